This is an optimization exercise on Yosys and OpenROAD, whose aim is small area, a short achievable clock period and few clock cycles, not a production implementation. At most, simulation tests tie the RTL to the original design; equivalence was not proved. The runs stand in the order in which they began. Some may have run side by side, so a run need not build on the results above it, and the first need not be the original design. Some runs may be left out. An edit can pass the tests and still lose a function that they never use. The RTL of runs 2 to 4 was laid out without a check of its function.

<file path="flow/run.sh">
#!/bin/bash
# synth_recipe.tcl (not shown) runs the flow's synth.tcl, then flattens the netlist and writes it again
# the make line also repeats each setting of config.mk as NAME=value (left out here)
make -C /OpenROAD-flow-scripts/flow DESIGN_CONFIG=/design/flow/config.mk WORK_HOME=/design/flow/orfs CLKGATE_MAP_FILE= SYNTH_SCRIPT=/design/flow/synth_recipe.tcl finish
</file>
<file path="flow/design.v">
package rv_mem_pkg;
    typedef logic [31:0] word_t;
    typedef logic [3:0]  byte_mask_t;
    typedef enum logic [2:0] {
        lb  = 3'b000,
        lh  = 3'b001,
        lw  = 3'b010,
        lbu = 3'b100,
        lhu = 3'b101
    } mem_funct3_e;
    localparam mem_funct3_e sb = lb;
    localparam mem_funct3_e sh = lh;
    localparam mem_funct3_e sw = lw;
    function automatic logic [3:0] access_mask(logic [2:0] funct3, logic [1:0] addr_lo);
        case (funct3[1:0])
            2'b00:   access_mask = 4'b0001 << addr_lo;
            2'b01:   access_mask = 4'b0011 << addr_lo;
            default: access_mask = 4'b1111;
        endcase
    endfunction
    function automatic logic [31:0] store_lanes(logic [2:0] funct3, logic [1:0] addr_lo,
                                                logic [31:0] value);
        logic [31:0] lanes;
        lanes = '0;
        case (funct3[1:0])
            2'b00:   lanes[8*addr_lo +: 8] = value[7:0];
            2'b01:   lanes[16*addr_lo[1] +: 16] = value[15:0];
            default: lanes = value;
        endcase
        store_lanes = lanes;
    endfunction
endpackage
package lsu_cfg_pkg;
    localparam int queue_depth  = 8;
    localparam int rob_id_width = 4;
    localparam int qptr_width   = $clog2(queue_depth);
    typedef logic [rob_id_width-1:0] rob_id_t;
    typedef logic [qptr_width-1:0]   qptr_t;
    typedef logic [qptr_width:0]     qcount_t;
endpackage
`timescale 1ns/1ns
module load_queue (
    input  logic                    clk,
    input  logic                    rst_n,
    input  logic                    flush,
    input  logic                    disp_valid,
    input  logic                    disp_is_store,
    input  rv_mem_pkg::mem_funct3_e disp_funct3,
    input  lsu_cfg_pkg::rob_id_t    disp_rob_id,
    input  rv_mem_pkg::word_t       disp_imm,
    input  lsu_cfg_pkg::rob_id_t    disp_rs1_id,
    input  logic                    disp_rs1_ready,
    input  rv_mem_pkg::word_t       disp_rs1_value,
    input  logic                    cdb_valid,
    input  lsu_cfg_pkg::rob_id_t    cdb_rob_id,
    input  rv_mem_pkg::word_t       cdb_data,
    input  logic                    grant,
    output logic                    full,
    output logic                    sta_valid,
    output lsu_cfg_pkg::rob_id_t    sta_rob_id,
    output rv_mem_pkg::word_t       sta_addr,
    output rv_mem_pkg::byte_mask_t  sta_rmask,
    output rv_mem_pkg::mem_funct3_e sta_funct3
);
    rv_mem_pkg::mem_funct3_e funct3_q  [lsu_cfg_pkg::queue_depth];
    lsu_cfg_pkg::rob_id_t     rob_id_q  [lsu_cfg_pkg::queue_depth];
    rv_mem_pkg::word_t       imm_q     [lsu_cfg_pkg::queue_depth];
    lsu_cfg_pkg::rob_id_t     rs1_id_q  [lsu_cfg_pkg::queue_depth];
    logic        rs1_rdy_q [lsu_cfg_pkg::queue_depth];
    rv_mem_pkg::word_t       rs1_val_q [lsu_cfg_pkg::queue_depth];
    lsu_cfg_pkg::qptr_t   head;
    lsu_cfg_pkg::qptr_t   tail;
    lsu_cfg_pkg::qcount_t count;
    logic [lsu_cfg_pkg::queue_depth-1:0] in_use;
    logic  push;
    logic  pop;
    logic  head_ready;
    logic  rs1_hit;
    rv_mem_pkg::word_t head_addr;
    assign full       = (count == lsu_cfg_pkg::qcount_t'(lsu_cfg_pkg::queue_depth));
    assign push       = disp_valid && !disp_is_store && !full;
    assign head_ready = (count != '0) && rs1_rdy_q[head];
    assign pop        = head_ready && (!sta_valid || grant);
    assign rs1_hit    = cdb_valid && (cdb_rob_id == disp_rs1_id);
    assign head_addr  = rs1_val_q[head] + imm_q[head];
    always_comb begin
        for (int i = 0; i < lsu_cfg_pkg::queue_depth; i++) begin
            in_use[i] = ({1'b0, lsu_cfg_pkg::qptr_t'(i) - head} < count);
        end
    end
    always_ff @(posedge clk) begin
        if (!rst_n || flush) begin
            head      <= '0;
            tail      <= '0;
            count     <= '0;
            sta_valid <= 1'b0;
        end else begin
            if (push) begin
                tail <= tail + 1'b1;
            end
            if (pop) begin
                head <= head + 1'b1;
            end
            case ({push, pop})
                2'b10:   count <= count + 1'b1;
                2'b01:   count <= count - 1'b1;
                default: count <= count;
            endcase
            if (pop) begin
                sta_valid <= 1'b1;
            end else if (grant) begin
                sta_valid <= 1'b0;
            end
        end
    end
    always_ff @(posedge clk) begin
        for (int i = 0; i < lsu_cfg_pkg::queue_depth; i++) begin
            if (in_use[i] && !rs1_rdy_q[i] && cdb_valid && (cdb_rob_id == rs1_id_q[i])) begin
                rs1_rdy_q[i] <= 1'b1;
                rs1_val_q[i] <= cdb_data;
            end
        end
        if (push) begin
            funct3_q[tail]  <= disp_funct3;
            rob_id_q[tail]  <= disp_rob_id;
            imm_q[tail]     <= disp_imm;
            rs1_id_q[tail]  <= disp_rs1_id;
            rs1_rdy_q[tail] <= disp_rs1_ready || rs1_hit;
            rs1_val_q[tail] <= disp_rs1_ready ? disp_rs1_value : cdb_data;
        end
        if (pop) begin
            sta_rob_id <= rob_id_q[head];
            sta_addr   <= head_addr;
            sta_rmask  <= rv_mem_pkg::access_mask(funct3_q[head], head_addr[1:0]);
            sta_funct3 <= funct3_q[head];
        end
    end
endmodule
`timescale 1ns/1ns
module store_queue (
    input  logic                    clk,
    input  logic                    rst_n,
    input  logic                    flush,
    input  logic                    disp_valid,
    input  logic                    disp_is_store,
    input  rv_mem_pkg::mem_funct3_e disp_funct3,
    input  lsu_cfg_pkg::rob_id_t    disp_rob_id,
    input  rv_mem_pkg::word_t       disp_imm,
    input  lsu_cfg_pkg::rob_id_t    disp_rs1_id,
    input  logic                    disp_rs1_ready,
    input  rv_mem_pkg::word_t       disp_rs1_value,
    input  lsu_cfg_pkg::rob_id_t    disp_rs2_id,
    input  logic                    disp_rs2_ready,
    input  rv_mem_pkg::word_t       disp_rs2_value,
    input  logic                    cdb_valid,
    input  lsu_cfg_pkg::rob_id_t    cdb_rob_id,
    input  rv_mem_pkg::word_t       cdb_data,
    input  logic                    grant,
    output logic                    full,
    output logic                    sta_valid,
    output lsu_cfg_pkg::rob_id_t    sta_rob_id,
    output rv_mem_pkg::word_t       sta_addr,
    output rv_mem_pkg::byte_mask_t  sta_wmask,
    output rv_mem_pkg::word_t       sta_wdata
);
    rv_mem_pkg::mem_funct3_e funct3_q  [lsu_cfg_pkg::queue_depth];
    lsu_cfg_pkg::rob_id_t     rob_id_q  [lsu_cfg_pkg::queue_depth];
    rv_mem_pkg::word_t       imm_q     [lsu_cfg_pkg::queue_depth];
    lsu_cfg_pkg::rob_id_t     rs1_id_q  [lsu_cfg_pkg::queue_depth];
    logic        rs1_rdy_q [lsu_cfg_pkg::queue_depth];
    rv_mem_pkg::word_t       rs1_val_q [lsu_cfg_pkg::queue_depth];
    lsu_cfg_pkg::rob_id_t     rs2_id_q  [lsu_cfg_pkg::queue_depth];
    logic        rs2_rdy_q [lsu_cfg_pkg::queue_depth];
    rv_mem_pkg::word_t       rs2_val_q [lsu_cfg_pkg::queue_depth];
    lsu_cfg_pkg::qptr_t   head;
    lsu_cfg_pkg::qptr_t   tail;
    lsu_cfg_pkg::qcount_t count;
    logic [lsu_cfg_pkg::queue_depth-1:0] in_use;
    logic  push;
    logic  pop;
    logic  head_ready;
    logic  rs1_hit;
    logic  rs2_hit;
    rv_mem_pkg::word_t head_addr;
    assign full       = (count == lsu_cfg_pkg::qcount_t'(lsu_cfg_pkg::queue_depth));
    assign push       = disp_valid && disp_is_store && !full;
    assign head_ready = (count != '0) && rs1_rdy_q[head] && rs2_rdy_q[head];
    assign pop        = head_ready && (!sta_valid || grant);
    assign rs1_hit    = cdb_valid && (cdb_rob_id == disp_rs1_id);
    assign rs2_hit    = cdb_valid && (cdb_rob_id == disp_rs2_id);
    assign head_addr  = rs1_val_q[head] + imm_q[head];
    always_comb begin
        for (int i = 0; i < lsu_cfg_pkg::queue_depth; i++) begin
            in_use[i] = ({1'b0, lsu_cfg_pkg::qptr_t'(i) - head} < count);
        end
    end
    always_ff @(posedge clk) begin
        if (!rst_n || flush) begin
            head      <= '0;
            tail      <= '0;
            count     <= '0;
            sta_valid <= 1'b0;
        end else begin
            if (push) begin
                tail <= tail + 1'b1;
            end
            if (pop) begin
                head <= head + 1'b1;
            end
            case ({push, pop})
                2'b10:   count <= count + 1'b1;
                2'b01:   count <= count - 1'b1;
                default: count <= count;
            endcase
            if (pop) begin
                sta_valid <= 1'b1;
            end else if (grant) begin
                sta_valid <= 1'b0;
            end
        end
    end
    always_ff @(posedge clk) begin
        for (int i = 0; i < lsu_cfg_pkg::queue_depth; i++) begin
            if (in_use[i] && !rs1_rdy_q[i] && cdb_valid && (cdb_rob_id == rs1_id_q[i])) begin
                rs1_rdy_q[i] <= 1'b1;
                rs1_val_q[i] <= cdb_data;
            end
            if (in_use[i] && !rs2_rdy_q[i] && cdb_valid && (cdb_rob_id == rs2_id_q[i])) begin
                rs2_rdy_q[i] <= 1'b1;
                rs2_val_q[i] <= cdb_data;
            end
        end
        if (push) begin
            funct3_q[tail]  <= disp_funct3;
            rob_id_q[tail]  <= disp_rob_id;
            imm_q[tail]     <= disp_imm;
            rs1_id_q[tail]  <= disp_rs1_id;
            rs1_rdy_q[tail] <= disp_rs1_ready || rs1_hit;
            rs1_val_q[tail] <= disp_rs1_ready ? disp_rs1_value : cdb_data;
            rs2_id_q[tail]  <= disp_rs2_id;
            rs2_rdy_q[tail] <= disp_rs2_ready || rs2_hit;
            rs2_val_q[tail] <= disp_rs2_ready ? disp_rs2_value : cdb_data;
        end
        if (pop) begin
            sta_rob_id <= rob_id_q[head];
            sta_addr   <= head_addr;
            sta_wmask  <= rv_mem_pkg::access_mask(funct3_q[head], head_addr[1:0]);
            sta_wdata  <= rv_mem_pkg::store_lanes(funct3_q[head], head_addr[1:0], rs2_val_q[head]);
        end
    end
endmodule
`timescale 1ns/1ns
module mem_issue_arbiter (
    input  logic                    clk,
    input  logic                    rst_n,
    input  lsu_cfg_pkg::rob_id_t    commit_head,
    input  logic                    ld_sta_valid,
    input  lsu_cfg_pkg::rob_id_t    ld_sta_rob_id,
    input  rv_mem_pkg::word_t       ld_sta_addr,
    input  rv_mem_pkg::byte_mask_t  ld_sta_rmask,
    input  rv_mem_pkg::mem_funct3_e ld_sta_funct3,
    input  logic                    st_sta_valid,
    input  lsu_cfg_pkg::rob_id_t    st_sta_rob_id,
    input  rv_mem_pkg::word_t       st_sta_addr,
    input  rv_mem_pkg::byte_mask_t  st_sta_wmask,
    input  rv_mem_pkg::word_t       st_sta_wdata,
    output logic                    ld_grant,
    output logic                    st_grant,
    output logic                    mem_valid,
    output logic                    mem_write,
    output rv_mem_pkg::word_t       mem_addr,
    output rv_mem_pkg::byte_mask_t  mem_rmask,
    output rv_mem_pkg::byte_mask_t  mem_wmask,
    output rv_mem_pkg::word_t       mem_wdata,
    output rv_mem_pkg::mem_funct3_e mem_funct3,
    output lsu_cfg_pkg::rob_id_t    mem_rob_id,
    input  logic                    mem_ready
);
    logic active;
    logic ld_elig;
    logic st_elig;
    logic pick_store;
    logic xfer;
    always_ff @(posedge clk) begin
        if (!rst_n) begin
            active <= 1'b0;
        end else begin
            active <= 1'b1;
        end
    end
    assign ld_elig    = ld_sta_valid && (ld_sta_rob_id == commit_head);
    assign st_elig    = st_sta_valid && (st_sta_rob_id == commit_head);
    assign pick_store = st_elig;
    assign mem_valid  = active && (st_elig || ld_elig);
    assign mem_write  = pick_store;
    assign mem_addr   = pick_store ? st_sta_addr : ld_sta_addr;
    assign mem_rmask  = pick_store ? rv_mem_pkg::byte_mask_t'('0) : ld_sta_rmask;
    assign mem_wmask  = pick_store ? st_sta_wmask : rv_mem_pkg::byte_mask_t'('0);
    assign mem_wdata  = pick_store ? st_sta_wdata : rv_mem_pkg::word_t'('0);
    assign mem_funct3 = pick_store ? rv_mem_pkg::sw : ld_sta_funct3;
    assign mem_rob_id = pick_store ? st_sta_rob_id : ld_sta_rob_id;
    assign xfer     = mem_valid && mem_ready;
    assign st_grant = xfer && pick_store;
    assign ld_grant = xfer && !pick_store;
endmodule
`timescale 1ns/1ns
module load_store_unit (
    input  logic                    clk,
    input  logic                    rst_n,
    input  logic                    flush,
    input  logic                    disp_valid,
    input  logic                    disp_is_store,
    input  rv_mem_pkg::mem_funct3_e disp_funct3,
    input  lsu_cfg_pkg::rob_id_t    disp_rob_id,
    input  rv_mem_pkg::word_t       disp_imm,
    input  lsu_cfg_pkg::rob_id_t    disp_rs1_id,
    input  logic                    disp_rs1_ready,
    input  rv_mem_pkg::word_t       disp_rs1_value,
    input  lsu_cfg_pkg::rob_id_t    disp_rs2_id,
    input  logic                    disp_rs2_ready,
    input  rv_mem_pkg::word_t       disp_rs2_value,
    input  logic                    cdb_valid,
    input  lsu_cfg_pkg::rob_id_t    cdb_rob_id,
    input  rv_mem_pkg::word_t       cdb_data,
    input  lsu_cfg_pkg::rob_id_t    commit_head,
    output logic                    lq_full,
    output logic                    sq_full,
    output logic                    mem_valid,
    output logic                    mem_write,
    output rv_mem_pkg::word_t       mem_addr,
    output rv_mem_pkg::byte_mask_t  mem_rmask,
    output rv_mem_pkg::byte_mask_t  mem_wmask,
    output rv_mem_pkg::word_t       mem_wdata,
    output rv_mem_pkg::mem_funct3_e mem_funct3,
    output lsu_cfg_pkg::rob_id_t    mem_rob_id,
    input  logic                    mem_ready
);
    logic        ld_grant;
    logic        ld_sta_valid;
    lsu_cfg_pkg::rob_id_t     ld_sta_rob_id;
    rv_mem_pkg::word_t       ld_sta_addr;
    rv_mem_pkg::byte_mask_t  ld_sta_rmask;
    rv_mem_pkg::mem_funct3_e ld_sta_funct3;
    logic        st_grant;
    logic        st_sta_valid;
    lsu_cfg_pkg::rob_id_t     st_sta_rob_id;
    rv_mem_pkg::word_t       st_sta_addr;
    rv_mem_pkg::byte_mask_t  st_sta_wmask;
    rv_mem_pkg::word_t       st_sta_wdata;
    load_queue i_load_queue (
        .clk            (clk),
        .rst_n          (rst_n),
        .flush          (flush),
        .disp_valid     (disp_valid),
        .disp_is_store  (disp_is_store),
        .disp_funct3    (disp_funct3),
        .disp_rob_id    (disp_rob_id),
        .disp_imm       (disp_imm),
        .disp_rs1_id    (disp_rs1_id),
        .disp_rs1_ready (disp_rs1_ready),
        .disp_rs1_value (disp_rs1_value),
        .cdb_valid      (cdb_valid),
        .cdb_rob_id     (cdb_rob_id),
        .cdb_data       (cdb_data),
        .grant          (ld_grant),
        .full           (lq_full),
        .sta_valid      (ld_sta_valid),
        .sta_rob_id     (ld_sta_rob_id),
        .sta_addr       (ld_sta_addr),
        .sta_rmask      (ld_sta_rmask),
        .sta_funct3     (ld_sta_funct3)
    );
    store_queue i_store_queue (
        .clk            (clk),
        .rst_n          (rst_n),
        .flush          (flush),
        .disp_valid     (disp_valid),
        .disp_is_store  (disp_is_store),
        .disp_funct3    (disp_funct3),
        .disp_rob_id    (disp_rob_id),
        .disp_imm       (disp_imm),
        .disp_rs1_id    (disp_rs1_id),
        .disp_rs1_ready (disp_rs1_ready),
        .disp_rs1_value (disp_rs1_value),
        .disp_rs2_id    (disp_rs2_id),
        .disp_rs2_ready (disp_rs2_ready),
        .disp_rs2_value (disp_rs2_value),
        .cdb_valid      (cdb_valid),
        .cdb_rob_id     (cdb_rob_id),
        .cdb_data       (cdb_data),
        .grant          (st_grant),
        .full           (sq_full),
        .sta_valid      (st_sta_valid),
        .sta_rob_id     (st_sta_rob_id),
        .sta_addr       (st_sta_addr),
        .sta_wmask      (st_sta_wmask),
        .sta_wdata      (st_sta_wdata)
    );
    mem_issue_arbiter i_mem_issue_arbiter (
        .clk           (clk),
        .rst_n         (rst_n),
        .commit_head   (commit_head),
        .ld_sta_valid  (ld_sta_valid),
        .ld_sta_rob_id (ld_sta_rob_id),
        .ld_sta_addr   (ld_sta_addr),
        .ld_sta_rmask  (ld_sta_rmask),
        .ld_sta_funct3 (ld_sta_funct3),
        .st_sta_valid  (st_sta_valid),
        .st_sta_rob_id (st_sta_rob_id),
        .st_sta_addr   (st_sta_addr),
        .st_sta_wmask  (st_sta_wmask),
        .st_sta_wdata  (st_sta_wdata),
        .ld_grant      (ld_grant),
        .st_grant      (st_grant),
        .mem_valid     (mem_valid),
        .mem_write     (mem_write),
        .mem_addr      (mem_addr),
        .mem_rmask     (mem_rmask),
        .mem_wmask     (mem_wmask),
        .mem_wdata     (mem_wdata),
        .mem_funct3    (mem_funct3),
        .mem_rob_id    (mem_rob_id),
        .mem_ready     (mem_ready)
    );
endmodule
</file>
<file path="flow/config.mk">
export PLATFORM = sky130hd
export DESIGN_NAME = load_store_unit
export DESIGN_NICKNAME = load_store_unit
export VERILOG_FILES = /design/flow/design.v
export SDC_FILE = /design/flow/constraint.sdc
export NUM_CORES = 4
export LEC_CHECK = 0
export CAP_MARGIN = 20
export CORE_MARGIN = 2
export CORE_UTILIZATION = 40
export SLEW_MARGIN = 20
</file>
<file path="flow/constraint.sdc">
create_clock -name core_clock -period 5.0 [get_ports {clk}]
set_input_delay 1.0000 -clock core_clock [delete_from_list [all_inputs] [get_ports {clk}]]
set_output_delay 1.0000 -clock core_clock [all_outputs]
set_load 0.01 [all_outputs]
</file>
==> results of run 1 <==
==> per-layer routing <==
layer / track usage / vias up
met5: 0 / -
met4: 0.0536 / 6
met3: 0.0320 / 262
met2: 0.377 / 1985
met1: 0.330 / 23253
li1: - / 19857
==> final cells by class <==
class / instances / share of cell area
tap: 2480 / 0.0358
timing repair buffer: 410 / 0.0512
sequential: 1648 / 0.566
multi-input combinational: 2927 / 0.279
inverter: 68 / 0.00344
clock buffer: 211 / 0.0520
antenna: 2 / 0.0000578
clock inverter: 102 / 0.0128
==> how the worst max path moves through the flow <==
| stage | startpoint | to | slack, ns | cells past startpoint |
|---|---|---|---|---|
| after global placement | register | i_store_queue.sta_addr[30] | 0.61 | 11 |
| after detailed placement | register | i_store_queue.sta_addr[26] | 0.56 | 11 |
| final | register | i_load_queue.sta_addr[26] | 0.61 | 11 |
| after floorplan | cdb_rob_id[3] | i_store_queue.rs2_val_q[2][0] | -0.80 | 5 |
| after global routing | register | i_store_queue.sta_addr[27] | 0.39 | 12 |
| after CTS | register | i_store_queue.sta_addr[26] | 0.54 | 11 |
==> critical path, delay by kind of cell (launching register included) <==
| family | cells | cell delay [ns] |
|---|---|---|
| AOI/OAI and AO/OA | 6 | 1.77 |
| xor gates and xnor gates | 1 | 0.18 |
| adders and majority gates | 2 | 0.77 |
| DFF | 1 | 0.55 |
| muxes | 2 | 0.85 |
==> synthesized netlist by cell type (56+ instances only) <==
| library cell | count | area (um^2) |
|---|---|---|
| o21ai_0 | 159 | 796 |
| xor2_1 | 68 | 596 |
| nand2_1 | 232 | 871 |
| mux4_2 | 349 | 7860 |
| mux2_2 | 169 | 1900 |
| clkbuf_1 | 233 | 875 |
| buf_2 | 110 | 551 |
| nor2_1 | 454 | 1700 |
| edfxtp_1 | 1595 | 47900 |
| xnor2_1 | 115 | 1010 |
| inv_1 | 56 | 210 |
| ha_1 | 99 | 1240 |
| mux2i_1 | 100 | 1000 |
| a21oi_1 | 745 | 3730 |
==> flip-flops by register name, summed over array words and instances, names as in the netlist, 16 cells and up, named ones only <==
register,flops
i_store_queue.funct3_q,16
i_load_queue.rob_id_q,32
i_load_queue.rs1_val_q,256
i_store_queue.sta_wdata,32
i_store_queue.rob_id_q,32
i_store_queue.rs2_id_q,32
i_store_queue.rs1_val_q,256
i_store_queue.rs1_id_q,32
i_load_queue.funct3_q,24
i_store_queue.imm_q,256
i_load_queue.rs1_id_q,32
i_store_queue.sta_addr,32
i_load_queue.sta_addr,32
i_store_queue.rs2_val_q,256
i_load_queue.imm_q,256
==> cell families (layout without fill, tap and decap cells) <==
| logic type | Yosys count | after routing | share of synthesized area |
|---|---|---|---|
| buffers and inverters | 462 | 791 | 0.0259 |
| multiplexers | 619 | 619 | 0.144 |
| XOR/XNOR | 183 | 183 | 0.0215 |
| flip-flops | 1648 | 1648 | 0.656 |
| AO/OA/AOI/OAI | 1122 | 1122 | 0.0828 |
| other | 0 | 2 | 0 |
| adder cells (fa/ha/maj) | 101 | 101 | 0.0171 |
| AND/OR/NAND/NOR | 902 | 902 | 0.0527 |
==> through the flow <==
stage / TNS (ns) / cells
after floorplan: -51.99 / 5037
after global placement: 0 / 7532
final: 0 / 7848
after global routing: 0 / 7847
after detailed placement: 0 / 7532
after CTS: 0 / 7845
==> cell usage in the layout, fill, tap and decap left out, types with 20 or more instances in the layout <==
master           netlist  final
nand3_1               47     45
and2_1                46     44
clkinv_2               0     29
inv_1                 56     51
clkinv_1               0     31
mux2_2               169    169
buf_12                 0     60
o21ai_0              159    159
a21o_1                36     36
mux4_2               349    349
buf_4                 10    107
clkbuf_1             233     36
clkdlybuf4s50_1        0    240
ha_1                  99     99
nand2_1              232    228
o21ai_1               39     39
a21oi_1              745    745
dfxtp_1               53     47
clkbuf_16              0    174
xor2_1                68     68
xnor2_1              115    115
mux2i_1              100     91
edfxtp_1            1595   1595
nor2_1               454    454
nor2b_1               20     20
==> notes.md, run 1 <==
# TYPE chip_impl_metric gauge
chip_impl_info{name="timing.critical_path.mode_cell",value="a21o_1"} 1
chip_impl_metric{name="io_pins",unit=""} 243
chip_impl_metric{name="dp.final_hpwl",unit="um"} 143000
chip_impl_metric{name="route.met3.wl",unit="um"} 16600
chip_impl_metric{name="post_cts.resized_instances",unit=""} 0
chip_impl_metric{name="drtPass1Iterations",unit=""} 6
chip_impl_metric{name="timing_worst_slew_pin_value",unit="ns"} 1.14
chip_impl_metric{name="fp.coreArea",unit="um^2"} 185000
chip_impl_info{name="outcome",value="finished clean"} 1
chip_impl_metric{name="grt_overflow_total",unit=""} 0
chip_impl_metric{name="count_of_filler_cells_inserted_in_the_layout",unit=""} 16032
chip_impl_metric{name="min_path_cells",unit=""} 1
chip_impl_metric{name="final_setup_violating_endpoints",unit=""} 0
chip_impl_metric{name="finalHoldViolations",unit=""} 0
chip_impl_metric{name="std_cell_rows",unit=""} 158
chip_impl_metric{name="post_synth_inst_count",unit=""} 5037
chip_impl_metric{name="worstPathArrival",unit="ns"} 4.95
chip_impl_info{name="timing.hold.worst.start",value="i_load_queue.rs1_rdy_q[2]"} 1
chip_impl_metric{name="die_x",unit="um"} 436
chip_impl_metric{name="final.min_clock_period",unit="ns"} 4.39
chip_impl_info{name="setup.worst_path.class",value="register to register"} 1
chip_impl_metric{name="io_buffers",unit=""} 242
chip_impl_metric{name="wirelength_met1",unit="um"} 94000
chip_impl_metric{name="met2_length",unit="um"} 107000
chip_impl_info{name="critical-path-slowest-cell",value="mux4_2"} 1
chip_impl_metric{name="ff_latch_area",unit="um^2"} 49000
chip_impl_info{name="cts_tree",value="built"} 1
chip_impl_metric{name="period_share",unit=""} 0.877
chip_impl_metric{name="pin_count_of_the_biggest_net_entering_global_routing",unit=""} 109
chip_impl_metric{name="final_util",unit=""} 0.467
chip_impl_metric{name="postCtsHoldBufs",unit=""} 0
chip_impl_info{name="critical_path.endpoint_type",value="register"} 1
chip_impl_metric{name="required_time_of_the_critical_path",unit="ns"} 5.56
chip_impl_metric{name="total_number_of_clock_tree_sinks",unit=""} 1648
chip_impl_metric{name="detail_route.vias_per_cell",unit=""} 5.78
chip_impl_metric{name="cts_inserted_buffers",unit=""} 174
chip_impl_info{name="start_kind",value="register"} 1
chip_impl_metric{name="antenna_found_initial",unit=""} 14
chip_impl_info{name="rsz0062_at_grt",value="no"} 1
chip_impl_metric{name="areaGrowthSynthToFinish",unit="%"} 16.0
chip_impl_metric{name="synth_async_sr_flop_share",unit=""} 0
chip_impl_metric{name="drv.max_cap_violation_count",unit=""} 0
chip_impl_metric{name="synth.yosys.seq_area_share",unit=""} 0.656
chip_impl_metric{name="postCtsSetupBuffers",unit=""} 0
chip_impl_metric{name="final.setup.worst_slack",unit="ns"} 0.614
chip_impl_metric{name="path_clk_slew",unit="ns"} 0.06
chip_impl_info{name="clock_root_buffer",value="clkbuf_16"} 1
chip_impl_metric{name="die_height",unit="um"} 436
chip_impl_metric{name="synth-edff-count",unit=""} 1595
chip_impl_metric{name="mean_instance_size_in_the_synthesized_netlist",unit="um^2"} 14.8
chip_impl_metric{name="clock_insertion_delay_worst_skew",unit="ns"} 0.84
chip_impl_metric{name="synth.net_count",unit=""} 5298
chip_impl_metric{name="synth_cell_type_count",unit=""} 80
chip_impl_metric{name="timing.slew.headroom",unit=""} 0.225
chip_impl_metric{name="global_route.usage.total",unit=""} 0.232
chip_impl_metric{name="first_global_vias",unit=""} 44819
chip_impl_metric{name="design_area",unit="um^2"} 86600
chip_impl_metric{name="max-clock-path-buffers",unit=""} 3
chip_impl_metric{name="multi_input_area",unit="um^2"} 24200
chip_impl_info{name="worst_hold_path_type",value="register to register"} 1
chip_impl_metric{name="timing_limited_maximum_frequency",unit="MHz"} 228
chip_impl_info{name="worst_hold_path.endpoint",value="i_load_queue.rs1_rdy_q[2]"} 1
chip_impl_metric{name="layout.nets",unit=""} 5490
chip_impl_metric{name="max_stage_delay",unit="ns"} 0.56
chip_impl_metric{name="r2r.worst_path.cells",unit=""} 11
chip_impl_info{name="synth_top_flop_cell",value="edfxtp_1"} 1
chip_impl_metric{name="synth_warn",unit=""} 3
chip_impl_info{name="critical_path.reg2reg.endpoint",value="i_load_queue.sta_addr[26]"} 1
chip_impl_metric{name="floorplan.die_area",unit="um^2"} 190000
chip_impl_metric{name="detail_route.iter0.violations",unit=""} 5393
chip_impl_metric{name="first_pass_grt_wire_length",unit="um"} 320000
chip_impl_metric{name="htree_num_levels",unit=""} 4
chip_impl_metric{name="post_synthesis_register_bit_count",unit=""} 1648
chip_impl_metric{name="fin_worst_hold_slack",unit="ns"} 0.515
chip_impl_metric{name="final_antenna_net_count",unit=""} 0
chip_impl_metric{name="r2r_slack",unit="ns"} 0.61
chip_impl_metric{name="detailroute.via_count",unit=""} 45363
chip_impl_metric{name="drt_drc_violations_left",unit=""} 0
chip_impl_info{name="highest_layer",value="met5"} 1
chip_impl_metric{name="drive_gt1_frac",unit=""} 0.190
chip_impl_metric{name="initial_util",unit=""} 0.403
chip_impl_metric{name="place_worst_setup_slack",unit="ns"} 0.562
chip_impl_metric{name="path_max_fanout",unit=""} 14
chip_impl_metric{name="gpl.final_weighted_congestion",unit=""} 0.873
chip_impl_info{name="worstPathCellList",value="mux4_2, mux2_2, ha_1, fa_1, a21o_1, a21oi_1, o21ai_1, a211oi_1, a21o_1, o21ai_0, xnor2_1"} 1
chip_impl_metric{name="syn-cell-area",unit="um^2"} 74700
chip_impl_metric{name="detailed_place.area",unit="um^2"} 81000
chip_impl_metric{name="routed_wl",unit="um"} 222000
chip_impl_metric{name="wl_per_cell",unit="um"} 28.3
chip_impl_metric{name="slew_viol_final",unit=""} 0
chip_impl_metric{name="skew",unit="ns"} 0.0366
Testbench counts, summed over its fixed seeds: cycles 7,685.
Power of run 1 is not shown: the default activity estimate is doubtful for this run.
==> inputs of run 2 (changes only) <==
--- a/flow/design.v
+++ b/flow/design.v
@@ -47,3 +47,3 @@
     input  logic                    disp_is_store,
-    input  rv_mem_pkg::mem_funct3_e disp_funct3,
+    input  logic [2:0]              disp_funct3,
     input  lsu_cfg_pkg::rob_id_t    disp_rob_id,
@@ -62,10 +62,11 @@
     output rv_mem_pkg::byte_mask_t  sta_rmask,
-    output rv_mem_pkg::mem_funct3_e sta_funct3
+    output logic [2:0]              sta_funct3
 );
-    rv_mem_pkg::mem_funct3_e funct3_q  [lsu_cfg_pkg::queue_depth];
-    lsu_cfg_pkg::rob_id_t     rob_id_q  [lsu_cfg_pkg::queue_depth];
-    rv_mem_pkg::word_t       imm_q     [lsu_cfg_pkg::queue_depth];
-    lsu_cfg_pkg::rob_id_t     rs1_id_q  [lsu_cfg_pkg::queue_depth];
-    logic        rs1_rdy_q [lsu_cfg_pkg::queue_depth];
-    rv_mem_pkg::word_t       rs1_val_q [lsu_cfg_pkg::queue_depth];
+    localparam int D = lsu_cfg_pkg::queue_depth;
+    logic [2:0]            funct3_q  [D];
+    lsu_cfg_pkg::rob_id_t  rob_id_q  [D];
+    logic [11:0]           imm_q     [D];
+    lsu_cfg_pkg::rob_id_t  rs1_id_q  [D];
+    logic                  rs1_rdy_q [D];
+    rv_mem_pkg::word_t     rs1_val_q [D];
     lsu_cfg_pkg::qptr_t   head;
@@ -73,19 +74,40 @@
     lsu_cfg_pkg::qcount_t count;
-    logic [lsu_cfg_pkg::queue_depth-1:0] in_use;
-    logic  push;
-    logic  pop;
-    logic  head_ready;
-    logic  rs1_hit;
-    rv_mem_pkg::word_t head_addr;
-    assign full       = (count == lsu_cfg_pkg::qcount_t'(lsu_cfg_pkg::queue_depth));
-    assign push       = disp_valid && !disp_is_store && !full;
-    assign head_ready = (count != '0) && rs1_rdy_q[head];
-    assign pop        = head_ready && (!sta_valid || grant);
-    assign rs1_hit    = cdb_valid && (cdb_rob_id == disp_rs1_id);
-    assign head_addr  = rs1_val_q[head] + imm_q[head];
+    logic empty;
+    logic disp;
+    logic push;
+    logic pop;
+    logic rs1_hit;
+    logic take;
+    logic c_valid;
+    logic c_rdy;
+    rv_mem_pkg::word_t c_base;
+    logic [11:0]       c_imm;
+    logic [2:0]        c_funct3;
+    lsu_cfg_pkg::rob_id_t c_rob_id;
+    rv_mem_pkg::word_t c_addr;
+    assign full    = count[lsu_cfg_pkg::qptr_width];
+    assign empty   = (count == '0);
+    assign disp    = disp_valid && !disp_is_store;
+    assign rs1_hit = cdb_valid && (cdb_rob_id == disp_rs1_id);
     always_comb begin
-        for (int i = 0; i < lsu_cfg_pkg::queue_depth; i++) begin
-            in_use[i] = ({1'b0, lsu_cfg_pkg::qptr_t'(i) - head} < count);
+        if (!empty) begin
+            c_valid  = 1'b1;
+            c_rdy    = rs1_rdy_q[head] || (cdb_valid && (cdb_rob_id == rs1_id_q[head]));
+            c_base   = rs1_rdy_q[head] ? rs1_val_q[head] : cdb_data;
+            c_imm    = imm_q[head];
+            c_funct3 = funct3_q[head];
+            c_rob_id = rob_id_q[head];
+        end else begin
+            c_valid  = disp;
+            c_rdy    = disp_rs1_ready || rs1_hit;
+            c_base   = disp_rs1_ready ? disp_rs1_value : cdb_data;
+            c_imm    = disp_imm[11:0];
+            c_funct3 = disp_funct3;
+            c_rob_id = disp_rob_id;
         end
     end
+    assign c_addr = c_base + {{20{c_imm[11]}}, c_imm};
+    assign take   = c_valid && c_rdy && (!sta_valid || grant);
+    assign pop    = take && !empty;
+    assign push   = disp && !(take && empty);
     always_ff @(posedge clk) begin
@@ -97,18 +119,8 @@
         end else begin
-            if (push) begin
-                tail <= tail + 1'b1;
-            end
-            if (pop) begin
-                head <= head + 1'b1;
-            end
-            case ({push, pop})
-                2'b10:   count <= count + 1'b1;
-                2'b01:   count <= count - 1'b1;
-                default: count <= count;
-            endcase
-            if (pop) begin
-                sta_valid <= 1'b1;
-            end else if (grant) begin
-                sta_valid <= 1'b0;
-            end
+            if (push) tail <= tail + 1'b1;
+            if (pop)  head <= head + 1'b1;
+            if (push && !pop)      count <= count + 1'b1;
+            else if (pop && !push) count <= count - 1'b1;
+            if (take)       sta_valid <= 1'b1;
+            else if (grant) sta_valid <= 1'b0;
         end
@@ -116,4 +128,4 @@
     always_ff @(posedge clk) begin
-        for (int i = 0; i < lsu_cfg_pkg::queue_depth; i++) begin
-            if (in_use[i] && !rs1_rdy_q[i] && cdb_valid && (cdb_rob_id == rs1_id_q[i])) begin
+        for (int i = 0; i < D; i++) begin
+            if (!rs1_rdy_q[i] && cdb_valid && (cdb_rob_id == rs1_id_q[i])) begin
                 rs1_rdy_q[i] <= 1'b1;
@@ -125,3 +137,3 @@
             rob_id_q[tail]  <= disp_rob_id;
-            imm_q[tail]     <= disp_imm;
+            imm_q[tail]     <= disp_imm[11:0];
             rs1_id_q[tail]  <= disp_rs1_id;
@@ -130,7 +142,7 @@
         end
-        if (pop) begin
-            sta_rob_id <= rob_id_q[head];
-            sta_addr   <= head_addr;
-            sta_rmask  <= rv_mem_pkg::access_mask(funct3_q[head], head_addr[1:0]);
-            sta_funct3 <= funct3_q[head];
+        if (take) begin
+            sta_rob_id <= c_rob_id;
+            sta_addr   <= c_addr;
+            sta_rmask  <= rv_mem_pkg::access_mask(c_funct3, c_addr[1:0]);
+            sta_funct3 <= c_funct3;
         end
@@ -145,3 +157,3 @@
     input  logic                    disp_is_store,
-    input  rv_mem_pkg::mem_funct3_e disp_funct3,
+    input  logic [2:0]              disp_funct3,
     input  lsu_cfg_pkg::rob_id_t    disp_rob_id,
@@ -165,11 +177,12 @@
 );
-    rv_mem_pkg::mem_funct3_e funct3_q  [lsu_cfg_pkg::queue_depth];
-    lsu_cfg_pkg::rob_id_t     rob_id_q  [lsu_cfg_pkg::queue_depth];
-    rv_mem_pkg::word_t       imm_q     [lsu_cfg_pkg::queue_depth];
-    lsu_cfg_pkg::rob_id_t     rs1_id_q  [lsu_cfg_pkg::queue_depth];
-    logic        rs1_rdy_q [lsu_cfg_pkg::queue_depth];
-    rv_mem_pkg::word_t       rs1_val_q [lsu_cfg_pkg::queue_depth];
-    lsu_cfg_pkg::rob_id_t     rs2_id_q  [lsu_cfg_pkg::queue_depth];
-    logic        rs2_rdy_q [lsu_cfg_pkg::queue_depth];
-    rv_mem_pkg::word_t       rs2_val_q [lsu_cfg_pkg::queue_depth];
+    localparam int D = lsu_cfg_pkg::queue_depth;
+    logic [1:0]            size_q    [D];
+    lsu_cfg_pkg::rob_id_t  rob_id_q  [D];
+    logic [11:0]           imm_q     [D];
+    lsu_cfg_pkg::rob_id_t  rs1_id_q  [D];
+    logic                  rs1_rdy_q [D];
+    rv_mem_pkg::word_t     rs1_val_q [D];
+    lsu_cfg_pkg::rob_id_t  rs2_id_q  [D];
+    logic                  rs2_rdy_q [D];
+    rv_mem_pkg::word_t     rs2_val_q [D];
     lsu_cfg_pkg::qptr_t   head;
@@ -177,21 +190,46 @@
     lsu_cfg_pkg::qcount_t count;
-    logic [lsu_cfg_pkg::queue_depth-1:0] in_use;
-    logic  push;
-    logic  pop;
-    logic  head_ready;
-    logic  rs1_hit;
-    logic  rs2_hit;
-    rv_mem_pkg::word_t head_addr;
-    assign full       = (count == lsu_cfg_pkg::qcount_t'(lsu_cfg_pkg::queue_depth));
-    assign push       = disp_valid && disp_is_store && !full;
-    assign head_ready = (count != '0) && rs1_rdy_q[head] && rs2_rdy_q[head];
-    assign pop        = head_ready && (!sta_valid || grant);
-    assign rs1_hit    = cdb_valid && (cdb_rob_id == disp_rs1_id);
-    assign rs2_hit    = cdb_valid && (cdb_rob_id == disp_rs2_id);
-    assign head_addr  = rs1_val_q[head] + imm_q[head];
+    logic empty;
+    logic disp;
+    logic push;
+    logic pop;
+    logic rs1_hit;
+    logic rs2_hit;
+    logic take;
+    logic c_valid;
+    logic c_rdy;
+    rv_mem_pkg::word_t c_base;
+    rv_mem_pkg::word_t c_data;
+    logic [11:0]       c_imm;
+    logic [1:0]        c_size;
+    lsu_cfg_pkg::rob_id_t c_rob_id;
+    rv_mem_pkg::word_t c_addr;
+    assign full    = count[lsu_cfg_pkg::qptr_width];
+    assign empty   = (count == '0);
+    assign disp    = disp_valid && disp_is_store;
+    assign rs1_hit = cdb_valid && (cdb_rob_id == disp_rs1_id);
+    assign rs2_hit = cdb_valid && (cdb_rob_id == disp_rs2_id);
     always_comb begin
-        for (int i = 0; i < lsu_cfg_pkg::queue_depth; i++) begin
-            in_use[i] = ({1'b0, lsu_cfg_pkg::qptr_t'(i) - head} < count);
+        if (!empty) begin
+            c_valid  = 1'b1;
+            c_rdy    = (rs1_rdy_q[head] || (cdb_valid && (cdb_rob_id == rs1_id_q[head]))) &&
+                       (rs2_rdy_q[head] || (cdb_valid && (cdb_rob_id == rs2_id_q[head])));
+            c_base   = rs1_rdy_q[head] ? rs1_val_q[head] : cdb_data;
+            c_data   = rs2_rdy_q[head] ? rs2_val_q[head] : cdb_data;
+            c_imm    = imm_q[head];
+            c_size   = size_q[head];
+            c_rob_id = rob_id_q[head];
+        end else begin
+            c_valid  = disp;
+            c_rdy    = (disp_rs1_ready || rs1_hit) && (disp_rs2_ready || rs2_hit);
+            c_base   = disp_rs1_ready ? disp_rs1_value : cdb_data;
+            c_data   = disp_rs2_ready ? disp_rs2_value : cdb_data;
+            c_imm    = disp_imm[11:0];
+            c_size   = disp_funct3[1:0];
+            c_rob_id = disp_rob_id;
         end
     end
+    assign c_addr = c_base + {{20{c_imm[11]}}, c_imm};
+    assign take   = c_valid && c_rdy && (!sta_valid || grant);
+    assign pop    = take && !empty;
+    assign push   = disp && !(take && empty);
     always_ff @(posedge clk) begin
@@ -203,18 +241,8 @@
         end else begin
-            if (push) begin
-                tail <= tail + 1'b1;
-            end
-            if (pop) begin
-                head <= head + 1'b1;
-            end
-            case ({push, pop})
-                2'b10:   count <= count + 1'b1;
-                2'b01:   count <= count - 1'b1;
-                default: count <= count;
-            endcase
-            if (pop) begin
-                sta_valid <= 1'b1;
-            end else if (grant) begin
-                sta_valid <= 1'b0;
-            end
+            if (push) tail <= tail + 1'b1;
+            if (pop)  head <= head + 1'b1;
+            if (push && !pop)      count <= count + 1'b1;
+            else if (pop && !push) count <= count - 1'b1;
+            if (take)       sta_valid <= 1'b1;
+            else if (grant) sta_valid <= 1'b0;
         end
@@ -222,4 +250,4 @@
     always_ff @(posedge clk) begin
-        for (int i = 0; i < lsu_cfg_pkg::queue_depth; i++) begin
-            if (in_use[i] && !rs1_rdy_q[i] && cdb_valid && (cdb_rob_id == rs1_id_q[i])) begin
+        for (int i = 0; i < D; i++) begin
+            if (!rs1_rdy_q[i] && cdb_valid && (cdb_rob_id == rs1_id_q[i])) begin
                 rs1_rdy_q[i] <= 1'b1;
@@ -227,3 +255,3 @@
             end
-            if (in_use[i] && !rs2_rdy_q[i] && cdb_valid && (cdb_rob_id == rs2_id_q[i])) begin
+            if (!rs2_rdy_q[i] && cdb_valid && (cdb_rob_id == rs2_id_q[i])) begin
                 rs2_rdy_q[i] <= 1'b1;
@@ -233,5 +261,5 @@
         if (push) begin
-            funct3_q[tail]  <= disp_funct3;
+            size_q[tail]    <= disp_funct3[1:0];
             rob_id_q[tail]  <= disp_rob_id;
-            imm_q[tail]     <= disp_imm;
+            imm_q[tail]     <= disp_imm[11:0];
             rs1_id_q[tail]  <= disp_rs1_id;
@@ -243,7 +271,7 @@
         end
-        if (pop) begin
-            sta_rob_id <= rob_id_q[head];
-            sta_addr   <= head_addr;
-            sta_wmask  <= rv_mem_pkg::access_mask(funct3_q[head], head_addr[1:0]);
-            sta_wdata  <= rv_mem_pkg::store_lanes(funct3_q[head], head_addr[1:0], rs2_val_q[head]);
+        if (take) begin
+            sta_rob_id <= c_rob_id;
+            sta_addr   <= c_addr;
+            sta_wmask  <= rv_mem_pkg::access_mask({1'b0, c_size}, c_addr[1:0]);
+            sta_wdata  <= rv_mem_pkg::store_lanes({1'b0, c_size}, c_addr[1:0], c_data);
         end
@@ -312,3 +340,3 @@
     input  logic                    disp_is_store,
-    input  rv_mem_pkg::mem_funct3_e disp_funct3,
+    input  logic [2:0]              disp_funct3,
     input  lsu_cfg_pkg::rob_id_t    disp_rob_id,
@@ -333,3 +361,3 @@
     output rv_mem_pkg::word_t       mem_wdata,
-    output rv_mem_pkg::mem_funct3_e mem_funct3,
+    output logic [2:0]              mem_funct3,
     output lsu_cfg_pkg::rob_id_t    mem_rob_id,
@@ -342,3 +370,3 @@
     rv_mem_pkg::byte_mask_t  ld_sta_rmask;
-    rv_mem_pkg::mem_funct3_e ld_sta_funct3;
+    logic [2:0]              ld_sta_funct3;
     logic        st_grant;
==> notes.md, run 2 <==
# TYPE chip_impl_metric gauge
chip_impl_metric{name="period_share",unit=""} 0.967
chip_impl_info{name="most-common-layout-cells",value="edfxtp_1 (1275), a21oi_1 (657), nand2_1 (505), nor2_1 (399), o21ai_0 (384)"} 1
chip_impl_metric{name="std_cell_rows",unit=""} 147
chip_impl_metric{name="io_buffers",unit=""} 222
chip_impl_info{name="rsz0062_at_grt",value="yes"} 1
chip_impl_metric{name="initial_util",unit=""} 0.403
chip_impl_metric{name="first_pass_grt_wire_length",unit="um"} 301000
chip_impl_metric{name="count_of_filler_cells_inserted_in_the_layout",unit=""} 14138
chip_impl_info{name="synth_top_flop_cell",value="edfxtp_1"} 1
chip_impl_info{name="layout_commonest_cell",value="edfxtp_1"} 1
chip_impl_metric{name="post_synth_inst_count",unit=""} 4987
chip_impl_metric{name="final_antenna_net_count",unit=""} 0
chip_impl_metric{name="mean_instance_size_in_the_synthesized_netlist",unit="um^2"} 13.0
chip_impl_info{name="start_kind",value="register"} 1
chip_impl_metric{name="layout.nets",unit=""} 5630
chip_impl_metric{name="gpl.final_weighted_congestion",unit=""} 0.864
chip_impl_metric{name="synth.net_count",unit=""} 5224
chip_impl_info{name="outcome",value="finished clean"} 1
chip_impl_metric{name="timing_limited_maximum_frequency",unit="MHz"} 207
chip_impl_metric{name="global_route.usage.total",unit=""} 0.253
chip_impl_metric{name="slew_viol_final",unit=""} 0
chip_impl_info{name="clock_root_buffer",value="clkbuf_16"} 1
chip_impl_metric{name="drive_gt1_frac",unit=""} 0.192
chip_impl_metric{name="dp.final_hpwl",unit="um"} 139000
chip_impl_metric{name="max-clock-path-buffers",unit=""} 3
chip_impl_metric{name="design_area",unit="um^2"} 77300
chip_impl_metric{name="cts_inserted_buffers",unit=""} 147
chip_impl_metric{name="antenna_found_initial",unit=""} 4
chip_impl_metric{name="worstPathArrival",unit="ns"} 5.35
chip_impl_metric{name="detailroute.via_count",unit=""} 45022
chip_impl_metric{name="routed_wl",unit="um"} 210000
chip_impl_metric{name="die_x",unit="um"} 406
chip_impl_metric{name="timing.slew.headroom",unit=""} 0.211
chip_impl_metric{name="drv.max_cap_violation_count",unit=""} 0
chip_impl_metric{name="htree_num_levels",unit=""} 4
chip_impl_metric{name="first_global_vias",unit=""} 43702
chip_impl_info{name="largest_registers",value="i_load_queue.rs1_val_q x256, i_store_queue.rs1_val_q x256, i_store_queue.rs2_val_q x256"} 1
chip_impl_metric{name="syn-cell-area",unit="um^2"} 64800
chip_impl_info{name="setup.worst_path.class",value="register to register"} 1
chip_impl_metric{name="synth.yosys.seq_area_share",unit=""} 0.608
chip_impl_metric{name="number_of_antenna_repair_diodes",unit=""} 0
chip_impl_info{name="cts_tree",value="built"} 1
chip_impl_metric{name="timing_worst_slew_pin_value",unit="ns"} 1.18
chip_impl_metric{name="fp.coreArea",unit="um^2"} 161000
chip_impl_metric{name="detail_route.vias_per_cell",unit=""} 5.87
chip_impl_info{name="worst_hold_path_type",value="register to register"} 1
chip_impl_metric{name="dp_cells",unit=""} 7398
chip_impl_metric{name="wl_per_cell",unit="um"} 27.4
chip_impl_metric{name="floorplan.die_area",unit="um^2"} 165000
chip_impl_metric{name="path_max_fanout",unit=""} 33
chip_impl_metric{name="path_clk_slew",unit="ns"} 0.06
chip_impl_metric{name="die_height",unit="um"} 406
chip_impl_metric{name="drt_drc_violations_left",unit=""} 0
chip_impl_metric{name="areaGrowthSynthToFinish",unit="%"} 19.4
chip_impl_metric{name="total_number_of_clock_tree_sinks",unit=""} 1328
chip_impl_metric{name="skew",unit="ns"} 0.0358
chip_impl_metric{name="post_synthesis_register_bit_count",unit=""} 1328
chip_impl_info{name="synthDominantAreaCellType",value="edfxtp_1"} 1
chip_impl_metric{name="drtPass1Iterations",unit=""} 6
chip_impl_metric{name="clock_insertion_delay_worst_skew",unit="ns"} 0.79
chip_impl_metric{name="finish.cell_count_without_fillers",unit=""} 7668
chip_impl_metric{name="io_pins",unit=""} 243
chip_impl_info{name="synth_commonest_cells",value="edfxtp_1 (1275), a21oi_1 (661), nand2_1 (514)"} 1
chip_impl_metric{name="post-synth-top-area-fraction",unit=""} 0.591
chip_impl_info{name="synth.most_common_cell",value="edfxtp_1"} 1
chip_impl_metric{name="grt_overflow_total",unit=""} 0
chip_impl_metric{name="required_time_of_the_critical_path",unit="ns"} 5.51
chip_impl_info{name="critical_path.endpoint_type",value="register"} 1
chip_impl_metric{name="synth_async_sr_flop_share",unit=""} 0
chip_impl_metric{name="final.min_clock_period",unit="ns"} 4.83
chip_impl_metric{name="synth_cell_type_count",unit=""} 82
chip_impl_info{name="post_synth_main_area_contributors",value="edfxtp_1 (59%), mux4_2 (10%), a21oi_1 (5.1%)"} 1
chip_impl_info{name="timing.hold.worst.start",value="i_load_queue.rs1_rdy_q[7]"} 1
chip_impl_metric{name="detail_route.iter0.violations",unit=""} 5412
chip_impl_metric{name="detailed_place.area",unit="um^2"} 72600
chip_impl_metric{name="pin_count_of_the_biggest_net_entering_global_routing",unit=""} 101
chip_impl_metric{name="synth_warn",unit=""} 3
chip_impl_metric{name="synth-edff-count",unit=""} 1275
chip_impl_metric{name="final_setup_violating_endpoints",unit=""} 0
chip_impl_metric{name="finalHoldViolations",unit=""} 0
[run 2: through the flow]
stage	worst slack [ns]	setup TNS, ns	hold WS [ns]	util
floorplan	0.0143	0	0.450	-
global placement	-0.438	-2.63	0.469	0.451
detailed placement	-0.463	-3.26	0.471	0.451
CTS	-0.0172	-0.0338	0.481	0.480
global route	-0.0646	-0.151	0.517	0.481
finish	0.165	0	0.482	0.481
[run 2: layout make-up]
type                            count  area [um^2]  share of cell area
Clock buffer                      190         4000              0.0517
Clock inverter                     74          606             0.00783
Tap cell                         2160         2700              0.0350
Multi-Input combinational cell   3167        23700               0.307
Inverter                           70          263             0.00340
Sequential cell                  1328        39400               0.509
Timing Repair Buffer              679         6640              0.0859
[run 2: repair_timing]
item | CTS | global route
pin swaps | 2 | 4
setup endpoints to repair | 7 | 19
gates cloned | 0 | 1
resized for setup | 5 | 14
setup buffers | 0 | 5
hold buffers | 0 | 0
[run 2: kinds of logic after synthesis]
| group | synth area share |
|---|---|
| compound gates | 0.105 |
| xor+xnor | 0.0254 |
| fa+ha+maj | 0.0153 |
| buf+inv | 0.0321 |
| flops | 0.608 |
| mux | 0.142 |
| simple gates | 0.0724 |
[run 2: final timing paths]
check,to,slack (ns),depth (start not counted)
min reg2reg,i_load_queue.rs1_rdy_q[7],0.48,2
min,i_load_queue.rs1_rdy_q[7],0.48,2
max,i_store_queue.sta_addr[27],0.17,19
max reg2reg,i_store_queue.sta_addr[27],0.17,19
[run 2: critical path, stage by stage (launching register included)]
cell      delay (ns)
dfxtp_4         0.45
mux4_1          0.64
mux2i_4         0.26
buf_12          0.21
buf_4           0.23
nand2_1         0.07
o21ai_0         0.07
nand2_1         0.07
o21ai_1         0.22
ha_1            0.34
a211oi_2        0.26
o21ai_0         0.16
a221o_1         0.35
a31o_2          0.23
a31o_1          0.23
nand3_1         0.17
o21ai_1         0.12
buf_4           0.16
a31oi_1         0.20
xnor2_1         0.09
[run 2: routing by layer]
metal,track usage,wire [um],share of wire,up-vias
li1,-,-,-,19710
met1,0.354,84800,0.40,22520
met2,0.398,96800,0.46,2411
met3,0.0488,22100,0.11,377
met4,0.0789,6280,0.030,4
met5,0,21,0.00010,-
Power of run 2 is not shown: the default activity estimate is doubtful for this run.
==> inputs of run 3 (changes only) <==
==> flow/design.v (replaced) <==
package rv_mem_pkg;
    typedef logic [31:0] word_t;
    typedef logic [3:0]  byte_mask_t;
    typedef enum logic [2:0] {
        lb  = 3'b000,
        lh  = 3'b001,
        lw  = 3'b010,
        lbu = 3'b100,
        lhu = 3'b101
    } mem_funct3_e;
    localparam mem_funct3_e sb = lb;
    localparam mem_funct3_e sh = lh;
    localparam mem_funct3_e sw = lw;
    function automatic logic [3:0] access_mask(logic [2:0] funct3, logic [1:0] addr_lo);
        case (funct3[1:0])
            2'b00:   access_mask = 4'b0001 << addr_lo;
            2'b01:   access_mask = 4'b0011 << addr_lo;
            default: access_mask = 4'b1111;
        endcase
    endfunction
    function automatic logic [31:0] store_lanes(logic [2:0] funct3, logic [1:0] addr_lo,
                                                logic [31:0] value);
        logic [31:0] lanes;
        lanes = '0;
        case (funct3[1:0])
            2'b00:   lanes[8*addr_lo +: 8] = value[7:0];
            2'b01:   lanes[16*addr_lo[1] +: 16] = value[15:0];
            default: lanes = value;
        endcase
        store_lanes = lanes;
    endfunction
endpackage
package lsu_cfg_pkg;
    localparam int queue_depth  = 8;
    localparam int rob_id_width = 4;
    localparam int qptr_width   = $clog2(queue_depth);
    typedef logic [rob_id_width-1:0] rob_id_t;
    typedef logic [qptr_width-1:0]   qptr_t;
    typedef logic [qptr_width:0]     qcount_t;
endpackage
`timescale 1ns/1ns
module load_store_unit (
    input  logic                    clk,
    input  logic                    rst_n,
    input  logic                    flush,
    input  logic                    disp_valid,
    input  logic                    disp_is_store,
    input  logic [2:0]              disp_funct3,
    input  lsu_cfg_pkg::rob_id_t    disp_rob_id,
    input  rv_mem_pkg::word_t       disp_imm,
    input  lsu_cfg_pkg::rob_id_t    disp_rs1_id,
    input  logic                    disp_rs1_ready,
    input  rv_mem_pkg::word_t       disp_rs1_value,
    input  lsu_cfg_pkg::rob_id_t    disp_rs2_id,
    input  logic                    disp_rs2_ready,
    input  rv_mem_pkg::word_t       disp_rs2_value,
    input  logic                    cdb_valid,
    input  lsu_cfg_pkg::rob_id_t    cdb_rob_id,
    input  rv_mem_pkg::word_t       cdb_data,
    input  lsu_cfg_pkg::rob_id_t    commit_head,
    output logic                    lq_full,
    output logic                    sq_full,
    output logic                    mem_valid,
    output logic                    mem_write,
    output rv_mem_pkg::word_t       mem_addr,
    output rv_mem_pkg::byte_mask_t  mem_rmask,
    output rv_mem_pkg::byte_mask_t  mem_wmask,
    output rv_mem_pkg::word_t       mem_wdata,
    output logic [2:0]              mem_funct3,
    output lsu_cfg_pkg::rob_id_t    mem_rob_id,
    input  logic                    mem_ready
);
    localparam int D  = lsu_cfg_pkg::queue_depth;
    localparam int PW = lsu_cfg_pkg::qptr_width;
    localparam int OD = 2 * D;
    localparam int OW = $clog2(OD);
    typedef logic [3:0]  rob_t;
    typedef logic [31:0] word_t;
    logic [2:0]  lq_f3   [D];
    rob_t        lq_rob  [D];
    logic [11:0] lq_imm  [D];
    rob_t        lq_id   [D];
    logic        lq_rdy  [D];
    word_t       lq_val  [D];
    logic [PW-1:0] lq_head, lq_tail;
    logic [PW:0]   lq_cnt;
    logic [1:0]  sq_size [D];
    rob_t        sq_rob  [D];
    logic [11:0] sq_imm  [D];
    rob_t        sq_id1  [D];
    logic        sq_rdy1 [D];
    word_t       sq_val1 [D];
    rob_t        sq_id2  [D];
    logic        sq_rdy2 [D];
    word_t       sq_val2 [D];
    logic [PW-1:0] sq_head, sq_tail;
    logic [PW:0]   sq_cnt;
    logic          oq_st [OD];
    logic [OW-1:0] oq_head, oq_tail;
    logic        sta_valid;
    logic        sta_st;
    rob_t        sta_rob;
    word_t       sta_addr;
    logic [3:0]  sta_rmask;
    logic [3:0]  sta_wmask;
    word_t       sta_wdata;
    logic [2:0]  sta_f3;
    logic  q_empty;
    logic  ld_push, st_push;
    logic  grant, take;
    logic  rs1_hit, rs2_hit;
    logic  d_rdy1, d_rdy2;
    word_t d_val1, d_val2;
    logic        c_st;
    logic        c_rdy;
    word_t       c_base;
    word_t       c_data;
    logic [11:0] c_imm;
    logic [2:0]  c_f3;
    logic [1:0]  c_size;
    rob_t        c_rob;
    word_t       c_addr;
    logic [3:0]  c_mask;
    logic  lh_rdy, sh_rdy1, sh_rdy2;
    assign lq_full = lq_cnt[PW];
    assign sq_full = sq_cnt[PW];
    assign ld_push = disp_valid && !disp_is_store;
    assign st_push = disp_valid && disp_is_store;
    assign q_empty = (lq_cnt == '0) && (sq_cnt == '0);
    assign rs1_hit = cdb_valid && (cdb_rob_id == disp_rs1_id);
    assign rs2_hit = cdb_valid && (cdb_rob_id == disp_rs2_id);
    assign d_rdy1  = disp_rs1_ready || rs1_hit;
    assign d_rdy2  = disp_rs2_ready || rs2_hit;
    assign d_val1  = disp_rs1_ready ? disp_rs1_value : cdb_data;
    assign d_val2  = disp_rs2_ready ? disp_rs2_value : cdb_data;
    assign lh_rdy  = lq_rdy[lq_head]  || (cdb_valid && (cdb_rob_id == lq_id[lq_head]));
    assign sh_rdy1 = sq_rdy1[sq_head] || (cdb_valid && (cdb_rob_id == sq_id1[sq_head]));
    assign sh_rdy2 = sq_rdy2[sq_head] || (cdb_valid && (cdb_rob_id == sq_id2[sq_head]));
    always_comb begin
        if (!q_empty) begin
            c_st   = oq_st[oq_head];
            c_rdy  = c_st ? (sh_rdy1 && sh_rdy2) : lh_rdy;
            c_base = c_st ? (sq_rdy1[sq_head] ? sq_val1[sq_head] : cdb_data)
                          : (lq_rdy[lq_head]  ? lq_val[lq_head]  : cdb_data);
            c_imm  = c_st ? sq_imm[sq_head] : lq_imm[lq_head];
            c_size = c_st ? sq_size[sq_head] : lq_f3[lq_head][1:0];
            c_rob  = c_st ? sq_rob[sq_head] : lq_rob[lq_head];
            c_data = sq_rdy2[sq_head] ? sq_val2[sq_head] : cdb_data;
            c_f3   = lq_f3[lq_head];
        end else begin
            c_st   = disp_is_store;
            c_rdy  = disp_valid && d_rdy1 && (d_rdy2 || !disp_is_store);
            c_base = d_val1;
            c_imm  = disp_imm[11:0];
            c_size = disp_funct3[1:0];
            c_rob  = disp_rob_id;
            c_data = d_val2;
            c_f3   = disp_funct3;
        end
    end
    assign c_addr = c_base + {{20{c_imm[11]}}, c_imm};
    assign c_mask = rv_mem_pkg::access_mask({1'b0, c_size}, c_addr[1:0]);
    assign mem_valid  = sta_valid && (sta_rob == commit_head);
    assign grant      = mem_valid && mem_ready;
    assign take       = c_rdy && (!sta_valid || grant);
    assign mem_write  = sta_st;
    assign mem_addr   = sta_addr;
    assign mem_rmask  = sta_rmask;
    assign mem_wmask  = sta_wmask;
    assign mem_wdata  = sta_wdata;
    assign mem_funct3 = sta_f3;
    assign mem_rob_id = sta_rob;
    always_ff @(posedge clk) begin
        if (!rst_n || flush) begin
            lq_head   <= '0;
            lq_tail   <= '0;
            lq_cnt    <= '0;
            sq_head   <= '0;
            sq_tail   <= '0;
            sq_cnt    <= '0;
            oq_head   <= '0;
            oq_tail   <= '0;
            sta_valid <= 1'b0;
        end else begin
            if (ld_push) lq_tail <= lq_tail + 1'b1;
            if (st_push) sq_tail <= sq_tail + 1'b1;
            if (disp_valid) oq_tail <= oq_tail + 1'b1;
            if (take) begin
                oq_head <= oq_head + 1'b1;
                if (c_st) sq_head <= sq_head + 1'b1;
                else      lq_head <= lq_head + 1'b1;
            end
            if (ld_push && !(take && !c_st))      lq_cnt <= lq_cnt + 1'b1;
            else if (!ld_push && take && !c_st)   lq_cnt <= lq_cnt - 1'b1;
            if (st_push && !(take && c_st))       sq_cnt <= sq_cnt + 1'b1;
            else if (!st_push && take && c_st)    sq_cnt <= sq_cnt - 1'b1;
            if (take)       sta_valid <= 1'b1;
            else if (grant) sta_valid <= 1'b0;
        end
    end
    always_ff @(posedge clk) begin
        for (int i = 0; i < D; i++) begin
            if (!lq_rdy[i] && cdb_valid && (cdb_rob_id == lq_id[i])) begin
                lq_rdy[i] <= 1'b1;
                lq_val[i] <= cdb_data;
            end
            if (!sq_rdy1[i] && cdb_valid && (cdb_rob_id == sq_id1[i])) begin
                sq_rdy1[i] <= 1'b1;
                sq_val1[i] <= cdb_data;
            end
            if (!sq_rdy2[i] && cdb_valid && (cdb_rob_id == sq_id2[i])) begin
                sq_rdy2[i] <= 1'b1;
                sq_val2[i] <= cdb_data;
            end
        end
        if (ld_push) begin
            lq_f3[lq_tail]  <= disp_funct3;
            lq_rob[lq_tail] <= disp_rob_id;
            lq_imm[lq_tail] <= disp_imm[11:0];
            lq_id[lq_tail]  <= disp_rs1_id;
            lq_rdy[lq_tail] <= d_rdy1;
            lq_val[lq_tail] <= d_val1;
        end
        if (st_push) begin
            sq_size[sq_tail] <= disp_funct3[1:0];
            sq_rob[sq_tail]  <= disp_rob_id;
            sq_imm[sq_tail]  <= disp_imm[11:0];
            sq_id1[sq_tail]  <= disp_rs1_id;
            sq_rdy1[sq_tail] <= d_rdy1;
            sq_val1[sq_tail] <= d_val1;
            sq_id2[sq_tail]  <= disp_rs2_id;
            sq_rdy2[sq_tail] <= d_rdy2;
            sq_val2[sq_tail] <= d_val2;
        end
        if (disp_valid) begin
            oq_st[oq_tail] <= disp_is_store;
        end
        if (take) begin
            sta_st    <= c_st;
            sta_rob   <= c_rob;
            sta_addr  <= c_addr;
            sta_rmask <= c_st ? 4'b0000 : c_mask;
            sta_wmask <= c_st ? c_mask : 4'b0000;
            sta_wdata <= rv_mem_pkg::store_lanes({1'b0, c_size}, c_addr[1:0], c_data);
            sta_f3    <= c_f3;
        end
    end
endmodule
==> notes.md, run 3 <==
# TYPE chip_impl_metric gauge
chip_impl_info{name="most-common-layout-cells",value="edfxtp_1 (1256), a21oi_1 (763), nor2_1 (561), buf_4 (313), nand2_1 (305)"} 1
chip_impl_info{name="timing.hold.worst.start",value="sq_tail[0]"} 1
chip_impl_metric{name="post-synth-top-area-fraction",unit=""} 0.605
chip_impl_metric{name="final.min_clock_period",unit="ns"} 4.90
chip_impl_info{name="clock_root_buffer",value="clkbuf_16"} 1
chip_impl_metric{name="cts_inserted_buffers",unit=""} 143
chip_impl_metric{name="io_pins",unit=""} 243
chip_impl_metric{name="detailroute.via_count",unit=""} 41941
chip_impl_info{name="worst_hold_path.endpoint",value="sq_tail[0]"} 1
chip_impl_metric{name="finalHoldViolations",unit=""} 0
chip_impl_metric{name="first_global_vias",unit=""} 40841
chip_impl_info{name="synth_top_flop_cell",value="edfxtp_1"} 1
chip_impl_info{name="setup.worst_path.class",value="register to register"} 1
chip_impl_metric{name="drv.max_cap_violation_count",unit=""} 0
chip_impl_metric{name="r2r.worst_path.cells",unit=""} 21
chip_impl_metric{name="synth.net_count",unit=""} 4907
chip_impl_info{name="cts_tree",value="built"} 1
chip_impl_metric{name="routed_wl",unit="um"} 196000
chip_impl_metric{name="synth_warn",unit=""} 1
chip_impl_metric{name="total_number_of_clock_tree_sinks",unit=""} 1319
chip_impl_metric{name="synth_cell_type_count",unit=""} 73
chip_impl_metric{name="grt_overflow_total",unit=""} 0
chip_impl_info{name="critical-path-slowest-cell",value="mux4_2"} 1
chip_impl_info{name="synth_commonest_cells",value="edfxtp_1 (1256), a21oi_1 (763), nor2_1 (569)"} 1
chip_impl_metric{name="die_x",unit="um"} 399
chip_impl_info{name="largest_registers",value="lq_val x256, sq_val1 x256, sq_val2 x256"} 1
chip_impl_metric{name="pin_count_of_the_biggest_net_entering_global_routing",unit=""} 105
chip_impl_info{name="rsz0062_at_grt",value="no"} 1
chip_impl_metric{name="wl_per_cell",unit="um"} 27.3
chip_impl_metric{name="global_route.usage.total",unit=""} 0.245
chip_impl_info{name="start_kind",value="register"} 1
chip_impl_info{name="synth.most_common_cell",value="edfxtp_1"} 1
chip_impl_metric{name="r2r_slack",unit="ns"} 0.10
chip_impl_metric{name="required_time_of_the_critical_path",unit="ns"} 5.56
chip_impl_metric{name="path_max_fanout",unit=""} 17
chip_impl_info{name="critical_path.reg2reg.endpoint",value="sta_addr[30]"} 1
chip_impl_info{name="layout_commonest_cell",value="edfxtp_1"} 1
chip_impl_metric{name="synth_async_sr_flop_share",unit=""} 0
chip_impl_metric{name="detail_route.iter0.violations",unit=""} 5121
chip_impl_metric{name="layout.nets",unit=""} 5249
chip_impl_metric{name="timing.slew.headroom",unit=""} 0.283
chip_impl_metric{name="mean_instance_size_in_the_synthesized_netlist",unit="um^2"} 13.3
chip_impl_metric{name="floorplan.die_area",unit="um^2"} 159000
chip_impl_metric{name="skew",unit="ns"} 0.0579
chip_impl_metric{name="min_path_cells",unit=""} 2
chip_impl_info{name="critical_path.endpoint_type",value="register"} 1
chip_impl_metric{name="final_setup_violating_endpoints",unit=""} 0
chip_impl_metric{name="first_pass_grt_wire_length",unit="um"} 280000
chip_impl_info{name="worst_hold_path_type",value="register to register"} 1
chip_impl_metric{name="period_share",unit=""} 0.980
chip_impl_info{name="post_synth_main_area_contributors",value="edfxtp_1 (60%), mux4_2 (11%), a21oi_1 (6.1%)"} 1
chip_impl_metric{name="max_stage_delay",unit="ns"} 0.50
chip_impl_metric{name="clock_insertion_delay_worst_skew",unit="ns"} 0.83
chip_impl_metric{name="htree_num_levels",unit=""} 4
chip_impl_metric{name="post_synth_inst_count",unit=""} 4699
chip_impl_metric{name="io_buffers",unit=""} 222
chip_impl_metric{name="path_clk_slew",unit="ns"} 0.06
chip_impl_metric{name="antenna_found_initial",unit=""} 2
chip_impl_metric{name="design_area",unit="um^2"} 74400
chip_impl_info{name="synthDominantAreaCellType",value="edfxtp_1"} 1
chip_impl_metric{name="initial_util",unit=""} 0.404
chip_impl_metric{name="synth.yosys.seq_area_share",unit=""} 0.625
chip_impl_metric{name="gpl.final_weighted_congestion",unit=""} 0.846
chip_impl_metric{name="worstPathArrival",unit="ns"} 5.46
chip_impl_metric{name="final_antenna_net_count",unit=""} 0
chip_impl_metric{name="timing_worst_slew_pin_value",unit="ns"} 1.08
chip_impl_metric{name="dp.final_hpwl",unit="um"} 125000
chip_impl_metric{name="detailed_place.area",unit="um^2"} 69500
chip_impl_metric{name="fp.coreArea",unit="um^2"} 154000
chip_impl_metric{name="synth-edff-count",unit=""} 1256
chip_impl_metric{name="slew_viol_final",unit=""} 0
chip_impl_metric{name="max-clock-path-buffers",unit=""} 3
chip_impl_metric{name="syn-cell-area",unit="um^2"} 62400
chip_impl_metric{name="post_synthesis_register_bit_count",unit=""} 1319
chip_impl_metric{name="drive_gt1_frac",unit=""} 0.192
chip_impl_metric{name="detail_route.vias_per_cell",unit=""} 5.82
chip_impl_info{name="worstPathCellList",value="buf_12, buf_4, buf_4, mux4_2, mux2i_1, o21ai_0, nand2_1, o21ai_0, nand2_1, o21ai_1, ha_1, o21a_1, o31a_1, o21ba_1, o211ai_1, nand3_2, o31ai_2, buf_4, a21o_1, nand2_1, a311o_1"} 1
chip_impl_metric{name="postCtsHoldBufs",unit=""} 0
chip_impl_metric{name="std_cell_rows",unit=""} 144
chip_impl_info{name="outcome",value="finished clean"} 1
chip_impl_metric{name="timing_limited_maximum_frequency",unit="MHz"} 204
chip_impl_metric{name="critical_path.n_buffers_inverters",unit=""} 4
chip_impl_info{name="cp_top_family",value="compound AO/OA/AOI/OAI gates"} 1
chip_impl_metric{name="areaGrowthSynthToFinish",unit="%"} 19.2
chip_impl_metric{name="drt_drc_violations_left",unit=""} 0
chip_impl_metric{name="count_of_filler_cells_inserted_in_the_layout",unit=""} 13340
chip_impl_metric{name="die_height",unit="um"} 399
chip_impl_metric{name="drtPass1Iterations",unit=""} 6
==> run 3: tightest hold or removal path: cells and delay by family (launching register included) <==
family	cells	cell delay, ns
DFF	1	0.33
and+or+nand+nor	1	0.06
AOI/OAI and AO/OA	1	0.05
==> run 3: cell families (layout without fill, tap and decap cells) <==
kind of cell	after synthesis	after routing	share of synthesized area
AOI/OAI and AO/OA	1211	1211	0.106
xor gates and xnor gates	147	147	0.0206
adders and majority gates	48	48	0.00999
buffers and inverters	445	904	0.0282
DFF	1319	1319	0.625
muxes	540	540	0.146
other	0	1	0
and+or+nand+nor	989	989	0.0644
==> run 3: area by class of cell <==
class / instances / area, um^2 / area share
sequential: 1319 / 39000 / 0.525
inverter: 33 / 124 / 0.00167
clock inverter: 84 / 881 / 0.0118
tap: 2044 / 2560 / 0.0344
multi-input combinational: 2935 / 21900 / 0.295
antenna: 1 / 2.50 / 0.0000337
timing repair buffer: 609 / 6040 / 0.0812
clock buffer: 178 / 3810 / 0.0513
==> run 3: stage by stage <==
stage	hold WS (ns)	TNS (ns)	utilization	instances	setup WS [ns]
floorplan	0.462	0	-	4699	0.0196
global placement	0.474	-0.0910	0.450	6933	-0.0910
detailed placement	0.488	-0.0923	0.450	6933	-0.0923
CTS	0.497	0	0.481	7195	0.00739
global route	0.523	0	0.482	7202	0.00842
finish	0.492	0	0.482	7203	0.100
==> run 3: worst max path at each step <==
stage / from / to / cells past startpoint
global route: register / sta_addr[30] / 23
detailed placement: register / sta_addr[30] / 19
floorplan: register / sta_addr[31] / 21
CTS: register / sta_addr[30] / 20
global placement: cdb_data[0] / sta_addr[30] / 21
finish: register / sta_addr[30] / 21
==> run 3: what timing repair did <==
item	CTS	global route
hold endpoints to repair	0	0
gates cloned	0	0
pin swaps	0	3
setup buffers	0	7
gates resized for setup	3	11
endpoints found under the setup margin	1	9
==> run 3: metal layers <==
metal	track usage	routed length [um]	up-vias
li1	-	-	18530
met1	0.344	80700	21088
met2	0.388	92000	2066
met3	0.0487	18300	255
met4	0.0697	5270	2
met5	0	11	-
Power of run 3 is not shown: the default activity estimate is doubtful for this run.
==> inputs of run 4 (changes only) <==
--- a/flow/config.mk
+++ b/flow/config.mk
@@ -7,2 +7,3 @@
 export LEC_CHECK = 0
+export ABC_CLOCK_PERIOD_IN_PS = 2000
 export CAP_MARGIN = 20
@@ -10,2 +11,3 @@
 export CORE_UTILIZATION = 40
+export SETUP_SLACK_MARGIN = 2.4
 export SLEW_MARGIN = 20
==> notes.md, run 4 <==
# TYPE chip_impl_metric gauge
chip_impl_info{name="post_synth_main_area_contributors",value="edfxtp_1 (60%), mux4_2 (11%), a21oi_1 (6.1%)"} 1
chip_impl_metric{name="design_area",unit="um^2"} 78200
chip_impl_metric{name="max-clock-path-buffers",unit=""} 3
chip_impl_metric{name="first_global_vias",unit=""} 41774
chip_impl_info{name="clock_root_buffer",value="clkbuf_16"} 1
chip_impl_metric{name="die_height",unit="um"} 399
chip_impl_metric{name="floorplan.die_area",unit="um^2"} 159000
chip_impl_info{name="synth.most_common_cell",value="edfxtp_1"} 1
chip_impl_info{name="worst_hold_path.endpoint",value="sq_tail[0]"} 1
chip_impl_info{name="synth_top_flop_cell",value="edfxtp_1"} 1
chip_impl_metric{name="detailroute.via_count",unit=""} 44008
chip_impl_metric{name="post_synthesis_compound_gate_area_fraction",unit=""} 0.106
chip_impl_metric{name="initial_util",unit=""} 0.404
chip_impl_metric{name="total_number_of_clock_tree_sinks",unit=""} 1319
chip_impl_info{name="synthDominantAreaCellType",value="edfxtp_1"} 1
chip_impl_info{name="most_used_layer_global_route",value="met2"} 1
chip_impl_metric{name="die_x",unit="um"} 399
chip_impl_info{name="largest_family_of_logic_cells_by_synthesized_area",value="multiplexers"} 1
chip_impl_metric{name="synth_warn",unit=""} 1
chip_impl_metric{name="pin_count_of_the_biggest_net_entering_global_routing",unit=""} 105
chip_impl_metric{name="drive_gt1_frac",unit=""} 0.251
chip_impl_metric{name="routed_wl",unit="um"} 214000
chip_impl_info{name="outcome",value="finished clean"} 1
chip_impl_metric{name="finish.cell_count_without_fillers",unit=""} 7372
chip_impl_info{name="worst_hold_path_type",value="register to register"} 1
chip_impl_info{name="timing.hold.worst.start",value="sq_tail[0]"} 1
chip_impl_metric{name="finalSetupTns",unit="ns"} 0
chip_impl_info{name="start_kind",value="register"} 1
chip_impl_metric{name="first_pass_grt_wire_length",unit="um"} 291000
chip_impl_metric{name="wl_per_cell",unit="um"} 29.1
chip_impl_metric{name="grt_overflow_total",unit=""} 0
chip_impl_metric{name="synth_async_sr_flop_share",unit=""} 0
chip_impl_metric{name="areaGrowthSynthToFinish",unit="%"} 25.4
chip_impl_metric{name="path_max_fanout",unit=""} 6
chip_impl_metric{name="worstPathArrival",unit="ns"} 5.11
chip_impl_metric{name="drt_drc_violations_left",unit=""} 0
chip_impl_metric{name="post-synth-top-area-fraction",unit=""} 0.605
chip_impl_metric{name="synth.yosys.seq_area_share",unit=""} 0.625
chip_impl_info{name="critical_path.endpoint_type",value="register"} 1
chip_impl_metric{name="clock_insertion_delay_worst_skew",unit="ns"} 0.80
chip_impl_info{name="setup.worst_path.class",value="register to register"} 1
chip_impl_metric{name="cts_inserted_buffers",unit=""} 147
chip_impl_metric{name="skew",unit="ns"} 0.0360
chip_impl_metric{name="post_synth_and_or_nand_nor_area_fraction",unit=""} 0.0644
chip_impl_metric{name="synth.net_count",unit=""} 4907
chip_impl_info{name="worstPathCellList",value="buf_12, mux4_2, mux2i_4, buf_12, buf_16, o21ai_2, nand2_1, o21ai_1, nand2_1, o21ai_2, ha_4, inv_2, fa_2, nor2b_4, o31a_1, o21ba_1, o211ai_1, nand3_2, or3_4, a31o_1, a21oi_2, xnor2_1"} 1
chip_impl_metric{name="groute.layer.met3.usage",unit=""} 0.0469
chip_impl_info{name="most-common-layout-cells",value="edfxtp_1 (1256), a21oi_1 (750), nor2_1 (543), buf_4 (387), nand2_1 (300)"} 1
chip_impl_metric{name="place_worst_setup_slack",unit="ns"} 0.000510
chip_impl_metric{name="dp_cells",unit=""} 6902
chip_impl_metric{name="finalHoldViolations",unit=""} 0
chip_impl_metric{name="globalRouteMet1Util",unit=""} 0.351
chip_impl_metric{name="post_synth_inst_count",unit=""} 4699
chip_impl_info{name="layout_commonest_cell",value="edfxtp_1"} 1
chip_impl_metric{name="drtPass1Iterations",unit=""} 6
chip_impl_info{name="largest_registers",value="lq_val x256, sq_val1 x256, sq_val2 x256"} 1
chip_impl_info{name="cts_tree",value="built"} 1
chip_impl_metric{name="antenna_found_initial",unit=""} 2
chip_impl_metric{name="final_antenna_net_count",unit=""} 0
chip_impl_info{name="rsz0062_at_grt",value="yes"} 1
chip_impl_info{name="critical-path-slowest-cell",value="mux4_2"} 1
chip_impl_metric{name="r2r.worst_path.cells",unit=""} 22
chip_impl_metric{name="synth-edff-count",unit=""} 1256
chip_impl_metric{name="path_clk_slew",unit="ns"} 0.06
chip_impl_metric{name="required_time_of_the_critical_path",unit="ns"} 5.54
chip_impl_metric{name="synth.mux.area_fraction",unit=""} 0.146
chip_impl_info{name="critical_path.reg2reg.endpoint",value="sta_addr[24]"} 1
chip_impl_metric{name="htree_num_levels",unit=""} 4
chip_impl_metric{name="io_pins",unit=""} 243
chip_impl_metric{name="detail_route.vias_per_cell",unit=""} 5.97
chip_impl_metric{name="min_path_cells",unit=""} 2
chip_impl_metric{name="globalRouteMet2Util",unit=""} 0.412
chip_impl_metric{name="adder_and_majority_cell_fraction_of_the_synthesized_area",unit=""} 0.00999
chip_impl_metric{name="detail_route.iter0.violations",unit=""} 5683
chip_impl_metric{name="syn-cell-area",unit="um^2"} 62400
chip_impl_metric{name="detailed_place.area",unit="um^2"} 69500
chip_impl_info{name="synth_commonest_cells",value="edfxtp_1 (1256), a21oi_1 (763), nor2_1 (569)"} 1
chip_impl_metric{name="layout.nets",unit=""} 5420
chip_impl_metric{name="period_share",unit=""} 0.915
chip_impl_metric{name="synth_xor_area_frac",unit=""} 0.0206
chip_impl_metric{name="post_synthesis_register_bit_count",unit=""} 1319
chip_impl_metric{name="dp.final_hpwl",unit="um"} 127000
chip_impl_metric{name="mean_instance_size_in_the_synthesized_netlist",unit="um^2"} 13.3
chip_impl_metric{name="gpl.final_weighted_congestion",unit=""} 0.847
chip_impl_metric{name="max_stage_delay",unit="ns"} 0.55
chip_impl_metric{name="fp.coreArea",unit="um^2"} 154000
chip_impl_metric{name="final.setup.worst_slack",unit="ns"} 0.423
chip_impl_metric{name="timing_limited_maximum_frequency",unit="MHz"} 218
chip_impl_metric{name="synth_cell_type_count",unit=""} 73
chip_impl_metric{name="global_route.usage.total",unit=""} 0.255
chip_impl_metric{name="r2r_slack",unit="ns"} 0.42
chip_impl_metric{name="final_setup_violating_endpoints",unit=""} 0
chip_impl_metric{name="timing.slew.headroom",unit=""} 0.247
chip_impl_metric{name="timing_worst_slew_pin_value",unit="ns"} 1.12
chip_impl_metric{name="io_buffers",unit=""} 222
chip_impl_metric{name="slew_viol_final",unit=""} 0
chip_impl_metric{name="std_cell_rows",unit=""} 144
chip_impl_metric{name="number_of_antenna_repair_diodes",unit=""} 0
chip_impl_metric{name="drv.max_cap_violation_count",unit=""} 0
chip_impl_metric{name="final.min_clock_period",unit="ns"} 4.58
==> run 4: cell counts after synthesis <==
Identical to the previous run, type by type.
==> run 4: worst max-delay path, delay by kind of cell, from the launching register on <==
family	cells	cell delay, ns
xor gates and xnor gates	1	0.08
muxes	2	0.73
adders and majority gates	2	0.46
and+or+nand+nor	5	0.81
buffers and inverters	4	0.58
AOI/OAI and AO/OA	8	1.26
DFF	1	0.37
==> run 4: worst max path at each step <==
stage | from | end | slack [ns] | cells after the start
final | register | sta_addr[24] | 0.42 | 22
after detailed placement | register | sta_addr[30] | 0.0005 | 19
after global placement | cdb_data[9] | sta_addr[30] | -0.05 | 17
after floorplan | register | sta_addr[31] | 0.73 | 21
after CTS | register | sta_addr[29] | 0.42 | 19
after global routing | register | sta_addr[30] | 0.24 | 21
==> run 4: final cells by class <==
| class | count | area [um^2] |
|---|---|---|
| clock buffers | 183 | 4000 |
| clock inverters | 82 | 732 |
| fillers | 12886 | 76200 |
| inverters | 33 | 146 |
| multi-input cells | 2942 | 23300 |
| flip-flops and latches | 1319 | 39000 |
| well taps | 2044 | 2560 |
| repair buffers | 769 | 8520 |
==> run 4: through the flow <==
step / util / hold WS, ns
global route: 0.507 / 0.528
CTS: 0.490 / 0.510
finish: 0.507 / 0.507
global placement: 0.450 / 0.471
detailed placement: 0.450 / 0.498
floorplan: - / 0.462
==> run 4: cell families after synthesis <==
logic type	count (synthesis)
DFF	1319
AOI/OAI and AO/OA	1211
and+or+nand+nor	989
muxes	540
buffers and inverters	445
xor gates and xnor gates	147
adders and majority gates	48
==> run 4: timing repair <==
action,in CTS,in global routing
resized for setup,128,254
setup endpoints to repair,1879,2104
pin swaps,45,65
setup buffers,52,125
gates cloned,12,16
hold buffers,0,0
==> run 4: per-layer routing <==
metal	wire, um	part of all wire
met1	84600	0.39
met2	102000	0.47
met3	21900	0.10
met4	6390	0.030
met5	13	0.000061
Power of run 4 is not shown: the default activity estimate is doubtful for this run.
==> inputs of run 5 (changes only) <==
--- a/flow/design.v
+++ b/flow/design.v
@@ -10,7 +10,4 @@
     } mem_funct3_e;
-    localparam mem_funct3_e sb = lb;
-    localparam mem_funct3_e sh = lh;
-    localparam mem_funct3_e sw = lw;
-    function automatic logic [3:0] access_mask(logic [2:0] funct3, logic [1:0] addr_lo);
-        case (funct3[1:0])
+    function automatic logic [3:0] access_mask(logic [1:0] size, logic [1:0] addr_lo);
+        case (size)
             2'b00:   access_mask = 4'b0001 << addr_lo;
@@ -20,3 +17,3 @@
     endfunction
-    function automatic logic [31:0] store_lanes(logic [2:0] funct3, logic [1:0] addr_lo,
+    function automatic logic [31:0] store_lanes(logic [1:0] size, logic [1:0] addr_lo,
                                                 logic [31:0] value);
@@ -24,3 +21,3 @@
         lanes = '0;
-        case (funct3[1:0])
+        case (size)
             2'b00:   lanes[8*addr_lo +: 8] = value[7:0];
@@ -31,2 +28,10 @@
     endfunction
+    function automatic logic [31:0] add_offset(logic [31:0] base, logic [11:0] off);
+        logic [12:0] lo;
+        lo = {1'b0, base[11:0]} + {1'b0, off};
+        add_offset[11:0] = lo[11:0];
+        if (lo[12] && !off[11])      add_offset[31:12] = base[31:12] + 20'd1;
+        else if (!lo[12] && off[11]) add_offset[31:12] = base[31:12] - 20'd1;
+        else                         add_offset[31:12] = base[31:12];
+    endfunction
 endpackage
@@ -84,3 +89,4 @@
     word_t       lq_val  [D];
-    logic [PW-1:0] lq_head, lq_tail;
+    logic [D-1:0]  lq_head;           
+    logic [PW-1:0] lq_tail;
     logic [PW:0]   lq_cnt;
@@ -95,3 +101,4 @@
     word_t       sq_val2 [D];
-    logic [PW-1:0] sq_head, sq_tail;
+    logic [D-1:0]  sq_head;           
+    logic [PW-1:0] sq_tail;
     logic [PW:0]   sq_cnt;
@@ -99,2 +106,11 @@
     logic [OW-1:0] oq_head, oq_tail;
+    logic          nxt_st;            
+    logic        n_valid;
+    logic        n_st;
+    rob_t        n_rob;
+    logic [11:0] n_imm;
+    logic [2:0]  n_f3;
+    rob_t        n_id1, n_id2;
+    logic        n_rdy1, n_rdy2;
+    word_t       n_val1, n_val2;
     logic        sta_valid;
@@ -109,17 +125,23 @@
     logic  ld_push, st_push;
-    logic  grant, take;
-    logic  rs1_hit, rs2_hit;
-    logic  d_rdy1, d_rdy2;
-    word_t d_val1, d_val2;
-    logic        c_st;
-    logic        c_rdy;
-    word_t       c_base;
-    word_t       c_data;
-    logic [11:0] c_imm;
-    logic [2:0]  c_f3;
-    logic [1:0]  c_size;
-    rob_t        c_rob;
-    word_t       c_addr;
-    logic [3:0]  c_mask;
-    logic  lh_rdy, sh_rdy1, sh_rdy2;
+    logic  grant, sta_free, take, n_free;
+    logic  ld_pop, st_pop, q_pop;
+    logic  rs1_hit, rs2_hit, d_rdy1, d_rdy2;
+    logic  n_hit1, n_hit2;
+    logic [D-1:0] lq_match, sq_match1, sq_match2;
+    logic [D-1:0] lq_sel, sq_sel;
+    logic        h_st;
+    rob_t        h_rob;
+    logic [11:0] h_imm;
+    logic [2:0]  h_f3;
+    rob_t        h_id1, h_id2;
+    logic        h_rdy1, h_rdy2, h_hit1, h_hit2;
+    word_t       h_val1, h_val2;
+    logic        s_st;
+    logic        s_rdy;
+    word_t       s_data;
+    logic [11:0] s_imm;
+    logic [2:0]  s_f3;
+    rob_t        s_rob;
+    word_t       s_addr;
+    logic [3:0]  s_mask;
     assign lq_full = lq_cnt[PW];
@@ -132,35 +154,93 @@
     assign d_rdy1  = disp_rs1_ready || rs1_hit;
-    assign d_rdy2  = disp_rs2_ready || rs2_hit;
-    assign d_val1  = disp_rs1_ready ? disp_rs1_value : cdb_data;
-    assign d_val2  = disp_rs2_ready ? disp_rs2_value : cdb_data;
-    assign lh_rdy  = lq_rdy[lq_head]  || (cdb_valid && (cdb_rob_id == lq_id[lq_head]));
-    assign sh_rdy1 = sq_rdy1[sq_head] || (cdb_valid && (cdb_rob_id == sq_id1[sq_head]));
-    assign sh_rdy2 = sq_rdy2[sq_head] || (cdb_valid && (cdb_rob_id == sq_id2[sq_head]));
+    assign d_rdy2  = disp_rs2_ready || rs2_hit || !disp_is_store;
+    assign n_hit1  = cdb_valid && (cdb_rob_id == n_id1);
+    assign n_hit2  = cdb_valid && (cdb_rob_id == n_id2);
+    always_comb begin
+        for (int i = 0; i < D; i++) begin
+            lq_match[i]  = cdb_valid && (cdb_rob_id == lq_id[i]);
+            sq_match1[i] = cdb_valid && (cdb_rob_id == sq_id1[i]);
+            sq_match2[i] = cdb_valid && (cdb_rob_id == sq_id2[i]);
+        end
+    end
+    assign lq_sel = nxt_st ? '0 : lq_head;
+    assign sq_sel = nxt_st ? sq_head : '0;
     always_comb begin
-        if (!q_empty) begin
-            c_st   = oq_st[oq_head];
-            c_rdy  = c_st ? (sh_rdy1 && sh_rdy2) : lh_rdy;
-            c_base = c_st ? (sq_rdy1[sq_head] ? sq_val1[sq_head] : cdb_data)
-                          : (lq_rdy[lq_head]  ? lq_val[lq_head]  : cdb_data);
-            c_imm  = c_st ? sq_imm[sq_head] : lq_imm[lq_head];
-            c_size = c_st ? sq_size[sq_head] : lq_f3[lq_head][1:0];
-            c_rob  = c_st ? sq_rob[sq_head] : lq_rob[lq_head];
-            c_data = sq_rdy2[sq_head] ? sq_val2[sq_head] : cdb_data;
-            c_f3   = lq_f3[lq_head];
+        h_rob  = '0;
+        h_imm  = '0;
+        h_f3   = '0;
+        h_id1  = '0;
+        h_id2  = '0;
+        h_rdy1 = 1'b0;
+        h_rdy2 = 1'b0;
+        h_hit1 = 1'b0;
+        h_hit2 = 1'b0;
+        h_val1 = '0;
+        h_val2 = '0;
+        for (int i = 0; i < D; i++) begin
+            h_rob  |= ({4{lq_sel[i]}} & lq_rob[i]) | ({4{sq_sel[i]}} & sq_rob[i]);
+            h_imm  |= ({12{lq_sel[i]}} & lq_imm[i]) | ({12{sq_sel[i]}} & sq_imm[i]);
+            h_f3   |= ({3{lq_sel[i]}} & lq_f3[i]) | ({3{sq_sel[i]}} & {1'b0, sq_size[i]});
+            h_id1  |= ({4{lq_sel[i]}} & lq_id[i]) | ({4{sq_sel[i]}} & sq_id1[i]);
+            h_id2  |= {4{sq_sel[i]}} & sq_id2[i];
+            h_rdy1 |= (lq_sel[i] && lq_rdy[i]) || (sq_sel[i] && sq_rdy1[i]);
+            h_rdy2 |= sq_sel[i] && sq_rdy2[i];
+            h_hit1 |= (lq_sel[i] && lq_match[i]) || (sq_sel[i] && sq_match1[i]);
+            h_hit2 |= sq_sel[i] && sq_match2[i];
+            h_val1 |= ({32{lq_sel[i]}} & lq_val[i]) | ({32{sq_sel[i]}} & sq_val1[i]);
+            h_val2 |= {32{sq_sel[i]}} & sq_val2[i];
+        end
+        h_st = nxt_st;
+        if (!nxt_st) h_rdy2 = 1'b1;
+        if (q_empty) begin
+            h_st   = disp_is_store;
+            h_rob  = disp_rob_id;
+            h_imm  = disp_imm[11:0];
+            h_f3   = disp_funct3;
+            h_id1  = disp_rs1_id;
+            h_id2  = disp_rs2_id;
+            h_rdy1 = disp_rs1_ready;
+            h_rdy2 = disp_rs2_ready || !disp_is_store;
+            h_hit1 = rs1_hit;
+            h_hit2 = rs2_hit;
+            h_val1 = disp_rs1_value;
+            h_val2 = disp_rs2_value;
+        end
+    end
+    word_t       i_base;
+    logic [11:0] i_imm;
+    word_t       r_addr, i_addr;
+    logic        use_r;
+    always_comb begin
+        if (n_valid) begin
+            s_st   = n_st;
+            s_rdy  = (n_rdy1 || n_hit1) && (n_rdy2 || n_hit2);
+            s_data = n_rdy2 ? n_val2 : cdb_data;
+            s_imm  = n_imm;
+            s_f3   = n_f3;
+            s_rob  = n_rob;
+            i_base = cdb_data;
         end else begin
-            c_st   = disp_is_store;
-            c_rdy  = disp_valid && d_rdy1 && (d_rdy2 || !disp_is_store);
-            c_base = d_val1;
-            c_imm  = disp_imm[11:0];
-            c_size = disp_funct3[1:0];
-            c_rob  = disp_rob_id;
-            c_data = d_val2;
-            c_f3   = disp_funct3;
+            s_st   = disp_is_store;
+            s_rdy  = disp_valid && d_rdy1 && d_rdy2;
+            s_data = disp_rs2_ready ? disp_rs2_value : cdb_data;
+            s_imm  = disp_imm[11:0];
+            s_f3   = disp_funct3;
+            s_rob  = disp_rob_id;
+            i_base = disp_rs1_ready ? disp_rs1_value : cdb_data;
         end
     end
-    assign c_addr = c_base + {{20{c_imm[11]}}, c_imm};
-    assign c_mask = rv_mem_pkg::access_mask({1'b0, c_size}, c_addr[1:0]);
+    assign i_imm  = n_valid ? n_imm : disp_imm[11:0];
+    assign use_r  = n_valid && n_rdy1;
+    assign r_addr = rv_mem_pkg::add_offset(n_val1, n_imm);
+    assign i_addr = rv_mem_pkg::add_offset(i_base, i_imm);
+    assign s_addr = use_r ? r_addr : i_addr;
+    assign s_mask = rv_mem_pkg::access_mask(s_f3[1:0], s_addr[1:0]);
     assign mem_valid  = sta_valid && (sta_rob == commit_head);
     assign grant      = mem_valid && mem_ready;
-    assign take       = c_rdy && (!sta_valid || grant);
+    assign sta_free   = !sta_valid || grant;
+    assign take       = s_rdy && sta_free;
+    assign n_free     = !n_valid || take;
+    assign ld_pop = n_free && (q_empty ? ld_push : !nxt_st);
+    assign st_pop = n_free && (q_empty ? st_push : nxt_st);
+    assign q_pop  = ld_pop || st_pop;
     assign mem_write  = sta_st;
@@ -174,6 +254,6 @@
         if (!rst_n || flush) begin
-            lq_head   <= '0;
+            lq_head   <= D'(1);
             lq_tail   <= '0;
             lq_cnt    <= '0;
-            sq_head   <= '0;
+            sq_head   <= D'(1);
             sq_tail   <= '0;
@@ -182,2 +262,4 @@
             oq_tail   <= '0;
+            nxt_st    <= 1'b0;
+            n_valid   <= 1'b0;
             sta_valid <= 1'b0;
@@ -187,11 +269,14 @@
             if (disp_valid) oq_tail <= oq_tail + 1'b1;
-            if (take) begin
-                oq_head <= oq_head + 1'b1;
-                if (c_st) sq_head <= sq_head + 1'b1;
-                else      lq_head <= lq_head + 1'b1;
-            end
-            if (ld_push && !(take && !c_st))      lq_cnt <= lq_cnt + 1'b1;
-            else if (!ld_push && take && !c_st)   lq_cnt <= lq_cnt - 1'b1;
-            if (st_push && !(take && c_st))       sq_cnt <= sq_cnt + 1'b1;
-            else if (!st_push && take && c_st)    sq_cnt <= sq_cnt - 1'b1;
+            if (ld_pop) lq_head <= {lq_head[D-2:0], lq_head[D-1]};
+            if (st_pop) sq_head <= {sq_head[D-2:0], sq_head[D-1]};
+            if (q_pop)  oq_head <= oq_head + 1'b1;
+            if (q_pop || q_empty) begin
+                if (q_pop && (OW'(oq_head + 1'b1) != oq_tail)) nxt_st <= oq_st[OW'(oq_head + 1'b1)];
+                else                                           nxt_st <= disp_is_store;
+            end
+            if (ld_push && !ld_pop)      lq_cnt <= lq_cnt + 1'b1;
+            else if (!ld_push && ld_pop) lq_cnt <= lq_cnt - 1'b1;
+            if (st_push && !st_pop)      sq_cnt <= sq_cnt + 1'b1;
+            else if (!st_push && st_pop) sq_cnt <= sq_cnt - 1'b1;
+            if (n_free) n_valid <= q_pop && !(take && !n_valid);
             if (take)       sta_valid <= 1'b1;
@@ -202,3 +287,3 @@
         for (int i = 0; i < D; i++) begin
-            if (!lq_rdy[i] && cdb_valid && (cdb_rob_id == lq_id[i])) begin
+            if (!lq_rdy[i] && lq_match[i]) begin
                 lq_rdy[i] <= 1'b1;
@@ -206,3 +291,3 @@
             end
-            if (!sq_rdy1[i] && cdb_valid && (cdb_rob_id == sq_id1[i])) begin
+            if (!sq_rdy1[i] && sq_match1[i]) begin
                 sq_rdy1[i] <= 1'b1;
@@ -210,3 +295,3 @@
             end
-            if (!sq_rdy2[i] && cdb_valid && (cdb_rob_id == sq_id2[i])) begin
+            if (!sq_rdy2[i] && sq_match2[i]) begin
                 sq_rdy2[i] <= 1'b1;
@@ -221,3 +306,3 @@
             lq_rdy[lq_tail] <= d_rdy1;
-            lq_val[lq_tail] <= d_val1;
+            lq_val[lq_tail] <= disp_rs1_ready ? disp_rs1_value : cdb_data;
         end
@@ -229,6 +314,6 @@
             sq_rdy1[sq_tail] <= d_rdy1;
-            sq_val1[sq_tail] <= d_val1;
+            sq_val1[sq_tail] <= disp_rs1_ready ? disp_rs1_value : cdb_data;
             sq_id2[sq_tail]  <= disp_rs2_id;
-            sq_rdy2[sq_tail] <= d_rdy2;
-            sq_val2[sq_tail] <= d_val2;
+            sq_rdy2[sq_tail] <= disp_rs2_ready || rs2_hit;
+            sq_val2[sq_tail] <= disp_rs2_ready ? disp_rs2_value : cdb_data;
         end
@@ -237,10 +322,31 @@
         end
-        if (take) begin
-            sta_st    <= c_st;
-            sta_rob   <= c_rob;
-            sta_addr  <= c_addr;
-            sta_rmask <= c_st ? 4'b0000 : c_mask;
-            sta_wmask <= c_st ? c_mask : 4'b0000;
-            sta_wdata <= rv_mem_pkg::store_lanes({1'b0, c_size}, c_addr[1:0], c_data);
-            sta_f3    <= c_f3;
+        if (n_free) begin
+            n_st   <= h_st;
+            n_rob  <= h_rob;
+            n_imm  <= h_imm;
+            n_f3   <= h_f3;
+            n_id1  <= h_id1;
+            n_id2  <= h_id2;
+            n_rdy1 <= h_rdy1 || h_hit1;
+            n_rdy2 <= h_rdy2 || h_hit2;
+            n_val1 <= h_rdy1 ? h_val1 : cdb_data;
+            n_val2 <= h_rdy2 ? h_val2 : cdb_data;
+        end else begin
+            if (!n_rdy1 && n_hit1) begin
+                n_rdy1 <= 1'b1;
+                n_val1 <= cdb_data;
+            end
+            if (!n_rdy2 && n_hit2) begin
+                n_rdy2 <= 1'b1;
+                n_val2 <= cdb_data;
+            end
+        end
+        if (sta_free) begin
+            sta_st    <= s_st;
+            sta_rob   <= s_rob;
+            sta_addr  <= s_addr;
+            sta_rmask <= s_st ? 4'b0000 : s_mask;
+            sta_wmask <= s_st ? s_mask : 4'b0000;
+            sta_wdata <= rv_mem_pkg::store_lanes(s_f3[1:0], s_addr[1:0], s_data);
+            sta_f3    <= s_f3;
         end
--- a/flow/config.mk
+++ b/flow/config.mk
@@ -7,3 +7,2 @@
 export LEC_CHECK = 0
-export ABC_CLOCK_PERIOD_IN_PS = 2000
 export CAP_MARGIN = 20
@@ -11,3 +10,3 @@
 export CORE_UTILIZATION = 40
-export SETUP_SLACK_MARGIN = 2.4
+export SETUP_SLACK_MARGIN = 2.2
 export SLEW_MARGIN = 20
==> notes.md, run 5 <==
# TYPE chip_impl_metric gauge
chip_impl_metric{name="drv.max_cap_violation_count",unit=""} 0
chip_impl_info{name="outcome",value="finished clean"} 1
chip_impl_info{name="post_synth_main_area_contributors",value="edfxtp_1 (62%), a21oi_1 (5.5%), nor2_1 (3.1%)"} 1
chip_impl_info{name="layout_commonest_cell",value="edfxtp_1"} 1
chip_impl_metric{name="routed_wl",unit="um"} 259000
chip_impl_metric{name="required_time_of_the_critical_path",unit="ns"} 5.55
chip_impl_metric{name="io_buffers",unit=""} 222
chip_impl_metric{name="timing_worst_slew_pin_value",unit="ns"} 1.33
chip_impl_metric{name="first_pass_grt_wire_length",unit="um"} 359000
chip_impl_info{name="largest_family_of_logic_cells_by_synthesized_area",value="compound AO/OA/AOI/OAI gates"} 1
chip_impl_metric{name="drt_drc_violations_left",unit=""} 0
chip_impl_metric{name="pin_count_of_the_biggest_net_entering_global_routing",unit=""} 114
chip_impl_metric{name="areaGrowthSynthToFinish",unit="%"} 21.4
chip_impl_info{name="critical_path.endpoint_type",value="register"} 1
chip_impl_metric{name="detail_route.vias_per_cell",unit=""} 6.39
chip_impl_metric{name="htree_num_levels",unit=""} 4
chip_impl_info{name="start_kind",value="register"} 1
chip_impl_metric{name="detailroute.via_count",unit=""} 51234
chip_impl_metric{name="floorplan.die_area",unit="um^2"} 165000
chip_impl_metric{name="detail_route.iter0.violations",unit=""} 8999
chip_impl_metric{name="clock_insertion_delay_worst_skew",unit="ns"} 0.82
chip_impl_info{name="largest_registers",value="lq_val x256, sq_val1 x256, sq_val2 x256"} 1
chip_impl_metric{name="drive_gt1_frac",unit=""} 0.159
chip_impl_metric{name="die_height",unit="um"} 407
chip_impl_metric{name="initial_util",unit=""} 0.404
chip_impl_metric{name="skew",unit="ns"} 0.0302
chip_impl_metric{name="path_max_fanout",unit=""} 5
chip_impl_metric{name="finalHoldViolations",unit=""} 0
chip_impl_info{name="rsz0062_at_grt",value="yes"} 1
chip_impl_metric{name="first_global_vias",unit=""} 48146
chip_impl_metric{name="final_setup_violating_endpoints",unit=""} 0
chip_impl_metric{name="fp.coreArea",unit="um^2"} 161000
chip_impl_metric{name="synth_cell_type_count",unit=""} 78
chip_impl_metric{name="final.min_clock_period",unit="ns"} 3.57
chip_impl_metric{name="worstPathArrival",unit="ns"} 4.12
chip_impl_metric{name="synth_xor_area_frac",unit=""} 0.0263
chip_impl_metric{name="total_number_of_clock_tree_sinks",unit=""} 1415
chip_impl_info{name="synth_top_flop_cell",value="edfxtp_1"} 1
chip_impl_metric{name="synth.net_count",unit=""} 5600
chip_impl_metric{name="post_synthesis_compound_gate_area_fraction",unit=""} 0.178
chip_impl_metric{name="drtPass1Iterations",unit=""} 8
chip_impl_metric{name="mean_instance_size_in_the_synthesized_netlist",unit="um^2"} 12.0
chip_impl_info{name="synth.most_common_cell",value="edfxtp_1"} 1
chip_impl_metric{name="synth.mux.area_fraction",unit=""} 0.0264
chip_impl_metric{name="die_x",unit="um"} 407
chip_impl_metric{name="timing.slew.headroom",unit=""} 0.104
chip_impl_metric{name="std_cell_rows",unit=""} 147
chip_impl_metric{name="fin_worst_hold_slack",unit="ns"} 0.483
chip_impl_info{name="worst_hold_path_type",value="register to register"} 1
chip_impl_metric{name="path_clk_slew",unit="ns"} 0.06
chip_impl_metric{name="post_synth_inst_count",unit=""} 5394
chip_impl_metric{name="timing_limited_maximum_frequency",unit="MHz"} 280
chip_impl_metric{name="post_synth_and_or_nand_nor_area_fraction",unit=""} 0.0838
chip_impl_metric{name="final_antenna_net_count",unit=""} 0
chip_impl_metric{name="synth-edff-count",unit=""} 1350
chip_impl_metric{name="wl_per_cell",unit="um"} 32.4
chip_impl_metric{name="dp.final_hpwl",unit="um"} 149000
chip_impl_metric{name="postCtsHoldBufs",unit=""} 0
chip_impl_metric{name="synth_async_sr_flop_share",unit=""} 0
chip_impl_metric{name="slew_viol_final",unit=""} 0
chip_impl_info{name="synthDominantAreaCellType",value="edfxtp_1"} 1
chip_impl_info{name="setup.worst_path.class",value="register to register"} 1
chip_impl_metric{name="synth.yosys.seq_area_share",unit=""} 0.645
chip_impl_metric{name="io_pins",unit=""} 243
chip_impl_metric{name="post_synthesis_register_bit_count",unit=""} 1415
chip_impl_metric{name="syn-cell-area",unit="um^2"} 64900
chip_impl_metric{name="adder_and_majority_cell_fraction_of_the_synthesized_area",unit=""} 0.00933
chip_impl_metric{name="cts_inserted_buffers",unit=""} 152
chip_impl_info{name="synth_commonest_cells",value="edfxtp_1 (1350), a21oi_1 (717), nor2_1 (539)"} 1
chip_impl_metric{name="post-synth-top-area-fraction",unit=""} 0.625
chip_impl_metric{name="global_route.usage.total",unit=""} 0.306
chip_impl_info{name="clock_root_buffer",value="clkbuf_16"} 1
chip_impl_info{name="cts_tree",value="built"} 1
chip_impl_metric{name="count_of_filler_cells_inserted_in_the_layout",unit=""} 13974
chip_impl_metric{name="finalSetupTns",unit="ns"} 0
chip_impl_metric{name="gpl.final_weighted_congestion",unit=""} 0.916
chip_impl_metric{name="grt_overflow_total",unit=""} 0
chip_impl_metric{name="antenna_found_initial",unit=""} 15
chip_impl_metric{name="synth_warn",unit=""} 1
chip_impl_metric{name="max-clock-path-buffers",unit=""} 3
chip_impl_metric{name="period_share",unit=""} 0.714
chip_impl_metric{name="layout.nets",unit=""} 5930
chip_impl_info{name="most-common-layout-cells",value="edfxtp_1 (1350), a21oi_1 (697), nor2_1 (526), o21ai_0 (320), nand2_1 (307)"} 1
run 5: critical path: stages, from the launching register on:
cell and delay, ns:
dfxtp_4 0.41, buf_12 0.14, buf_12 0.11, buf_4 0.11
mux2_2 0.38, ha_4 0.29, o21ai_1 0.12, o21ai_2 0.26
a21boi_4 0.13, buf_12 0.15, a211o_4 0.35, buf_12 0.14
buf_6 0.11, buf_6 0.11, o32ai_4 0.25, xor2_1 0.16
mux2i_1 0.08
run 5: kinds of logic (layout without fill, tap and decap cells):
group,count (synthesis),count (layout)
AO/OA/AOI/OAI,1836,1836
XOR/XNOR,195,195
adder cells (fa/ha/maj),46,46
buffers and inverters,527,976
flip-flops,1415,1415
multiplexers,161,161
other,0,6
AND/OR/NAND/NOR,1214,1220
run 5: repair_timing:
item	in CTS	in global routing
gates cloned	10	3
resized for setup	229	88
pin swaps	49	47
setup endpoints to repair	1011	440
setup buffers	66	23
run 5: layout make-up:
| type | instances | area, um^2 | area share |
|---|---|---|---|
| timing repair buffer | 641 | 6570 | 0.0834 |
| clock inverter | 78 | 632 | 0.00802 |
| antenna | 6 | 15.0 | 0.000191 |
| multi-input combinational | 3458 | 22600 | 0.287 |
| tap | 2160 | 2700 | 0.0343 |
| clock buffer | 201 | 4120 | 0.0524 |
| inverter | 56 | 241 | 0.00307 |
| sequential | 1415 | 41900 | 0.531 |
run 5: path summary, 6_finish.rpt:
kind / endpoint / depth (start not counted) / from / slack (ns)
worst max register to register: sta_addr[25] / 16 / n_valid / 1.43
worst min-delay path: lq_head[4] / 2 / lq_head[3] / 0.48
worst min register to register: lq_head[4] / 2 / lq_head[3] / 0.48
worst max-delay path: sta_addr[25] / 16 / n_valid / 1.43
run 5: stage by stage:
step / worst slack [ns] / util / instances / area [um^2]
after floorplan: 1.03 / - / 5394 / 65600
after global placement: 0.143 / 0.447 / 7627 / 71800
after detailed placement: 0.172 / 0.447 / 7628 / 71900
after CTS: 1.47 / 0.486 / 7983 / 78100
after global routing: 1.34 / 0.490 / 8010 / 78800
final: 1.43 / 0.490 / 8015 / 78800
run 5: layer usage:
metal / vias up / routed length, um / track usage
met5: - / 111 / 0
met4: 18 / 13400 / 0.140
met3: 665 / 34200 / 0.0800
met2: 3807 / 117000 / 0.472
met1: 25313 / 94900 / 0.403
li1: 21431 / - / -
Testbench counts for the RTL of run 5, summed over its fixed seeds: cycles 6,946.
Power of run 5 is not shown: the default activity estimate is doubtful for this run.

## afterwards: timing with drivers on the ports
No port has a modelled driver above. Below, the same layouts with a new extraction and two added sets of constraints. Step 1 (the two cells are an assumption about what drives the block):
set clk [get_ports {clk}]
set_driving_cell -lib_cell sky130_fd_sc_hd__clkbuf_16 $clk
set_driving_cell -lib_cell sky130_fd_sc_hd__buf_2 [delete_from_list [all_inputs] $clk]
Step 2 moves the port delays by t, midway between the first and last clock arrival at a register: inputs arrive t later, outputs are due t later. That takes back most of the time a late clock gives input paths. Slacks: ideal / step 1 / step 2; pairs: ideal / step 1.
run	t (ns)	setup slack, ns	worst setup path at the end	worst register clock-pin slew, ns
run 1	0.905	0.614 / 0.614 / 0.614	register to register	0.07 / 0.07
run 2	0.849	0.165 / 0.165 / -0.111	input to register	0.07 / 0.07
run 3	0.880	0.100 / 0.100 / 0.008	input to register	0.07 / 0.07
run 4	0.872	0.423 / 0.423 / 0.242	input to register	0.06 / 0.06
run 5	0.900	1.430 / 1.430 / 0.592	input to register	0.07 / 0.07
Met with ideal ports but missed after step 2: setup timing in run 2. For run 5, which loses most, drivers alone change the setup slack by 0.000 ns; drivers and shift together by -0.838 ns.
